What follows belongs to an exercise in optimizing a design on an open flow for a short achievable clock period and few clock cycles per item; a production flow would make more cautious choices.
Where RTL was checked, it was by simulation tests only, not by an equivalence proof against the original.
Order is by start time. A run may have started before the one above it ended, and the first run may already hold edits.
Not every run is shown, and edits may drop behaviour that the tests do not exercise.
No functional check of the RTL was part of run 1.
No activity file was given, so power comes from the tool's default toggle rates.

==> design/flow/design.v <==
package fetch_pkg;
    typedef logic [32-1:0] addr_t;
    typedef enum logic [6:0] {
        OP_BRANCH = 7'b1100011,
        OP_JALR   = 7'b1100111,
        OP_JAL    = 7'b1101111
    } opcode_t;
endpackage
module fetch_fsm (
    input  logic             clk,
    input  logic             rst,
    input  logic             redirect_valid,
    input  fetch_pkg::addr_t redirect_pc,
    input  logic             icache_req_ready,
    input  logic             icache_resp_valid,
    input  fetch_pkg::addr_t icache_resp_data,
    input  logic             inst_ready,
    input  logic             pred_taken,
    input  fetch_pkg::addr_t pred_target,
    output logic             icache_req_valid,
    output fetch_pkg::addr_t icache_req_addr,
    output fetch_pkg::addr_t pc,
    output logic             issue,
    output fetch_pkg::addr_t issue_word,
    output logic             inst_valid,
    output fetch_pkg::addr_t inst,
    output fetch_pkg::addr_t inst_pc,
    output logic             inst_pred_taken,
    output fetch_pkg::addr_t inst_pred_target
);
    logic             st_req;
    logic             st_wait;
    logic             st_hold;
    logic             slot_free;
    logic [32-1:2] req_addr;
    fetch_pkg::addr_t hold_data;
    assign slot_free = !inst_valid || inst_ready;
    assign icache_req_valid = st_req;
    assign icache_req_addr  = {req_addr, 2'b00};
    assign issue      = !redirect_valid && slot_free
                        && (st_hold || (st_wait && icache_resp_valid));
    assign issue_word = st_hold ? hold_data : icache_resp_data;
    always_ff @(posedge clk) begin
        if (rst) begin
            st_req     <= 1'b1;
            st_wait    <= 1'b0;
            st_hold    <= 1'b0;
            pc         <= 32'haaaaa000;
            req_addr   <= 32'haaaaa000 >> 2;
            inst_valid <= 1'b0;
        end else if (redirect_valid) begin
            st_req     <= 1'b1;
            st_wait    <= 1'b0;
            st_hold    <= 1'b0;
            pc         <= redirect_pc;
            req_addr   <= redirect_pc[32-1:2];
            inst_valid <= 1'b0;
        end else begin
            if (st_req && icache_req_ready) begin
                st_req  <= 1'b0;
                st_wait <= 1'b1;
            end
            if (st_wait && icache_resp_valid && !issue) begin
                st_wait <= 1'b0;
                st_hold <= 1'b1;
            end
            if (issue) begin
                st_req     <= 1'b1;
                st_wait    <= 1'b0;
                st_hold    <= 1'b0;
                pc         <= pred_target;
                req_addr   <= pred_target[32-1:2];
                inst_valid <= 1'b1;
            end else if (inst_ready) begin
                inst_valid <= 1'b0;
            end
        end
    end
    always_ff @(posedge clk) begin
        if (issue) begin
            inst             <= issue_word;
            inst_pc          <= pc;
            inst_pred_taken  <= pred_taken;
            inst_pred_target <= pred_target;
        end
        if (st_wait && icache_resp_valid) begin
            hold_data <= icache_resp_data;
        end
    end
endmodule
module branch_target_buffer (
    input  logic             clk,
    input  logic             rst,
    input  fetch_pkg::addr_t lookup_pc,
    input  logic             update_valid,
    input  fetch_pkg::addr_t update_pc,
    input  fetch_pkg::addr_t update_target,
    output logic             hit,
    output fetch_pkg::addr_t target
);
    localparam int IDX_W = $clog2(32);
    localparam int TAG_W = 32 - IDX_W;
    logic                  entry_valid  [32];
    logic [TAG_W-1:0]      entry_tag    [32];
    fetch_pkg::addr_t      entry_target [32];
    logic [IDX_W-1:0]      lookup_idx;
    logic [IDX_W-1:0]      update_idx;
    logic [TAG_W-1:0]      lookup_tag;
    logic [TAG_W-1:0]      update_tag;
    logic                  bypass;
    logic                  row_valid;
    logic [TAG_W-1:0]      row_tag;
    fetch_pkg::addr_t      row_target;
    assign lookup_idx = lookup_pc[IDX_W+1:2];
    assign update_idx = update_pc[IDX_W+1:2];
    assign lookup_tag = {lookup_pc[32-1:IDX_W+2], lookup_pc[1:0]};
    assign update_tag = {update_pc[32-1:IDX_W+2], update_pc[1:0]};
    assign bypass     = update_valid && (update_idx == lookup_idx);
    always_ff @(posedge clk) begin
        if (rst) begin
            for (int i = 0; i < 32; i++) begin
                entry_valid[i] <= 1'b0;
            end
        end else if (update_valid) begin
            entry_valid[update_idx] <= 1'b1;
        end
    end
    always_ff @(posedge clk) begin
        if (!rst && update_valid) begin
            entry_tag[update_idx]    <= update_tag;
            entry_target[update_idx] <= update_target;
        end
    end
    always_ff @(posedge clk) begin
        if (rst) begin
            row_valid <= 1'b0;
        end else if (bypass) begin
            row_valid <= 1'b1;
        end else begin
            row_valid <= entry_valid[lookup_idx];
        end
        if (bypass) begin
            row_tag    <= update_tag;
            row_target <= update_target;
        end else begin
            row_tag    <= entry_tag[lookup_idx];
            row_target <= entry_target[lookup_idx];
        end
    end
    assign hit    = row_valid && (row_tag == lookup_tag);
    assign target = row_target;
endmodule
module return_stack (
    input logic  clk,
    input logic  rst,
    input logic  flush,
    input  logic             ras_push,
    input  fetch_pkg::addr_t ras_push_addr,
    input  logic             ras_pop,
    output fetch_pkg::addr_t ras_top_addr,
    output logic             ras_empty
);
    localparam int CNT_W = $clog2(8 + 1);
    localparam logic [CNT_W-1:0] FULL = CNT_W'(8);
    fetch_pkg::addr_t stack_mem [8];
    logic [CNT_W-1:0] count;
    logic             do_push;
    logic             do_pop;
    logic             do_replace;
    assign ras_top_addr = stack_mem[0];
    assign ras_empty    = (count == '0);
    assign do_replace = ras_push && ras_pop && !ras_empty;
    assign do_push    = ras_push && !do_replace;
    assign do_pop     = ras_pop && !ras_push && !ras_empty;
    always_ff @(posedge clk) begin
        if (rst || flush) begin
            count <= '0;
        end else if (do_push) begin
            if (count != FULL) begin
                count <= count + 1'b1;
            end
        end else if (do_pop) begin
            count <= count - 1'b1;
        end
    end
    always_ff @(posedge clk) begin
        if (do_push) begin
            stack_mem[0] <= ras_push_addr;
            for (int i = 1; i < 8; i++) begin
                stack_mem[i] <= stack_mem[i-1];
            end
        end else if (do_replace) begin
            stack_mem[0] <= ras_push_addr;
        end else if (do_pop) begin
            for (int i = 0; i < 8 - 1; i++) begin
                stack_mem[i] <= stack_mem[i+1];
            end
        end
    end
endmodule
module branch_predecode (
    input  logic             issue,
    input  fetch_pkg::addr_t issue_word,
    input  fetch_pkg::addr_t pc,
    input  logic             btb_hit,
    input  fetch_pkg::addr_t btb_target,
    output logic             ras_push,
    output fetch_pkg::addr_t ras_push_addr,
    output logic             ras_pop,
    input  fetch_pkg::addr_t ras_top_addr,
    input  logic             ras_empty,
    output logic             pred_taken,
    output fetch_pkg::addr_t pred_target
);
    logic               is_branch;
    logic               is_jal;
    logic               is_jalr;
    logic               is_jump;
    logic [4:0]         rd;
    logic [4:0]         rs1;
    logic               rd_link;
    logic               rs1_link;
    logic [20:0]        j_imm;
    fetch_pkg::addr_t   pc_plus4;
    fetch_pkg::addr_t   jal_target;
    logic [21:0]        low_sum;
    logic [10:0]        pc_hi;
    logic [10:0]        pc_hi_inc;
    logic [10:0]        pc_hi_dec;
    logic [10:0]        hi_sum;
    logic               use_ras;
    logic               use_btb;
    assign is_branch = (issue_word[6:0] == fetch_pkg::OP_BRANCH);
    assign is_jal    = (issue_word[6:0] == fetch_pkg::OP_JAL);
    assign is_jalr   = (issue_word[6:0] == fetch_pkg::OP_JALR);
    assign is_jump   = is_jal || is_jalr;
    assign rd  = issue_word[11:7];
    assign rs1 = issue_word[19:15];
    assign rd_link  = (rd == 5'd1) || (rd == 5'd5);
    assign rs1_link = (rs1 == 5'd1) || (rs1 == 5'd5);
    assign j_imm = {issue_word[31], issue_word[19:12], issue_word[20],
                    issue_word[30:21], 1'b0};
    assign pc_plus4 = pc + 32'd4;
    assign low_sum   = {1'b0, pc[20:0]} + {1'b0, j_imm};
    assign pc_hi     = pc[31:21];
    assign pc_hi_inc = pc_hi + 11'd1;
    assign pc_hi_dec = pc_hi - 11'd1;
    always_comb begin
        case ({j_imm[20], low_sum[21]})
            2'b01:   hi_sum = pc_hi_inc;
            2'b10:   hi_sum = pc_hi_dec;
            default: hi_sum = pc_hi;
        endcase
    end
    assign jal_target = {hi_sum, low_sum[20:0]};
    assign ras_push_addr = pc_plus4;
    always_comb begin
        ras_push = 1'b0;
        ras_pop  = 1'b0;
        if (issue && is_jump) begin
            case ({rd_link, rs1_link})
                2'b01: ras_pop = 1'b1;
                2'b10: ras_push = 1'b1;
                2'b11: begin
                    ras_push = 1'b1;
                    ras_pop  = (rd != rs1);
                end
                default: ;
            endcase
        end
    end
    assign pred_taken = is_jump || (is_branch && btb_hit);
    assign use_ras    = is_jalr && rs1_link && !ras_empty;
    assign use_btb    = pred_taken && btb_hit;
    always_comb begin
        if (use_ras) begin
            pred_target = ras_top_addr;
        end else if (use_btb) begin
            pred_target = btb_target;
        end else if (is_jal) begin
            pred_target = jal_target;
        end else begin
            pred_target = pc_plus4;
        end
    end
endmodule
module fetch_stage (
    input  logic             clk,
    input  logic             rst,
    input  logic             redirect_valid,
    input  fetch_pkg::addr_t redirect_pc,
    output logic             icache_req_valid,
    output fetch_pkg::addr_t icache_req_addr,
    input  logic             icache_req_ready,
    input  logic             icache_resp_valid,
    input  fetch_pkg::addr_t icache_resp_data,
    output logic             inst_valid,
    output fetch_pkg::addr_t inst,
    output fetch_pkg::addr_t inst_pc,
    output logic             inst_pred_taken,
    output fetch_pkg::addr_t inst_pred_target,
    input  logic             inst_ready,
    input  logic             btb_update_valid,
    input  fetch_pkg::addr_t btb_update_pc,
    input  fetch_pkg::addr_t btb_update_target
);
    fetch_pkg::addr_t pc;
    logic             issue;
    fetch_pkg::addr_t issue_word;
    logic             pred_taken;
    fetch_pkg::addr_t pred_target;
    logic             btb_hit;
    fetch_pkg::addr_t btb_target;
    logic             ras_push;
    fetch_pkg::addr_t ras_push_addr;
    logic             ras_pop;
    fetch_pkg::addr_t ras_top_addr;
    logic             ras_empty;
    fetch_fsm fetch_fsm_inst (
        .clk              (clk),
        .rst              (rst),
        .redirect_valid   (redirect_valid),
        .redirect_pc      (redirect_pc),
        .icache_req_ready (icache_req_ready),
        .icache_resp_valid(icache_resp_valid),
        .icache_resp_data (icache_resp_data),
        .inst_ready       (inst_ready),
        .pred_taken       (pred_taken),
        .pred_target      (pred_target),
        .icache_req_valid (icache_req_valid),
        .icache_req_addr  (icache_req_addr),
        .pc               (pc),
        .issue            (issue),
        .issue_word       (issue_word),
        .inst_valid       (inst_valid),
        .inst             (inst),
        .inst_pc          (inst_pc),
        .inst_pred_taken  (inst_pred_taken),
        .inst_pred_target (inst_pred_target)
    );
    branch_target_buffer branch_target_buffer_inst (
        .clk          (clk),
        .rst          (rst),
        .lookup_pc    (pc),
        .update_valid (btb_update_valid),
        .update_pc    (btb_update_pc),
        .update_target(btb_update_target),
        .hit          (btb_hit),
        .target       (btb_target)
    );
    return_stack return_stack_inst (
        .clk  (clk),
        .rst  (rst),
        .flush(redirect_valid),
        .ras_push     (ras_push),
        .ras_push_addr(ras_push_addr),
        .ras_pop      (ras_pop),
        .ras_top_addr (ras_top_addr),
        .ras_empty    (ras_empty)
    );
    branch_predecode branch_predecode_inst (
        .issue      (issue),
        .issue_word (issue_word),
        .pc         (pc),
        .btb_hit    (btb_hit),
        .btb_target (btb_target),
        .ras_push     (ras_push),
        .ras_push_addr(ras_push_addr),
        .ras_pop      (ras_pop),
        .ras_top_addr (ras_top_addr),
        .ras_empty    (ras_empty),
        .pred_taken (pred_taken),
        .pred_target(pred_target)
    );
endmodule
==> design/flow/run.sh <==
#!/bin/bash
# synth_recipe.tcl (not shown) runs the flow's synth.tcl, then flattens the netlist and writes it again
# the make line also repeats each setting of config.mk as NAME=value (left out here)
make -C /OpenROAD-flow-scripts/flow DESIGN_CONFIG=/design/flow/config.mk WORK_HOME=/design/flow/orfs CLKGATE_MAP_FILE= SYNTH_SCRIPT=/design/flow/synth_recipe.tcl finish
==> design/flow/config.mk <==
export PLATFORM = sky130hd
export DESIGN_NAME = fetch_stage
export DESIGN_NICKNAME = fetch_stage
export VERILOG_FILES = /design/flow/design.v
export SDC_FILE = /design/flow/constraint.sdc
export NUM_CORES = 4
export LEC_CHECK = 0
export ABC_CLOCK_PERIOD_IN_PS = 2400
export CAP_MARGIN = 20
export CORE_MARGIN = 2
export CORE_UTILIZATION = 40
export SETUP_SLACK_MARGIN = 3.5
export SLEW_MARGIN = 20
==> design/flow/constraint.sdc <==
create_clock -name core_clock -period 6.0 [get_ports {clk}]
set_input_delay 1.2000 -clock core_clock [delete_from_list [all_inputs] [get_ports {clk}]]
set_output_delay 1.2000 -clock core_clock [all_outputs]
set_load 0.01 [all_outputs]
==> impl_metrics.json, run 1 <==
{
  "synth_area_leaders": "edfxtp_1, mux4_2, dfxtp_1, mux2_2, mux2i_1",
  "ys_types": 83,
  "startpoint_type": "flop",
  "drv_slew": 0,
  "synth_top_area_share_pct": 72.1,
  "cts.htree.levels": 4,
  "crit_type": "reg2reg",
  "fp.dieH_um": 490,
  "fin_crit_sh_pct": 83.7,
  "cts_buffer_depth": 3,
  "rsz0062_at_grt": "true",
  "grt_first_pass_wirelength_mm": 398,
  "fin_nets": 5606,
  "root_buffer": "clkbuf_16",
  "cts_tree": "done",
  "synth-async-reset-ratio_pct": 0,
  "grt_pass1_vias": 50600,
  "cts.sinks": 2410,
  "die_x_um": 490,
  "vias_per_cell": 5.78,
  "synthFlopType": "edfxtp_1",
  "avgSynthCellArea_sq_um": 21.1,
  "synth.most_common_cell": "edfxtp_1",
  "ys_ff_latch": 2410,
  "synth-seq-area-share_pct": 75.0,
  "synth_cells": 4493,
  "dieArea_sq_mm": 0.241,
  "dp_hpwl_mm": 145,
  "slew-limit-headroom_pct": 28.1,
  "p_seq_share_pct": 51.9,
  "comb_power_share_pct": 7.2,
  "fill_cells": 18200,
  "hp-class": "reg2reg",
  "required_ns": 6.83,
  "rows": 178,
  "skew_ns": 0.0707,
  "critPathArrivalTime_ns": 5.86,
  "io_pins": 266,
  "fin_ws_ns": 0.975,
  "drt_iter0_markers": 6140,
  "cts-buffers-inserted": 236,
  "critPathMostFrequentCell": "buf_6",
  "yosys_warnings": 5,
  "finalCriticalPeriod_ns": 5.02,
  "clock_latency_ns": 0.91,
  "cp-end-kind": "flop",
  "swShare_pct": 22.1,
  "cp_slowest_cell": "nor4_4",
  "p_leak_nw": 38.4,
  "synth_area_sq_mm": 0.0947,
  "drv_cap": 0,
  "p_int_mw": 28.0,
  "worstPathMaxFanout": 7,
  "grt_max_degree": 98,
  "power.density_mw_per_mm2": 297,
  "firstDrtPassIters": 5,
  "synth_area_leader_cell": "edfxtp_1",
  "grt_util_all_layers_pct": 23.3,
  "peakVddDrop_v": 0.000248,
  "wl_per_cell_um": 32.6,
  "drive_above_1_share_pct": 42.3,
  "tightest_slew_ns": 1.07,
  "finalHoldViolCount": 0,
  "gp_congestion": 0.875,
  "wl_mm": 287,
  "setup_viol": 0,
  "max_freq_ghz": 0.199,
  "cts_hold_buf": 0,
  "antenna_found_initial": 33,
  "p_sw_mw": 7.98,
  "power_mw": 36.0,
  "run_status": "complete, no violations",
  "gr-total-overflow": 0,
  "max_stage_delay_ns": 0.39,
  "portBuffers": 263,
  "synth_edf_count": 2273,
  "design.core.area_sq_mm": 0.235,
  "pre_cts_slack_ns": -0.281,
  "start_util_pct": 40.3,
  "vias": 50900,
  "clkTransAtPathRegs_ns": 0.06,
  "post-route-util_pct": 51.5,
  "route.antenna.remaining_nets": 0,
  "power_frac_clock_pct": 40.9,
  "syn2layout_area_growth_pct": 27.9,
  "route.detailed.drc": 0,
  "ys_top_cells_by_count": "edfxtp_1, mux4_2, mux2_2"
}
==> cell type report <==
class / instances / area, sq um / share of cell area [%]
Antenna cell: 10 / 25.0 / 0.0207
Clock buffer: 311 / 6380 / 5.27
Clock inverter: 140 / 1320 / 1.09
Inverter: 19 / 108 / 0.0889
Multi-Input combinational cell: 1800 / 25300 / 20.9
Sequential cell: 2410 / 71100 / 58.7
Tap cell: 3150 / 3940 / 3.26
Timing Repair Buffer: 965 / 12800 / 10.6
Timing Repair inverter: 3 / 26.3 / 0.0217
==> power by group through the flow <==
| stage | clock network (mW) | registers [mW] | logic (mW) |
|---|---|---|---|
| 6_report | 14.7 | 18.7 | 2.58 |
| 3_5_place_dp | 0 | 19.1 | 2.04 |
| 3_3_place_gp | 0 | 19.1 | 2.02 |
| 5_1_grt | 15.6 | 18.7 | 2.70 |
| 4_1_cts | 14.9 | 18.7 | 2.40 |
| 2_1_floorplan | 0 | 19.0 | 1.19 |
==> repair_timing <==
action / 4_1_cts / 5_1_grt
resized for setup: 1223 / 205
setup buffers: 265 / 95
cloned: 105 / 33
setup endpoints to repair: 2663 / 1266
pin swaps: 78 / 49
==> path summary, 6_finish.rpt <==
| path | from | end | slack, ns | cells after the start |
|---|---|---|---|---|
| worst min register to register | return_stack_inst.stack_mem[6][11]$_DFFE_PP_ | return_stack_inst.stack_mem[7][11]$_DFFE_PP_ | 0.43 | 0 |
| worst max-delay path | fetch_fsm_inst.st_hold$_SDFFE_PP0P_ | return_stack_inst.count[3]$_SDFFE_PP0P_ | 0.98 | 31 |
| worst min-delay path | return_stack_inst.stack_mem[6][11]$_DFFE_PP_ | return_stack_inst.stack_mem[7][11]$_DFFE_PP_ | 0.43 | 0 |
| worst max register to register | fetch_fsm_inst.st_hold$_SDFFE_PP0P_ | return_stack_inst.count[3]$_SDFFE_PP0P_ | 0.98 | 31 |
==> worst max-delay path, delay by kind of cell (launching register included) <==
kind	cells	cell delay, ns
simple gates	2	0.75
flops	1	0.36
buf+inv	21	2.23
fa+ha+maj	1	0.19
mux	1	0.32
compound gates	5	0.98
xor+xnor	1	0.12
==> through the flow <==
| stage | hold WS (ns) | std cells | cell area [sq um] | setup TNS (ns) |
|---|---|---|---|---|
| after floorplan | 0.425 | 4494 | 96800 | 0 |
| after global placement | 0.429 | 7848 | 104000 | -1.28 |
| after detailed placement | 0.436 | 7848 | 104000 | -1.66 |
| after CTS | 0.448 | 8669 | 119000 | 0 |
| after global routing | 0.454 | 8802 | 121000 | 0 |
| final | 0.430 | 8808 | 121000 | 0 |
==> sequential cells by signal (all words and copies together) (netlist names), 3 cells and up, named ones only <==
signal	cells
branch_target_buffer_inst.entry_target	1024
branch_target_buffer_inst.entry_tag	864
return_stack_inst.stack_mem	256
branch_target_buffer_inst.entry_valid	32
branch_target_buffer_inst.row_target	32
fetch_fsm_inst.hold_data	32
fetch_fsm_inst.inst	32
fetch_fsm_inst.inst_pc	32
fetch_fsm_inst.inst_pred_target	32
fetch_fsm_inst.req_addr	29
branch_target_buffer_inst.row_tag	27
return_stack_inst.count	4
fetch_fsm_inst.pc	3
==> layer usage <==
metal / part of all wire (%) / GRT usage, % / vias up
met5: 0.029 / 0 / -
met4: 3.7 / 8.09 / 14
met3: 8.0 / 4.42 / 534
met2: 48 / 37.6 / 2400
met1: 40 / 31.9 / 27300
li1: - / - / 20600
==> cell usage in the layout (no fill, tap or decap), drive strengths merged, types with 6 or more instances in the layout <==
cell	netlist	final
nand4	19	19
clkbuf	139	341
inv	18	27
nor2	126	127
mux2i	71	71
nand3b	8	8
a211oi	14	14
mux4	600	600
ha	33	33
o211ai	9	9
nand3	25	25
nor3	14	14
xor2	29	29
nand2	150	150
nor4	7	7
dfxtp	137	137
bufinv	0	18
and3	14	17
xnor2	60	60
clkinv	1	113
dlygate4sd2	0	6
a31oi	13	13
buf	134	805
diode	0	10
a21o	45	45
mux2	230	230
or3	11	13
edfxtp	2273	2273
o2bb2ai	10	10
a22oi	22	22
clkdlybuf4s50	0	109
a21oi	92	92
clkdlybuf4s15	0	10
o21ai	105	105
o21a	5	7
==> kinds of logic after synthesis <==
logic type / synth area share [%]
buf+inv: 1.47
flops: 75.0
fa+ha+maj: 0.500
xor+xnor: 0.823
simple gates: 2.06
mux: 17.8
compound gates: 2.38
other cells: 0.00396
==> run 2, diff against run 1 <==
--- a/design/flow/design.v
+++ b/design/flow/design.v
@@ -15,13 +15,24 @@
     input  logic             icache_resp_valid,
     input  fetch_pkg::addr_t icache_resp_data,
     input  logic             inst_ready,
-    input  logic             pred_taken,
-    input  fetch_pkg::addr_t pred_target,
+    input  logic             fast_ok,
+    input  logic             fast_taken,
+    input  fetch_pkg::addr_t fast_target,
+    input  logic             fast_push,
+    input  logic             fast_pop,
+    input  logic             hold_taken,
+    input  fetch_pkg::addr_t hold_target,
+    input  logic             hold_push,
+    input  logic             hold_pop,
     output logic             icache_req_valid,
     output fetch_pkg::addr_t icache_req_addr,
     output fetch_pkg::addr_t pc,
-    output logic             issue,
-    output fetch_pkg::addr_t issue_word,
+    output fetch_pkg::addr_t pc_plus4,
+    output fetch_pkg::addr_t hold_data,
+    output fetch_pkg::addr_t hold_jal_target,
+    output logic             ras_push,
+    output logic             ras_pop,
+    output fetch_pkg::addr_t ras_push_addr,
     output logic             inst_valid,
     output fetch_pkg::addr_t inst,
     output fetch_pkg::addr_t inst_pc,
@@ -32,14 +43,91 @@
     logic             st_wait;
     logic             st_hold;
     logic             slot_free;
+    logic             issue_fast;
+    logic             issue_hold;
+    logic             issue;
+    logic             to_hold;
     logic [32-1:2] req_addr;
-    fetch_pkg::addr_t hold_data;
+    logic             next_taken;
+    fetch_pkg::addr_t next_target;
+    logic [20:0]      resp_j_imm;
+    logic [19:0]      resp_p;
+    logic [19:0]      resp_gen;
+    logic [19:0]      resp_prop;
+    logic [4:0]       resp_blk_g;
+    logic [4:0]       resp_blk_p;
+    logic [19:0]      hold_p;
+    logic [19:0]      hold_gen;
+    logic [19:0]      hold_prop;
+    logic [4:0]       hold_blk_g;
+    logic [4:0]       hold_blk_p;
+    logic             hold_pc0;
+    logic [19:0]      hold_low_sum;
+    logic             hold_low_carry;
+    logic             hold_j_sign;
+    fetch_pkg::addr_t pc_plus4_next;
+    logic [10:0]      pc_hi;
+    logic [10:0]      pc_hi_inc;
+    logic [10:0]      pc_hi_dec;
+    logic [10:0]      pc_hi_q;
+    logic [10:0]      pc_hi_inc_q;
+    logic [10:0]      pc_hi_dec_q;
+    logic [10:0]      hold_hi_sum;
     assign slot_free = !inst_valid || inst_ready;
     assign icache_req_valid = st_req;
     assign icache_req_addr  = {req_addr, 2'b00};
-    assign issue      = !redirect_valid && slot_free
-                        && (st_hold || (st_wait && icache_resp_valid));
-    assign issue_word = st_hold ? hold_data : icache_resp_data;
+    assign issue_fast = !redirect_valid && st_wait && icache_resp_valid && fast_ok && slot_free;
+    assign issue_hold = !redirect_valid && st_hold && slot_free;
+    assign issue      = issue_fast || issue_hold;
+    assign to_hold    = st_wait && icache_resp_valid && !issue_fast;
+    assign next_taken  = st_hold ? hold_taken : fast_taken;
+    assign next_target = st_hold ? hold_target : fast_target;
+    assign pc_plus4_next[1:0] = pc[1:0];
+    assign pc_plus4_next[2]   = !pc[2];
+    for (genvar i = 3; i < 32; i++) begin : g_inc
+        assign pc_plus4_next[i] = pc[i] ^ (&pc[i-1:2]);
+    end
+    assign resp_j_imm = {icache_resp_data[31], icache_resp_data[19:12], icache_resp_data[20],
+                         icache_resp_data[30:21], 1'b0};
+    jal_add_pre jal_add_pre_inst (
+        .a    (pc[20:1]),
+        .b    (resp_j_imm[20:1]),
+        .p    (resp_p),
+        .gen  (resp_gen),
+        .prop (resp_prop),
+        .blk_g(resp_blk_g),
+        .blk_p(resp_blk_p)
+    );
+    jal_add_post jal_add_post_inst (
+        .p    (hold_p),
+        .gen  (hold_gen),
+        .prop (hold_prop),
+        .blk_g(hold_blk_g),
+        .blk_p(hold_blk_p),
+        .sum  (hold_low_sum),
+        .cout (hold_low_carry)
+    );
+    assign pc_hi        = pc[31:21];
+    assign pc_hi_inc[0] = !pc_hi[0];
+    assign pc_hi_dec[0] = !pc_hi[0];
+    for (genvar i = 1; i < 11; i++) begin : g_hi
+        assign pc_hi_inc[i] = pc_hi[i] ^ (&pc_hi[i-1:0]);
+        assign pc_hi_dec[i] = pc_hi[i] ^ !(|pc_hi[i-1:0]);
+    end
+    always_ff @(posedge clk) begin
+        pc_plus4    <= pc_plus4_next;
+        pc_hi_q     <= pc_hi;
+        pc_hi_inc_q <= pc_hi_inc;
+        pc_hi_dec_q <= pc_hi_dec;
+    end
+    always_comb begin
+        case ({hold_j_sign, hold_low_carry})
+            2'b01:   hold_hi_sum = pc_hi_inc_q;
+            2'b10:   hold_hi_sum = pc_hi_dec_q;
+            default: hold_hi_sum = pc_hi_q;
+        endcase
+    end
+    assign hold_jal_target = {hold_hi_sum, hold_low_sum, hold_pc0};
     always_ff @(posedge clk) begin
         if (rst) begin
             st_req     <= 1'b1;
@@ -60,7 +148,7 @@
                 st_req  <= 1'b0;
                 st_wait <= 1'b1;
             end
-            if (st_wait && icache_resp_valid && !issue) begin
+            if (to_hold) begin
                 st_wait <= 1'b0;
                 st_hold <= 1'b1;
             end
@@ -68,8 +156,8 @@
                 st_req     <= 1'b1;
                 st_wait    <= 1'b0;
                 st_hold    <= 1'b0;
-                pc         <= pred_target;
-                req_addr   <= pred_target[32-1:2];
+                pc         <= next_target;
+                req_addr   <= next_target[32-1:2];
                 inst_valid <= 1'b1;
             end else if (inst_ready) begin
                 inst_valid <= 1'b0;
@@ -77,14 +165,38 @@
         end
     end
     always_ff @(posedge clk) begin
-        if (issue) begin
-            inst             <= issue_word;
+        if (rst) begin
+            ras_push <= 1'b0;
+            ras_pop  <= 1'b0;
+        end else begin
+            ras_push <= issue && (st_hold ? hold_push : fast_push);
+            ras_pop  <= issue && (st_hold ? hold_pop : fast_pop);
+        end
+        ras_push_addr <= pc_plus4;
+    end
+    always_ff @(posedge clk) begin
+        if (rst) begin
+            inst             <= '0;
+            inst_pc          <= '0;
+            inst_pred_taken  <= 1'b0;
+            inst_pred_target <= '0;
+        end else if (slot_free) begin
+            inst             <= st_hold ? hold_data : icache_resp_data;
             inst_pc          <= pc;
-            inst_pred_taken  <= pred_taken;
-            inst_pred_target <= pred_target;
+            inst_pred_taken  <= next_taken;
+            inst_pred_target <= next_target;
         end
-        if (st_wait && icache_resp_valid) begin
-            hold_data <= icache_resp_data;
+    end
+    always_ff @(posedge clk) begin
+        if (to_hold) begin
+            hold_data      <= icache_resp_data;
+            hold_p         <= resp_p;
+            hold_gen       <= resp_gen;
+            hold_prop      <= resp_prop;
+            hold_blk_g     <= resp_blk_g;
+            hold_blk_p     <= resp_blk_p;
+            hold_pc0       <= pc[0];
+            hold_j_sign    <= icache_resp_data[31];
         end
     end
 endmodule
@@ -100,55 +212,64 @@
 );
     localparam int IDX_W = $clog2(32);
     localparam int TAG_W = 32 - IDX_W;
-    logic                  entry_valid  [32];
+    logic [32-1:0] entry_valid;
     logic [TAG_W-1:0]      entry_tag    [32];
     fetch_pkg::addr_t      entry_target [32];
+    logic [32-1:0] row_sel;
+    logic [32-1:0] row_wr;
+    logic [32-1:0] row_match;
+    logic [32-1:0] row_hit;
+    logic                  bypass_hit;
+    fetch_pkg::addr_t      row_target;
     logic [IDX_W-1:0]      lookup_idx;
     logic [IDX_W-1:0]      update_idx;
     logic [TAG_W-1:0]      lookup_tag;
     logic [TAG_W-1:0]      update_tag;
     logic                  bypass;
-    logic                  row_valid;
-    logic [TAG_W-1:0]      row_tag;
-    fetch_pkg::addr_t      row_target;
     assign lookup_idx = lookup_pc[IDX_W+1:2];
     assign update_idx = update_pc[IDX_W+1:2];
     assign lookup_tag = {lookup_pc[32-1:IDX_W+2], lookup_pc[1:0]};
     assign update_tag = {update_pc[32-1:IDX_W+2], update_pc[1:0]};
     assign bypass     = update_valid && (update_idx == lookup_idx);
-    always_ff @(posedge clk) begin
-        if (rst) begin
-            for (int i = 0; i < 32; i++) begin
+    for (genvar i = 0; i < 32; i++) begin : g_row
+        assign row_sel[i] = (lookup_idx == IDX_W'(i));
+        assign row_wr[i]  = update_valid && (update_idx == IDX_W'(i));
+        always_ff @(posedge clk) begin
+            if (rst) begin
                 entry_valid[i] <= 1'b0;
+            end else if (row_wr[i]) begin
+                entry_valid[i] <= 1'b1;
             end
-        end else if (update_valid) begin
-            entry_valid[update_idx] <= 1'b1;
         end
+        always_ff @(posedge clk) begin
+            if (!rst && row_wr[i]) begin
+                entry_tag[i]    <= update_tag;
+                entry_target[i] <= update_target;
+            end
+        end
+        assign row_match[i] = row_sel[i] && entry_valid[i] && (entry_tag[i] == lookup_tag);
     end
-    always_ff @(posedge clk) begin
-        if (!rst && update_valid) begin
-            entry_tag[update_idx]    <= update_tag;
-            entry_target[update_idx] <= update_target;
+    always_comb begin
+        row_target = '0;
+        for (int i = 0; i < 32; i++) begin
+            row_target = row_target | (entry_target[i] & {32{row_sel[i]}});
         end
     end
     always_ff @(posedge clk) begin
         if (rst) begin
-            row_valid <= 1'b0;
-        end else if (bypass) begin
-            row_valid <= 1'b1;
+            row_hit    <= '0;
+            bypass_hit <= 1'b0;
         end else begin
-            row_valid <= entry_valid[lookup_idx];
+            row_hit    <= bypass ? '0 : row_match;
+            bypass_hit <= bypass && (update_tag == lookup_tag);
         end
         if (bypass) begin
-            row_tag    <= update_tag;
-            row_target <= update_target;
+            target <= update_target;
         end else begin
-            row_tag    <= entry_tag[lookup_idx];
-            row_target <= entry_target[lookup_idx];
+            target <= row_target;
         end
     end
-    assign hit    = row_valid && (row_tag == lookup_tag);
-    assign target = row_target;
+    assign hit = bypass_hit || (|row_hit);
 endmodule
 module return_stack (
     input logic  clk,
@@ -199,17 +320,18 @@
     end
 endmodule
 module branch_predecode (
-    input  logic             issue,
     input  fetch_pkg::addr_t issue_word,
-    input  fetch_pkg::addr_t pc,
+    input  fetch_pkg::addr_t jal_target,
+    input  fetch_pkg::addr_t pc_plus4,
     input  logic             btb_hit,
     input  fetch_pkg::addr_t btb_target,
-    output logic             ras_push,
-    output fetch_pkg::addr_t ras_push_addr,
-    output logic             ras_pop,
     input  fetch_pkg::addr_t ras_top_addr,
     input  logic             ras_empty,
+    output logic             ras_push,
+    output logic             ras_pop,
+    output logic             need_add,
     output logic             pred_taken,
+    output fetch_pkg::addr_t target_noadd,
     output fetch_pkg::addr_t pred_target
 );
     logic               is_branch;
@@ -220,14 +342,6 @@
     logic [4:0]         rs1;
     logic               rd_link;
     logic               rs1_link;
-    logic [20:0]        j_imm;
-    fetch_pkg::addr_t   pc_plus4;
-    fetch_pkg::addr_t   jal_target;
-    logic [21:0]        low_sum;
-    logic [10:0]        pc_hi;
-    logic [10:0]        pc_hi_inc;
-    logic [10:0]        pc_hi_dec;
-    logic [10:0]        hi_sum;
     logic               use_ras;
     logic               use_btb;
     assign is_branch = (issue_word[6:0] == fetch_pkg::OP_BRANCH);
@@ -238,26 +352,10 @@
     assign rs1 = issue_word[19:15];
     assign rd_link  = (rd == 5'd1) || (rd == 5'd5);
     assign rs1_link = (rs1 == 5'd1) || (rs1 == 5'd5);
-    assign j_imm = {issue_word[31], issue_word[19:12], issue_word[20],
-                    issue_word[30:21], 1'b0};
-    assign pc_plus4 = pc + 32'd4;
-    assign low_sum   = {1'b0, pc[20:0]} + {1'b0, j_imm};
-    assign pc_hi     = pc[31:21];
-    assign pc_hi_inc = pc_hi + 11'd1;
-    assign pc_hi_dec = pc_hi - 11'd1;
-    always_comb begin
-        case ({j_imm[20], low_sum[21]})
-            2'b01:   hi_sum = pc_hi_inc;
-            2'b10:   hi_sum = pc_hi_dec;
-            default: hi_sum = pc_hi;
-        endcase
-    end
-    assign jal_target = {hi_sum, low_sum[20:0]};
-    assign ras_push_addr = pc_plus4;
     always_comb begin
         ras_push = 1'b0;
         ras_pop  = 1'b0;
-        if (issue && is_jump) begin
+        if (is_jump) begin
             case ({rd_link, rs1_link})
                 2'b01: ras_pop = 1'b1;
                 2'b10: ras_push = 1'b1;
@@ -272,17 +370,63 @@
     assign pred_taken = is_jump || (is_branch && btb_hit);
     assign use_ras    = is_jalr && rs1_link && !ras_empty;
     assign use_btb    = pred_taken && btb_hit;
+    assign need_add   = is_jal && !btb_hit;
     always_comb begin
         if (use_ras) begin
-            pred_target = ras_top_addr;
+            target_noadd = ras_top_addr;
         end else if (use_btb) begin
-            pred_target = btb_target;
-        end else if (is_jal) begin
-            pred_target = jal_target;
+            target_noadd = btb_target;
         end else begin
-            pred_target = pc_plus4;
+            target_noadd = pc_plus4;
+        end
+    end
+    assign pred_target = need_add ? jal_target : target_noadd;
+endmodule
+module jal_add_pre (
+    input  logic [19:0] a,
+    input  logic [19:0] b,
+    output logic [19:0] p,
+    output logic [19:0] gen,
+    output logic [19:0] prop,
+    output logic [4:0]  blk_g,
+    output logic [4:0]  blk_p
+);
+    logic [19:0] g;
+    assign p = a ^ b;
+    assign g = a & b;
+    always_comb begin
+        for (int k = 0; k < 5; k++) begin
+            gen[4*k]  = 1'b0;
+            prop[4*k] = 1'b1;
+            for (int j = 1; j < 4; j++) begin
+                gen[4*k+j]  = g[4*k+j-1] | (p[4*k+j-1] & gen[4*k+j-1]);
+                prop[4*k+j] = p[4*k+j-1] & prop[4*k+j-1];
+            end
+            blk_g[k] = g[4*k+3] | (p[4*k+3] & gen[4*k+3]);
+            blk_p[k] = p[4*k+3] & prop[4*k+3];
+        end
+    end
+endmodule
+module jal_add_post (
+    input  logic [19:0] p,
+    input  logic [19:0] gen,
+    input  logic [19:0] prop,
+    input  logic [4:0]  blk_g,
+    input  logic [4:0]  blk_p,
+    output logic [19:0] sum,
+    output logic        cout
+);
+    logic [5:0] blk_c;
+    always_comb begin
+        blk_c[0] = 1'b0;
+        for (int k = 1; k < 6; k++) begin
+            blk_c[k] = blk_g[k-1] | (blk_p[k-1] & blk_c[k-1]);
+        end
+        for (int i = 0; i < 20; i++) begin
+            sum[i] = p[i] ^ (gen[i] | (prop[i] & blk_c[i/4]));
         end
     end
+    assign cout = blk_c[5];
 endmodule
 module fetch_stage (
     input  logic             clk,
@@ -305,10 +449,9 @@
     input  fetch_pkg::addr_t btb_update_target
 );
     fetch_pkg::addr_t pc;
-    logic             issue;
-    fetch_pkg::addr_t issue_word;
-    logic             pred_taken;
-    fetch_pkg::addr_t pred_target;
+    fetch_pkg::addr_t pc_plus4;
+    fetch_pkg::addr_t hold_data;
+    fetch_pkg::addr_t hold_jal_target;
     logic             btb_hit;
     fetch_pkg::addr_t btb_target;
     logic             ras_push;
@@ -316,6 +459,15 @@
     logic             ras_pop;
     fetch_pkg::addr_t ras_top_addr;
     logic             ras_empty;
+    logic             fast_need_add;
+    logic             fast_taken;
+    fetch_pkg::addr_t fast_target;
+    logic             fast_push;
+    logic             fast_pop;
+    logic             hold_taken;
+    fetch_pkg::addr_t hold_target;
+    logic             hold_push;
+    logic             hold_pop;
     fetch_fsm fetch_fsm_inst (
         .clk              (clk),
         .rst              (rst),
@@ -325,13 +477,24 @@
         .icache_resp_valid(icache_resp_valid),
         .icache_resp_data (icache_resp_data),
         .inst_ready       (inst_ready),
-        .pred_taken       (pred_taken),
-        .pred_target      (pred_target),
+        .fast_ok          (!fast_need_add),
+        .fast_taken       (fast_taken),
+        .fast_target      (fast_target),
+        .fast_push        (fast_push),
+        .fast_pop         (fast_pop),
+        .hold_taken       (hold_taken),
+        .hold_target      (hold_target),
+        .hold_push        (hold_push),
+        .hold_pop         (hold_pop),
         .icache_req_valid (icache_req_valid),
         .icache_req_addr  (icache_req_addr),
         .pc               (pc),
-        .issue            (issue),
-        .issue_word       (issue_word),
+        .pc_plus4         (pc_plus4),
+        .hold_data        (hold_data),
+        .hold_jal_target  (hold_jal_target),
+        .ras_push         (ras_push),
+        .ras_pop          (ras_pop),
+        .ras_push_addr    (ras_push_addr),
         .inst_valid       (inst_valid),
         .inst             (inst),
         .inst_pc          (inst_pc),
@@ -358,18 +521,34 @@
         .ras_top_addr (ras_top_addr),
         .ras_empty    (ras_empty)
     );
-    branch_predecode branch_predecode_inst (
-        .issue      (issue),
-        .issue_word (issue_word),
-        .pc         (pc),
-        .btb_hit    (btb_hit),
-        .btb_target (btb_target),
-        .ras_push     (ras_push),
-        .ras_push_addr(ras_push_addr),
-        .ras_pop      (ras_pop),
-        .ras_top_addr (ras_top_addr),
-        .ras_empty    (ras_empty),
-        .pred_taken (pred_taken),
-        .pred_target(pred_target)
+    branch_predecode predecode_fast (
+        .issue_word  (icache_resp_data),
+        .jal_target  ('0),
+        .pc_plus4    (pc_plus4),
+        .btb_hit     (btb_hit),
+        .btb_target  (btb_target),
+        .ras_top_addr(ras_top_addr),
+        .ras_empty   (ras_empty),
+        .ras_push    (fast_push),
+        .ras_pop     (fast_pop),
+        .need_add    (fast_need_add),
+        .pred_taken  (fast_taken),
+        .target_noadd(fast_target),
+        .pred_target ()
+    );
+    branch_predecode predecode_hold (
+        .issue_word  (hold_data),
+        .jal_target  (hold_jal_target),
+        .pc_plus4    (pc_plus4),
+        .btb_hit     (btb_hit),
+        .btb_target  (btb_target),
+        .ras_top_addr(ras_top_addr),
+        .ras_empty   (ras_empty),
+        .ras_push    (hold_push),
+        .ras_pop     (hold_pop),
+        .need_add    (),
+        .pred_taken  (hold_taken),
+        .target_noadd(),
+        .pred_target (hold_target)
     );
 endmodule
==> design/flow/flow/run.sh (new file) <==
#!/bin/bash
# Standard layout, with more cells kept out of synthesis and sizing: the slow
# wide OR/AND/NOR gates, the four-input AND-OR/OR-AND gates and the adder cells
# (with those gone, synthesis leaves adders to ABC as plain gates). Registers,
# their names and cell types are those of the standard synthesis.
set -euo pipefail
extra=$(tr -s ' \n' ' ' < flow/dont_use.txt)
printf '\nexport DONT_USE_CELLS = %s\n' "$extra" >> config.mk
bash standard.sh finish > standard_flow.log 2>&1
==> design/flow/flow/dont_use.txt (new file) <==
sky130_fd_sc_hd__a2111o_1 sky130_fd_sc_hd__a2111o_2 sky130_fd_sc_hd__a2111o_4 sky130_fd_sc_hd__a2111oi_0 sky130_fd_sc_hd__a2111oi_1 sky130_fd_sc_hd__a2111oi_2 sky130_fd_sc_hd__a2111oi_4 sky130_fd_sc_hd__a41o_1 sky130_fd_sc_hd__a41o_2 sky130_fd_sc_hd__a41o_4 sky130_fd_sc_hd__a41oi_1 sky130_fd_sc_hd__a41oi_2 sky130_fd_sc_hd__a41oi_4 sky130_fd_sc_hd__and4_1 sky130_fd_sc_hd__and4_2 sky130_fd_sc_hd__and4_4 sky130_fd_sc_hd__and4b_1 sky130_fd_sc_hd__and4b_2 sky130_fd_sc_hd__and4b_4 sky130_fd_sc_hd__and4bb_1 sky130_fd_sc_hd__and4bb_2 sky130_fd_sc_hd__and4bb_4 sky130_fd_sc_hd__fa_1 sky130_fd_sc_hd__fa_2 sky130_fd_sc_hd__fa_4 sky130_fd_sc_hd__ha_1 sky130_fd_sc_hd__ha_2 sky130_fd_sc_hd__ha_4 sky130_fd_sc_hd__nor4_1 sky130_fd_sc_hd__nor4_2 sky130_fd_sc_hd__nor4_4 sky130_fd_sc_hd__nor4b_1 sky130_fd_sc_hd__nor4b_2 sky130_fd_sc_hd__nor4b_4 sky130_fd_sc_hd__nor4bb_1 sky130_fd_sc_hd__nor4bb_2 sky130_fd_sc_hd__nor4bb_4 sky130_fd_sc_hd__o2111a_1 sky130_fd_sc_hd__o2111a_2 sky130_fd_sc_hd__o2111a_4 sky130_fd_sc_hd__o2111ai_1 sky130_fd_sc_hd__o2111ai_2 sky130_fd_sc_hd__o2111ai_4 sky130_fd_sc_hd__o41a_1 sky130_fd_sc_hd__o41a_2 sky130_fd_sc_hd__o41a_4 sky130_fd_sc_hd__o41ai_1 sky130_fd_sc_hd__o41ai_2 sky130_fd_sc_hd__o41ai_4 sky130_fd_sc_hd__or3_1 sky130_fd_sc_hd__or3_2 sky130_fd_sc_hd__or3_4 sky130_fd_sc_hd__or3b_1 sky130_fd_sc_hd__or3b_2 sky130_fd_sc_hd__or3b_4 sky130_fd_sc_hd__or4_1 sky130_fd_sc_hd__or4_2 sky130_fd_sc_hd__or4_4 sky130_fd_sc_hd__or4b_1 sky130_fd_sc_hd__or4b_2 sky130_fd_sc_hd__or4b_4 sky130_fd_sc_hd__or4bb_1 sky130_fd_sc_hd__or4bb_2 sky130_fd_sc_hd__or4bb_4 
==> design/flow/standard.sh (new file) <==
#!/bin/bash
# synth_recipe.tcl (not shown) runs the flow's synth.tcl, then flattens the netlist and writes it again
# the make line also repeats each setting of config.mk as NAME=value (left out here)
make -C /OpenROAD-flow-scripts/flow DESIGN_CONFIG=/design/flow/config.mk WORK_HOME=/design/flow/orfs CLKGATE_MAP_FILE= SYNTH_SCRIPT=/design/flow/synth_recipe.tcl "${@:-finish}"
--- a/design/flow/config.mk
+++ b/design/flow/config.mk
@@ -8,6 +8,9 @@
 export ABC_CLOCK_PERIOD_IN_PS = 2400
 export CAP_MARGIN = 20
 export CORE_MARGIN = 2
-export CORE_UTILIZATION = 40
+export CORE_UTILIZATION = 65
+export PLACE_DENSITY = 0.75
 export SETUP_SLACK_MARGIN = 3.5
 export SLEW_MARGIN = 20
+
+export DONT_USE_CELLS = sky130_fd_sc_hd__a2111o_1 sky130_fd_sc_hd__a2111o_2 sky130_fd_sc_hd__a2111o_4 sky130_fd_sc_hd__a2111oi_0 sky130_fd_sc_hd__a2111oi_1 sky130_fd_sc_hd__a2111oi_2 sky130_fd_sc_hd__a2111oi_4 sky130_fd_sc_hd__a41o_1 sky130_fd_sc_hd__a41o_2 sky130_fd_sc_hd__a41o_4 sky130_fd_sc_hd__a41oi_1 sky130_fd_sc_hd__a41oi_2 sky130_fd_sc_hd__a41oi_4 sky130_fd_sc_hd__and4_1 sky130_fd_sc_hd__and4_2 sky130_fd_sc_hd__and4_4 sky130_fd_sc_hd__and4b_1 sky130_fd_sc_hd__and4b_2 sky130_fd_sc_hd__and4b_4 sky130_fd_sc_hd__and4bb_1 sky130_fd_sc_hd__and4bb_2 sky130_fd_sc_hd__and4bb_4 sky130_fd_sc_hd__fa_1 sky130_fd_sc_hd__fa_2 sky130_fd_sc_hd__fa_4 sky130_fd_sc_hd__ha_1 sky130_fd_sc_hd__ha_2 sky130_fd_sc_hd__ha_4 sky130_fd_sc_hd__nor4_1 sky130_fd_sc_hd__nor4_2 sky130_fd_sc_hd__nor4_4 sky130_fd_sc_hd__nor4b_1 sky130_fd_sc_hd__nor4b_2 sky130_fd_sc_hd__nor4b_4 sky130_fd_sc_hd__nor4bb_1 sky130_fd_sc_hd__nor4bb_2 sky130_fd_sc_hd__nor4bb_4 sky130_fd_sc_hd__o2111a_1 sky130_fd_sc_hd__o2111a_2 sky130_fd_sc_hd__o2111a_4 sky130_fd_sc_hd__o2111ai_1 sky130_fd_sc_hd__o2111ai_2 sky130_fd_sc_hd__o2111ai_4 sky130_fd_sc_hd__o41a_1 sky130_fd_sc_hd__o41a_2 sky130_fd_sc_hd__o41a_4 sky130_fd_sc_hd__o41ai_1 sky130_fd_sc_hd__o41ai_2 sky130_fd_sc_hd__o41ai_4 sky130_fd_sc_hd__or3_1 sky130_fd_sc_hd__or3_2 sky130_fd_sc_hd__or3_4 sky130_fd_sc_hd__or3b_1 sky130_fd_sc_hd__or3b_2 sky130_fd_sc_hd__or3b_4 sky130_fd_sc_hd__or4_1 sky130_fd_sc_hd__or4_2 sky130_fd_sc_hd__or4_4 sky130_fd_sc_hd__or4b_1 sky130_fd_sc_hd__or4b_2 sky130_fd_sc_hd__or4b_4 sky130_fd_sc_hd__or4bb_1 sky130_fd_sc_hd__or4bb_2 sky130_fd_sc_hd__or4bb_4 
removed: design/flow/run.sh
==> impl_metrics.json, run 2 <==
{
  "largest_register_ff_count": 1024,
  "firstDrtPassIters": 9,
  "r2r_slack_ns": 3.28,
  "synth-seq-area-share_pct": 73.5,
  "ys_types": 60,
  "skew_ns": 0.0680,
  "ys_ff_latch": 2561,
  "swShare_pct": 22.8,
  "synth_area_leaders": "edfxtp_1, xnor2_1, dfxtp_1, nand2_1, nand4_1",
  "synth.most_common_cell": "edfxtp_1",
  "power_frac_clock_pct": 40.3,
  "start_util_pct": 65.2,
  "fill_cells": 8770,
  "layout_commonest_cell": "edfxtp_1",
  "root_buffer": "clkbuf_16",
  "fin_ws_ns": 3.28,
  "synth_top_area_share_pct": 66.9,
  "synthFlopType": "edfxtp_1",
  "gr-total-overflow": 0,
  "drt_iter0_markers": 12500,
  "synth_edf_count": 2229,
  "synth-async-reset-ratio_pct": 0,
  "comb_power_share_pct": 6.0,
  "power_mw": 36.9,
  "max_freq_ghz": 0.367,
  "hp-class": "reg2reg",
  "worstPathMaxFanout": 10,
  "power.density_mw_per_mm2": 313,
  "final_area_sq_mm": 0.118,
  "rows": 144,
  "min_to": "fetch_fsm_inst.ras_push_addr[0]$_DFF_P_",
  "crit_type": "reg2reg",
  "setup_viol": 0,
  "cp-end-kind": "flop",
  "holdWs_ns": 0.362,
  "cts_hold_buf": 0,
  "route.antenna.remaining_nets": 0,
  "fin_crit_sh_pct": 45.4,
  "worst_r2r_path_depth": 9,
  "p_leak_nw": 39.3,
  "startpoint_type": "flop",
  "drive_above_1_share_pct": 19.3,
  "fp.dieH_um": 396,
  "clock_latency_ns": 0.88,
  "route.detailed.drc": 0,
  "synth_area_leader_cell": "edfxtp_1",
  "vias_per_cell": 7.01,
  "cts-buffers-inserted": 239,
  "portBuffers": 263,
  "p_int_mw": 28.5,
  "avgSynthCellArea_sq_um": 15.0,
  "die_x_um": 396,
  "p_sw_mw": 8.44,
  "placed_area_sq_mm": 0.106,
  "io_pins": 266,
  "pre_cts_slack_ns": 1.69,
  "reg_top3": "branch_target_buffer_inst.entry_target x1024, branch_target_buffer_inst.entry_tag x864, return_stack_inst.stack_mem x256",
  "finalHoldViolCount": 0,
  "hold_depth": 0,
  "synth_area_sq_mm": 0.100,
  "drv_cap": 0,
  "grt_max_degree": 193,
  "vias": 66900,
  "gp_congestion": 0.958,
  "tightest_slew_ns": 1.11,
  "r2r-start": "fetch_fsm_inst.req_addr[3]$_SDFFE_PP0P_",
  "required_ns": 6.77,
  "antenna_found_initial": 27,
  "wl_per_cell_um": 36.7,
  "finalCriticalPeriod_ns": 2.72,
  "drv_slew": 0,
  "cts.sinks": 2561,
  "clkTransAtPathRegs_ns": 0.06,
  "p_seq_share_pct": 53.8,
  "design.core.area_sq_mm": 0.154,
  "synth_cells": 6679,
  "critPathArrivalTime_ns": 3.49,
  "grt_pass1_vias": 62500,
  "wl_mm": 350,
  "dieArea_sq_mm": 0.157,
  "regMostFlops": "branch_target_buffer_inst.entry_target",
  "syn2layout_area_growth_pct": 17.8,
  "fin_nets": 7384,
  "cts_buffer_depth": 3,
  "grt_first_pass_wirelength_mm": 475,
  "hp-start": "fetch_fsm_inst.pc_plus4[0]$_DFF_P_",
  "rsz0062_at_grt": "true",
  "slew-limit-headroom_pct": 25.8,
  "yosys_warnings": 9,
  "dp_hpwl_mm": 184,
  "run_status": "complete, no violations",
  "rr_endpoint": "branch_target_buffer_inst.target[26]$_DFF_P_",
  "cts.htree.levels": 4,
  "finalSetupTns_ns": 0,
  "grt_util_all_layers_pct": 43.6,
  "most-common-layout-cells": "edfxtp_1, xnor2_1, nand2_1",
  "ys_top_cells_by_count": "edfxtp_1, xnor2_1, nand2_1",
  "cts_tree": "done",
  "peakVddDrop_v": 0.000320
}
[run 2: cell count changes in the layout (fill, tap and decap cells not counted), sizes merged, moves of 195 or more]
cell,previous run,this run
xnor2,60,868
mux4,600,0
nand2,150,714
nand4,19,342
a22oi,22,282
nor2,127,334
dfxtp,137,332
[run 2: how the worst max path moves through the flow]
stage | from | slack [ns] | depth (start not counted) | endpoint
finish | fetch_fsm_inst.req_addr[3]$_SDFFE_PP0P_ | 3.28 | 9 | branch_target_buffer_inst.target[26]$_DFF_P_
global route | fetch_fsm_inst.req_addr[5]$_SDFFE_PP0P_ | 3.34 | 1 | icache_req_addr[5]
floorplan | return_stack_inst.count[0]$_SDFFE_PP0P_ | 1.59 | 5 | return_stack_inst.stack_mem[1][0]$_DFFE_PP_
detailed placement | btb_update_pc[5] | 1.69 | 4 | branch_target_buffer_inst.entry_tag[8][6]$_DFFE_PP_
CTS | fetch_fsm_inst.req_addr[2]$_SDFFE_PP0P_ | 3.33 | 1 | icache_req_addr[2]
global placement | btb_update_pc[5] | 1.65 | 8 | branch_target_buffer_inst.row_hit[10]$_SDFF_PP0_
[run 2: area by class of cell]
cell class,instances,area (sq um),share of cell area (%)
Antenna cell,30,75.1,0.0637
Timing Repair Buffer,721,7350,6.23
Multi-Input combinational cell,3706,26300,22.3
Tap cell,2044,2560,2.17
Clock inverter,111,931,0.789
Inverter,18,111,0.0944
Sequential cell,2561,73900,62.7
Timing Repair inverter,2,20.0,0.0170
Clock buffer,341,6720,5.70
[run 2: metal layers]
| metal | up-vias | track usage (%) | routed length [um] |
|---|---|---|---|
| li1 | 26300 | - | - |
| met4 | 24 | 25.0 | 26500 |
| met3 | 1438 | 15.3 | 58900 |
| met5 | - | 0 | 259 |
| met2 | 6349 | 64.3 | 152000 |
| met1 | 32800 | 56.5 | 113000 |
[run 2: per-stage QoR]
step | std cells | utilization [%]
2_1_floorplan | 6680 | -
3_3_place_gp | 8775 | 68.9
3_5_place_dp | 8776 | 68.9
4_1_cts | 9434 | 75.9
5_1_grt | 9508 | 76.8
6_report | 9534 | 76.8
[run 2: cell families (layout without fill, tap and decap cells)]
| group | Yosys count | count (layout) | share of synthesized area [%] |
|---|---|---|---|
| compound gates | 908 | 910 | 6.75 |
| xor+xnor | 989 | 989 | 8.65 |
| fa+ha+maj | 15 | 15 | 0.150 |
| buf+inv | 428 | 1193 | 1.94 |
| flops | 2561 | 2561 | 73.5 |
| mux | 140 | 140 | 1.48 |
| other cells | 1 | 32 | 0.00375 |
| simple gates | 1637 | 1650 | 7.51 |
[run 2: power groups by stage]
stage,Clock [mW],Sequential (mW),Combinational [mW]
after floorplan,0,20.0,0.951
after global placement,0,20.3,1.79
after detailed placement,0,20.3,1.81
after CTS,14.8,19.8,2.07
after global routing,15.5,19.8,2.24
final,14.9,19.9,2.20
[run 2: worst max-delay path, stage by stage (launching register included)]
cell and delay (ns):
dfxtp_4 0.39, buf_4 0.15, nand2b_4 0.23, buf_4 0.19
buf_4 0.16, nor2_2 0.84, a22oi_1 0.28, nand4_1 0.21
nor3_2 0.07, a21oi_1 0.13
[run 2: repair_timing]
item / 4_1_cts / 5_1_grt
endpoints found under the setup margin: 2484 / 1614
pin swaps: 57 / 49
gates cloned: 20 / 8
resized for setup: 1024 / 172
setup buffers: 186 / 62
Testbench counts for the RTL of run 2, summed over its fixed seeds: cycles 861,219, items 160,000.
==> run 3, diff against run 2 <==
==> design/flow/run.sh (new file) <==
#!/bin/bash
# synth_recipe.tcl (not shown) runs the flow's synth.tcl, then flattens the netlist and writes it again
# the make line also repeats each setting of config.mk as NAME=value (left out here)
make -C /OpenROAD-flow-scripts/flow DESIGN_CONFIG=/design/flow/config.mk WORK_HOME=/design/flow/orfs CLKGATE_MAP_FILE= SYNTH_SCRIPT=/design/flow/synth_recipe.tcl finish
==> design/flow/config.mk (replaced) <==
export PLATFORM = sky130hd
export DESIGN_NAME = fetch_stage
export DESIGN_NICKNAME = fetch_stage
export VERILOG_FILES = /design/flow/design.v
export SDC_FILE = /design/flow/constraint.sdc
export NUM_CORES = 4
export LEC_CHECK = 0
export ABC_CLOCK_PERIOD_IN_PS = 2400
export CAP_MARGIN = 20
export CORE_MARGIN = 2
export CORE_UTILIZATION = 65
export PLACE_DENSITY = 0.75
export SETUP_SLACK_MARGIN = 3.5
export SLEW_MARGIN = 20
removed: design/flow/flow/run.sh
removed: design/flow/flow/dont_use.txt
removed: design/flow/standard.sh
==> impl_metrics.json, run 3 <==
{
  "run_status": "complete, no violations",
  "dp_hpwl_mm": 180,
  "ys_ff_latch": 2561,
  "met2_usage_pct": 65.2,
  "antenna_found_initial": 32,
  "route.detailed.drc": 0,
  "syn2layout_area_growth_pct": 22.5,
  "wl_mm": 371,
  "startpoint_type": "flop",
  "grt_util_met1_pct": 57.1,
  "tightest_slew_ns": 1.18,
  "clock_latency_ns": 0.88,
  "wl_per_cell_um": 38.7,
  "hp-start": "fetch_fsm_inst.pc_plus4[30]$_DFF_P_",
  "regMostFlops": "branch_target_buffer_inst.entry_target",
  "rows": 143,
  "layout_commonest_cell": "edfxtp_1",
  "io_pins": 266,
  "root_buffer": "clkbuf_16",
  "largest_register_ff_count": 1024,
  "rsz0062_at_grt": "true",
  "drive_above_1_share_pct": 23.8,
  "synthFlopType": "edfxtp_1",
  "grt_pass1_vias": 64200,
  "drv_cap": 0,
  "cts_buffer_depth": 3,
  "gr-total-overflow": 0,
  "fin_crit_sh_pct": 53.5,
  "grt_max_degree": 176,
  "crit_type": "reg2reg",
  "grt_busiest_layer": "met2",
  "met3_usage_pct": 16.3,
  "cp_slowest_cell": "a222oi_1",
  "grt_first_pass_wirelength_mm": 485,
  "drt_iter0_markers": 14300,
  "avgSynthCellArea_sq_um": 15.2,
  "max_stage_delay_ns": 0.89,
  "finalSetupTns_ns": 0,
  "cts_tree": "done",
  "cts.sinks": 2561,
  "synth-async-reset-ratio_pct": 0,
  "dieArea_sq_mm": 0.156,
  "worstPathMaxFanout": 7,
  "cts-buffers-inserted": 238,
  "critPathArrivalTime_ns": 3.92,
  "synth-seq-area-share_pct": 73.8,
  "placed_area_sq_mm": 0.105,
  "finalHoldViolCount": 0,
  "fin_nets": 7508,
  "synth_top_area_share_pct": 67.2,
  "r2r_slack_ns": 2.79,
  "power.density_mw_per_mm2": 310,
  "fp.dieH_um": 396,
  "synth_area_leader_cell": "edfxtp_1",
  "reg_top3": "branch_target_buffer_inst.entry_target x1024, branch_target_buffer_inst.entry_tag x864, return_stack_inst.stack_mem x256",
  "synth_area_leaders": "edfxtp_1, dfxtp_1, xor2_1, nand2_1, a22oi_1",
  "yosys_warnings": 9,
  "ys_top_cells_by_count": "edfxtp_1, nand2_1, xor2_1",
  "finalNonFillerCells": 9590,
  "startpoint": "fetch_fsm_inst.req_addr[4]$_SDFFE_PP0P_",
  "placedCellCount": 8636,
  "vias_per_cell": 7.23,
  "setup_viol": 0,
  "drv_slew": 0,
  "power_mw": 37.8,
  "start_util_pct": 65.5,
  "final_area_sq_mm": 0.122,
  "p_leak_nw": 41.5,
  "synth.most_common_cell": "edfxtp_1",
  "finalCriticalPeriod_ns": 3.21,
  "cp-end-kind": "flop",
  "required_ns": 6.71,
  "worstPathCellList": "buf_12 > buf_8 > buf_12 > and3_4 > ha_4 > buf_12 > a222oi_1 > nand4_1 > nor2_1 > a31oi_1",
  "worst_r2r_path_depth": 10,
  "max_freq_ghz": 0.311,
  "slew-limit-headroom_pct": 21.3,
  "clkTransAtPathRegs_ns": 0.06,
  "vias": 69300,
  "synth_cells": 6567,
  "portBuffers": 263,
  "critPathMostFrequentCell": "buf_12",
  "hp-class": "reg2reg",
  "ys_types": 73,
  "hold_depth": 0,
  "design.core.area_sq_mm": 0.152,
  "post-route-util_pct": 80.3,
  "peakVddDrop_v": 0.000324,
  "cts_hold_buf": 0,
  "most-common-layout-cells": "edfxtp_1, nand2_1, xor2_1",
  "grt_util_all_layers_pct": 44.7,
  "cts.htree.levels": 4,
  "skew_ns": 0.0339,
  "synth_edf_count": 2229,
  "r2r-start": "fetch_fsm_inst.req_addr[4]$_SDFFE_PP0P_",
  "die_x_um": 396,
  "route.antenna.remaining_nets": 0,
  "synth_area_sq_mm": 0.0997,
  "firstDrtPassIters": 12,
  "gp_congestion": 0.965
}
-- run 3: changes by cell type in the layout (fill, tap and decap cells not counted), moves of 50 or more --
cell      change
xnor2_1     -573
buf_6        +64
nand4_1     -135
nor2_1      -157
a22o_1       -88
a222oi_1     +64
a21oi_1      -50
a221oi_1     -79
buf_4        +56
xor2_1      +540
nor4_1      +188
-- run 3: timing repair --
action / CTS / global route
gates resized for setup: 1323 / 303
pin swaps: 227 / 206
setup endpoints to repair: 2675 / 1126
setup buffers: 278 / 143
cloned: 41 / 18
endpoints found under the hold margin: 0 / 0
-- run 3: path summary, 6_finish.rpt --
check,end
worst max register to register,branch_target_buffer_inst.target[16]$_DFF_P_
worst max-delay path,branch_target_buffer_inst.target[16]$_DFF_P_
worst min-delay path,fetch_fsm_inst.ras_push_addr[30]$_DFF_P_
worst min register to register,fetch_fsm_inst.ras_push_addr[30]$_DFF_P_
-- run 3: power by group --
| group | total (mW) | switching [mW] | internal [mW] |
|---|---|---|---|
| registers | 19.9 | 0.350 | 19.6 |
| clock network | 15.4 | 6.81 | 8.57 |
| logic | 2.56 | 1.69 | 0.869 |
-- run 3: layout make-up --
class	count	area [sq um]
sequential	2561	73900
fill	7617	30000
multi-input combinational	3588	27500
timing repair buffer	908	10100
clock buffer	335	6710
tap	2030	2540
clock inverter	119	1180
inverter	30	155
antenna	19	47.5
-- run 3: critical path, delay by kind of cell (launching register included) --
| family | cells | cell delay, ns |
|---|---|---|
| buf+inv | 4 | 0.55 |
| fa+ha+maj | 1 | 0.19 |
| simple gates | 3 | 0.98 |
| flops | 1 | 0.33 |
| compound gates | 2 | 1.00 |
-- run 3: per-stage QoR --
stage               worst slack, ns  hold WS [ns]
floorplan                      1.68         0.345
global placement               1.28         0.363
detailed placement             1.56         0.362
CTS                            3.26         0.371
global route                   2.90         0.388
finish                         2.79         0.377
-- run 3: logic make-up (layout without fill, tap and decap cells) --
logic type      count (synthesis)  count (layout)  synth area share [%]
compound gates                899             899                  6.85
simple gates                 1565            1585                  7.43
buf+inv                       439            1392                  1.83
other cells                     1              21               0.00376
mux                           101             101                  1.07
flops                        2561            2561                  73.8
xor+xnor                      955             955                  8.39
fa+ha+maj                      46              46                 0.585
-- run 3: layer usage --
| layer | vias up | share of wire (%) |
|---|---|---|
| met2 | 7166 | 43 |
| met3 | 1900 | 17 |
| met4 | 28 | 8.5 |
| met5 | - | 0.19 |
| met1 | 33700 | 31 |
| li1 | 26500 | - |
==> run 4, diff against run 3 <==
--- a/design/flow/design.v
+++ b/design/flow/design.v
@@ -16,6 +16,8 @@
     input  fetch_pkg::addr_t icache_resp_data,
     input  logic             inst_ready,
     input  logic             fast_ok,
+    input  logic             fast_use_btb,
+    input  logic             btb_target_ok,
     input  logic             fast_taken,
     input  fetch_pkg::addr_t fast_target,
     input  logic             fast_push,
@@ -27,6 +29,7 @@
     output logic             icache_req_valid,
     output fetch_pkg::addr_t icache_req_addr,
     output fetch_pkg::addr_t pc,
+    output logic             pc_new,
     output fetch_pkg::addr_t pc_plus4,
     output fetch_pkg::addr_t hold_data,
     output fetch_pkg::addr_t hold_jal_target,
@@ -48,6 +51,7 @@
     logic             issue;
     logic             to_hold;
     logic [32-1:2] req_addr;
+    fetch_pkg::addr_t pc_n;
     logic             next_taken;
     fetch_pkg::addr_t next_target;
     logic [20:0]      resp_j_imm;
@@ -74,9 +78,11 @@
     logic [10:0]      pc_hi_dec_q;
     logic [10:0]      hold_hi_sum;
     assign slot_free = !inst_valid || inst_ready;
+    assign pc = ~pc_n;
     assign icache_req_valid = st_req;
     assign icache_req_addr  = {req_addr, 2'b00};
-    assign issue_fast = !redirect_valid && st_wait && icache_resp_valid && fast_ok && slot_free;
+    assign issue_fast = !redirect_valid && st_wait && icache_resp_valid && fast_ok
+                        && !(fast_use_btb && !btb_target_ok) && slot_free;
     assign issue_hold = !redirect_valid && st_hold && slot_free;
     assign issue      = issue_fast || issue_hold;
     assign to_hold    = st_wait && icache_resp_valid && !issue_fast;
@@ -133,14 +139,14 @@
             st_req     <= 1'b1;
             st_wait    <= 1'b0;
             st_hold    <= 1'b0;
-            pc         <= 32'haaaaa000;
+            pc_n       <= ~32'haaaaa000;
             req_addr   <= 32'haaaaa000 >> 2;
             inst_valid <= 1'b0;
         end else if (redirect_valid) begin
             st_req     <= 1'b1;
             st_wait    <= 1'b0;
             st_hold    <= 1'b0;
-            pc         <= redirect_pc;
+            pc_n       <= ~redirect_pc;
             req_addr   <= redirect_pc[32-1:2];
             inst_valid <= 1'b0;
         end else begin
@@ -156,7 +162,7 @@
                 st_req     <= 1'b1;
                 st_wait    <= 1'b0;
                 st_hold    <= 1'b0;
-                pc         <= next_target;
+                pc_n       <= ~next_target;
                 req_addr   <= next_target[32-1:2];
                 inst_valid <= 1'b1;
             end else if (inst_ready) begin
@@ -165,6 +171,9 @@
         end
     end
     always_ff @(posedge clk) begin
+        pc_new <= rst || redirect_valid || issue;
+    end
+    always_ff @(posedge clk) begin
         if (rst) begin
             ras_push <= 1'b0;
             ras_pop  <= 1'b0;
@@ -188,7 +197,7 @@
         end
     end
     always_ff @(posedge clk) begin
-        if (to_hold) begin
+        if (st_wait) begin
             hold_data      <= icache_resp_data;
             hold_p         <= resp_p;
             hold_gen       <= resp_gen;
@@ -207,8 +216,10 @@
     input  logic             update_valid,
     input  fetch_pkg::addr_t update_pc,
     input  fetch_pkg::addr_t update_target,
+    input  logic             lookup_new,
     output logic             hit,
-    output fetch_pkg::addr_t target
+    output fetch_pkg::addr_t target,
+    output logic             target_ok
 );
     localparam int IDX_W = $clog2(32);
     localparam int TAG_W = 32 - IDX_W;
@@ -218,9 +229,11 @@
     logic [32-1:0] row_sel;
     logic [32-1:0] row_wr;
     logic [32-1:0] row_match;
-    logic [32-1:0] row_hit;
+    logic [3:0]            grp_hit;
     logic                  bypass_hit;
     fetch_pkg::addr_t      row_target;
+    logic [32-1:0] row_sel_q;
+    logic                  lookup_new_q;
     logic [IDX_W-1:0]      lookup_idx;
     logic [IDX_W-1:0]      update_idx;
     logic [TAG_W-1:0]      lookup_tag;
@@ -249,18 +262,25 @@
         end
         assign row_match[i] = row_sel[i] && entry_valid[i] && (entry_tag[i] == lookup_tag);
     end
+    always_ff @(posedge clk) begin
+        row_sel_q    <= row_sel;
+        lookup_new_q <= lookup_new;
+    end
+    assign target_ok = !lookup_new && !lookup_new_q;
     always_comb begin
         row_target = '0;
         for (int i = 0; i < 32; i++) begin
-            row_target = row_target | (entry_target[i] & {32{row_sel[i]}});
+            row_target = row_target | (entry_target[i] & {32{row_sel_q[i]}});
         end
     end
     always_ff @(posedge clk) begin
         if (rst) begin
-            row_hit    <= '0;
+            grp_hit    <= '0;
             bypass_hit <= 1'b0;
         end else begin
-            row_hit    <= bypass ? '0 : row_match;
+            for (int k = 0; k < 4; k++) begin
+                grp_hit[k] <= !bypass && (|row_match[8*k +: 8]);
+            end
             bypass_hit <= bypass && (update_tag == lookup_tag);
         end
         if (bypass) begin
@@ -269,7 +289,7 @@
             target <= row_target;
         end
     end
-    assign hit = bypass_hit || (|row_hit);
+    assign hit = bypass_hit || (|grp_hit);
 endmodule
 module return_stack (
     input logic  clk,
@@ -330,6 +350,7 @@
     output logic             ras_push,
     output logic             ras_pop,
     output logic             need_add,
+    output logic             use_btb,
     output logic             pred_taken,
     output fetch_pkg::addr_t target_noadd,
     output fetch_pkg::addr_t pred_target
@@ -343,7 +364,6 @@
     logic               rd_link;
     logic               rs1_link;
     logic               use_ras;
-    logic               use_btb;
     assign is_branch = (issue_word[6:0] == fetch_pkg::OP_BRANCH);
     assign is_jal    = (issue_word[6:0] == fetch_pkg::OP_JAL);
     assign is_jalr   = (issue_word[6:0] == fetch_pkg::OP_JALR);
@@ -454,6 +474,9 @@
     fetch_pkg::addr_t hold_jal_target;
     logic             btb_hit;
     fetch_pkg::addr_t btb_target;
+    logic             btb_target_ok;
+    logic             pc_new;
+    logic             fast_use_btb;
     logic             ras_push;
     fetch_pkg::addr_t ras_push_addr;
     logic             ras_pop;
@@ -478,6 +501,8 @@
         .icache_resp_data (icache_resp_data),
         .inst_ready       (inst_ready),
         .fast_ok          (!fast_need_add),
+        .fast_use_btb     (fast_use_btb),
+        .btb_target_ok    (btb_target_ok),
         .fast_taken       (fast_taken),
         .fast_target      (fast_target),
         .fast_push        (fast_push),
@@ -489,6 +514,7 @@
         .icache_req_valid (icache_req_valid),
         .icache_req_addr  (icache_req_addr),
         .pc               (pc),
+        .pc_new           (pc_new),
         .pc_plus4         (pc_plus4),
         .hold_data        (hold_data),
         .hold_jal_target  (hold_jal_target),
@@ -505,11 +531,13 @@
         .clk          (clk),
         .rst          (rst),
         .lookup_pc    (pc),
+        .lookup_new   (pc_new),
         .update_valid (btb_update_valid),
         .update_pc    (btb_update_pc),
         .update_target(btb_update_target),
         .hit          (btb_hit),
-        .target       (btb_target)
+        .target       (btb_target),
+        .target_ok    (btb_target_ok)
     );
     return_stack return_stack_inst (
         .clk  (clk),
@@ -532,6 +560,7 @@
         .ras_push    (fast_push),
         .ras_pop     (fast_pop),
         .need_add    (fast_need_add),
+        .use_btb     (fast_use_btb),
         .pred_taken  (fast_taken),
         .target_noadd(fast_target),
         .pred_target ()
@@ -547,6 +576,7 @@
         .ras_push    (hold_push),
         .ras_pop     (hold_pop),
         .need_add    (),
+        .use_btb     (),
         .pred_taken  (hold_taken),
         .target_noadd(),
         .pred_target (hold_target)
==> design/flow/flow/run.sh (new file) <==
#!/bin/bash
# Standard layout, with more cells kept out of synthesis and sizing: the slow
# wide OR/AND/NOR gates, the four-input AND-OR/OR-AND gates, the adder cells
# (with those gone, synthesis leaves adders to ABC as plain gates) and the
# clock delay buffers, which the port buffers otherwise start as. Registers,
# their names and cell types are those of the standard synthesis. Clock tree
# synthesis places its wire repeaters 200 um apart.
set -euo pipefail
extra=$(tr -s ' \n' ' ' < flow/dont_use.txt)
printf '\nexport DONT_USE_CELLS = %s\n' "$extra" >> config.mk
bash standard.sh "CTS_ARGS=-sink_clustering_enable -repair_clock_nets -distance_between_buffers 200" finish > standard_flow.log 2>&1
==> design/flow/flow/dont_use.txt (new file) <==
sky130_fd_sc_hd__a2111o_1 sky130_fd_sc_hd__a2111o_2 sky130_fd_sc_hd__a2111o_4 sky130_fd_sc_hd__a2111oi_0 sky130_fd_sc_hd__a2111oi_1 sky130_fd_sc_hd__a2111oi_2 sky130_fd_sc_hd__a2111oi_4 sky130_fd_sc_hd__a41o_1 sky130_fd_sc_hd__a41o_2 sky130_fd_sc_hd__a41o_4 sky130_fd_sc_hd__a41oi_1 sky130_fd_sc_hd__a41oi_2 sky130_fd_sc_hd__a41oi_4 sky130_fd_sc_hd__and4_1 sky130_fd_sc_hd__and4_2 sky130_fd_sc_hd__and4_4 sky130_fd_sc_hd__and4b_1 sky130_fd_sc_hd__and4b_2 sky130_fd_sc_hd__and4b_4 sky130_fd_sc_hd__and4bb_1 sky130_fd_sc_hd__and4bb_2 sky130_fd_sc_hd__and4bb_4 sky130_fd_sc_hd__fa_1 sky130_fd_sc_hd__fa_2 sky130_fd_sc_hd__fa_4 sky130_fd_sc_hd__ha_1 sky130_fd_sc_hd__ha_2 sky130_fd_sc_hd__ha_4 sky130_fd_sc_hd__nor4_1 sky130_fd_sc_hd__nor4_2 sky130_fd_sc_hd__nor4_4 sky130_fd_sc_hd__nor4b_1 sky130_fd_sc_hd__nor4b_2 sky130_fd_sc_hd__nor4b_4 sky130_fd_sc_hd__nor4bb_1 sky130_fd_sc_hd__nor4bb_2 sky130_fd_sc_hd__nor4bb_4 sky130_fd_sc_hd__o2111a_1 sky130_fd_sc_hd__o2111a_2 sky130_fd_sc_hd__o2111a_4 sky130_fd_sc_hd__o2111ai_1 sky130_fd_sc_hd__o2111ai_2 sky130_fd_sc_hd__o2111ai_4 sky130_fd_sc_hd__o41a_1 sky130_fd_sc_hd__o41a_2 sky130_fd_sc_hd__o41a_4 sky130_fd_sc_hd__o41ai_1 sky130_fd_sc_hd__o41ai_2 sky130_fd_sc_hd__o41ai_4 sky130_fd_sc_hd__or3_1 sky130_fd_sc_hd__or3_2 sky130_fd_sc_hd__or3_4 sky130_fd_sc_hd__or3b_1 sky130_fd_sc_hd__or3b_2 sky130_fd_sc_hd__or3b_4 sky130_fd_sc_hd__or4_1 sky130_fd_sc_hd__or4_2 sky130_fd_sc_hd__or4_4 sky130_fd_sc_hd__or4b_1 sky130_fd_sc_hd__or4b_2 sky130_fd_sc_hd__or4b_4 sky130_fd_sc_hd__or4bb_1 sky130_fd_sc_hd__or4bb_2 sky130_fd_sc_hd__or4bb_4  sky130_fd_sc_hd__clkdlybuf4s15_1 sky130_fd_sc_hd__clkdlybuf4s15_2 sky130_fd_sc_hd__clkdlybuf4s18_1 sky130_fd_sc_hd__clkdlybuf4s18_2 sky130_fd_sc_hd__clkdlybuf4s25_1 sky130_fd_sc_hd__clkdlybuf4s25_2 sky130_fd_sc_hd__clkdlybuf4s50_1 sky130_fd_sc_hd__clkdlybuf4s50_2 
==> design/flow/standard.sh (new file) <==
#!/bin/bash
# synth_recipe.tcl (not shown) runs the flow's synth.tcl, then flattens the netlist and writes it again
# the make line also repeats each setting of config.mk as NAME=value (left out here)
make -C /OpenROAD-flow-scripts/flow DESIGN_CONFIG=/design/flow/config.mk WORK_HOME=/design/flow/orfs CLKGATE_MAP_FILE= SYNTH_SCRIPT=/design/flow/synth_recipe.tcl "${@:-finish}"
--- a/design/flow/config.mk
+++ b/design/flow/config.mk
@@ -12,3 +12,5 @@
 export PLACE_DENSITY = 0.75
 export SETUP_SLACK_MARGIN = 3.5
 export SLEW_MARGIN = 20
+
+export DONT_USE_CELLS = sky130_fd_sc_hd__a2111o_1 sky130_fd_sc_hd__a2111o_2 sky130_fd_sc_hd__a2111o_4 sky130_fd_sc_hd__a2111oi_0 sky130_fd_sc_hd__a2111oi_1 sky130_fd_sc_hd__a2111oi_2 sky130_fd_sc_hd__a2111oi_4 sky130_fd_sc_hd__a41o_1 sky130_fd_sc_hd__a41o_2 sky130_fd_sc_hd__a41o_4 sky130_fd_sc_hd__a41oi_1 sky130_fd_sc_hd__a41oi_2 sky130_fd_sc_hd__a41oi_4 sky130_fd_sc_hd__and4_1 sky130_fd_sc_hd__and4_2 sky130_fd_sc_hd__and4_4 sky130_fd_sc_hd__and4b_1 sky130_fd_sc_hd__and4b_2 sky130_fd_sc_hd__and4b_4 sky130_fd_sc_hd__and4bb_1 sky130_fd_sc_hd__and4bb_2 sky130_fd_sc_hd__and4bb_4 sky130_fd_sc_hd__fa_1 sky130_fd_sc_hd__fa_2 sky130_fd_sc_hd__fa_4 sky130_fd_sc_hd__ha_1 sky130_fd_sc_hd__ha_2 sky130_fd_sc_hd__ha_4 sky130_fd_sc_hd__nor4_1 sky130_fd_sc_hd__nor4_2 sky130_fd_sc_hd__nor4_4 sky130_fd_sc_hd__nor4b_1 sky130_fd_sc_hd__nor4b_2 sky130_fd_sc_hd__nor4b_4 sky130_fd_sc_hd__nor4bb_1 sky130_fd_sc_hd__nor4bb_2 sky130_fd_sc_hd__nor4bb_4 sky130_fd_sc_hd__o2111a_1 sky130_fd_sc_hd__o2111a_2 sky130_fd_sc_hd__o2111a_4 sky130_fd_sc_hd__o2111ai_1 sky130_fd_sc_hd__o2111ai_2 sky130_fd_sc_hd__o2111ai_4 sky130_fd_sc_hd__o41a_1 sky130_fd_sc_hd__o41a_2 sky130_fd_sc_hd__o41a_4 sky130_fd_sc_hd__o41ai_1 sky130_fd_sc_hd__o41ai_2 sky130_fd_sc_hd__o41ai_4 sky130_fd_sc_hd__or3_1 sky130_fd_sc_hd__or3_2 sky130_fd_sc_hd__or3_4 sky130_fd_sc_hd__or3b_1 sky130_fd_sc_hd__or3b_2 sky130_fd_sc_hd__or3b_4 sky130_fd_sc_hd__or4_1 sky130_fd_sc_hd__or4_2 sky130_fd_sc_hd__or4_4 sky130_fd_sc_hd__or4b_1 sky130_fd_sc_hd__or4b_2 sky130_fd_sc_hd__or4b_4 sky130_fd_sc_hd__or4bb_1 sky130_fd_sc_hd__or4bb_2 sky130_fd_sc_hd__or4bb_4 sky130_fd_sc_hd__clkdlybuf4s15_1 sky130_fd_sc_hd__clkdlybuf4s15_2 sky130_fd_sc_hd__clkdlybuf4s18_1 sky130_fd_sc_hd__clkdlybuf4s18_2 sky130_fd_sc_hd__clkdlybuf4s25_1 sky130_fd_sc_hd__clkdlybuf4s25_2 sky130_fd_sc_hd__clkdlybuf4s50_1 sky130_fd_sc_hd__clkdlybuf4s50_2 
removed: design/flow/run.sh
==> impl_metrics.json, run 4 <==
{
  "run_status": "complete, no violations",
  "drt_iter0_markers": 12300,
  "vias_per_cell": 6.94,
  "die_x_um": 399,
  "slew-limit-headroom_pct": 16.0,
  "finalHoldViolCount": 0,
  "route.antenna.remaining_nets": 0,
  "gp_congestion": 0.942,
  "multi_input_area_sq_mm": 0.0265,
  "grt_max_degree": 133,
  "clkTransAtPathRegs_ns": 0.06,
  "wl_per_cell_um": 35.6,
  "largest_register_ff_count": 1024,
  "route.detailed.drc": 0,
  "dieArea_sq_mm": 0.159,
  "cts.sinks": 2597,
  "portBuffers": 263,
  "clock_latency_ns": 0.83,
  "setup_viol": 0,
  "startpoint_type": "input port",
  "hp-class": "reg2reg",
  "synthFlopType": "edfxtp_1",
  "vias": 67300,
  "ys_types": 85,
  "peakVddDrop_v": 0.000224,
  "finalNonFillerCells": 9695,
  "drive_above_1_share_pct": 15.8,
  "drv_slew": 0,
  "gr-total-overflow": 0,
  "regMostFlops": "branch_target_buffer_inst.entry_target",
  "rsz0062_at_grt": "true",
  "yosys_warnings": 9,
  "synth-seq-area-share_pct": 73.1,
  "hold_depth": 0,
  "skew_ns": 0.0510,
  "fin_nets": 7556,
  "antenna_found_initial": 28,
  "synth_area_sq_mm": 0.102,
  "cts_hold_buf": 0,
  "cts-buffers-inserted": 267,
  "rr_endpoint": "branch_target_buffer_inst.grp_hit[0]$_SDFF_PP0_",
  "grt_pass1_vias": 64000,
  "finalCriticalPeriod_ns": 2.57,
  "dp_hpwl_mm": 187,
  "placedCellCount": 9008,
  "synth-async-reset-ratio_pct": 0,
  "synth_cells": 6873,
  "synth_edf_count": 2229,
  "design.core.area_sq_mm": 0.156,
  "synth_area_leaders": "edfxtp_1, xor2_1, dfxtp_1, nand2_1, nand4_1",
  "required_ns": 6.44,
  "reg_top3": "branch_target_buffer_inst.entry_target x1024, branch_target_buffer_inst.entry_tag x864, return_stack_inst.stack_mem x256",
  "cts_buffer_depth": 4,
  "p_leak_nw": 38.7,
  "worstPathMaxFanout": 59,
  "max_freq_ghz": 0.389,
  "root_buffer": "clkbuf_16",
  "crit_type": "in2reg",
  "r2r_slack_ns": 3.44,
  "min_to": "fetch_fsm_inst.ras_push_addr[23]$_DFF_P_",
  "synth_area_leader_cell": "edfxtp_1",
  "critPathArrivalTime_ns": 3.01,
  "grt_first_pass_wirelength_mm": 475,
  "ys_top_cells_by_count": "edfxtp_1, xor2_1, nand2_1",
  "cp-end-kind": "flop",
  "cts_tree": "done",
  "synth_top_area_share_pct": 65.9,
  "firstDrtPassIters": 6,
  "r2r-start": "fetch_fsm_inst.pc_n[2]$_SDFFE_PP1P_",
  "most-common-layout-cells": "edfxtp_1, xor2_1, nand2_1",
  "syn2layout_area_growth_pct": 15.1,
  "hp-start": "fetch_fsm_inst.pc_plus4[23]$_DFF_P_",
  "cts.htree.levels": 5,
  "io_pins": 266,
  "synth.most_common_cell": "edfxtp_1",
  "start_util_pct": 65.3,
  "avgSynthCellArea_sq_um": 14.8,
  "ff_latch_area_sq_mm": 0.0746,
  "fill_cells": 9228,
  "fin_crit_sh_pct": 42.8,
  "rows": 145,
  "wl_mm": 345,
  "tightest_slew_ns": 1.26,
  "grt_util_all_layers_pct": 42.8,
  "layout_commonest_cell": "edfxtp_1",
  "drv_cap": 0,
  "ys_ff_latch": 2597,
  "fp.dieH_um": 399,
  "worst_r2r_path_depth": 7,
  "finalSetupTns_ns": 0,
  "power.density_mw_per_mm2": 327
}
==> run 4: cell count changes after synthesis, sizes merged, moves of 69 or more <==
cell	previous run	this run
nand4	206	371
a22oi	366	257
nor2	187	369
a22o	42	132
nor4	215	0
clkbuf	271	187
xnor2	296	92
xor2	659	880
a221oi	52	135
nor3	41	110
==> run 4: kinds of logic (layout without fill, tap and decap cells) <==
| logic type | after synthesis | count (layout) | share of synthesized area (%) |
|---|---|---|---|
| flops | 2597 | 2597 | 73.1 |
| compound gates | 1014 | 1014 | 7.45 |
| xor+xnor | 972 | 972 | 8.38 |
| fa+ha+maj | 12 | 12 | 0.118 |
| buf+inv | 463 | 1184 | 2.01 |
| mux | 100 | 100 | 1.02 |
| other cells | 1 | 14 | 0.00369 |
| simple gates | 1714 | 1744 | 7.89 |
==> run 4: timing repair <==
action,CTS,global route
cloned,32,8
setup endpoints to repair,2384,1955
resized for setup,493,150
pin swaps,35,23
setup buffers,106,54
==> run 4: routing by layer <==
metal	global-route usage [%]	share of wire, %	vias to the layer above	routed length (um)
met5	0	0.055	-	189
met4	24.6	6.9	28	24000
met3	13.5	16	1320	54400
met2	64.4	44	5966	153000
met1	55.3	33	33000	114000
li1	-	-	27000	-
==> run 4: worst max-delay path by stage <==
| stage | from | endpoint | slack [ns] | depth (start not counted) |
|---|---|---|---|---|
| after global routing | fetch_fsm_inst.hold_data[0]$_DFFE_PP_ | fetch_fsm_inst.pc_n[22]$_SDFFE_PP1P_ | 3.40 | 9 |
| after detailed placement | icache_resp_data[16] | fetch_fsm_inst.pc_n[15]$_SDFFE_PP0P_ | 1.74 | 10 |
| after floorplan | rst | branch_target_buffer_inst.entry_tag[0][0]$_DFFE_PP_ | 2.77 | 4 |
| final | rst | branch_target_buffer_inst.entry_target[15][2]$_DFFE_PP_ | 3.43 | 6 |
| after CTS | fetch_fsm_inst.ras_push$_SDFF_PP0_ | return_stack_inst.stack_mem[0][1]$_DFFE_PP_ | 3.44 | 2 |
| after global placement | icache_resp_data[16] | fetch_fsm_inst.pc_n[15]$_SDFFE_PP0P_ | 1.72 | 10 |
==> run 4: worst max-delay path: stages <==
cell,delay (ns)
buf_4,0.25
nor3b_4,0.28
buf_6,0.16
nand3_4,0.32
nor2_4,0.21
clkbuf_16,0.35
==> run 4: layout make-up <==
type | count | area share [%]
clock inverters | 101 | 0.713
clock buffers | 372 | 6.35
inverters | 70 | 0.250
flip-flops and latches | 2597 | 63.8
repair inverters | 2 | 0.0150
repair buffers | 639 | 4.01
well taps | 2058 | 2.20
multi-input cells | 3844 | 22.6
diodes | 12 | 0.0257
==> run 4: power by group <==
part           total (mW)  internal, mW  switching [mW]
sequential           20.3          19.8           0.450
combinational        1.93         0.569            1.36
clock                16.0          9.14            6.87
==> run 4: stage by stage <==
step           setup WS [ns]  hold slack, ns  util, %  power, mW  cell area (sq um)
3_3_place_gp            1.72           0.361     67.6       22.2             105000
5_1_grt                 3.40           0.394     75.1       38.9             117000
6_report                3.43           0.379     75.1       38.2             117000
4_1_cts                 3.44           0.382     74.4       38.0             116000
2_1_floorplan           2.77           0.326        -       21.2             102000
3_5_place_dp            1.74           0.370     67.6       22.3             105000
Testbench counts for the RTL of run 4, summed over its fixed seeds: cycles 864,045, items 160,000.
==> run 5, diff against run 4 <==
--- a/design/flow/design.v
+++ b/design/flow/design.v
@@ -239,14 +239,26 @@
     logic [TAG_W-1:0]      lookup_tag;
     logic [TAG_W-1:0]      update_tag;
     logic                  bypass;
+    logic                  bypass_pend;
+    logic                  wr_valid_q;
+    logic [IDX_W-1:0]      wr_idx_q;
+    logic [TAG_W-1:0]      wr_tag_q;
+    fetch_pkg::addr_t      wr_target_q;
     assign lookup_idx = lookup_pc[IDX_W+1:2];
     assign update_idx = update_pc[IDX_W+1:2];
     assign lookup_tag = {lookup_pc[32-1:IDX_W+2], lookup_pc[1:0]};
     assign update_tag = {update_pc[32-1:IDX_W+2], update_pc[1:0]};
     assign bypass     = update_valid && (update_idx == lookup_idx);
+    always_ff @(posedge clk) begin
+        wr_valid_q  <= update_valid && !rst;
+        wr_idx_q    <= update_idx;
+        wr_tag_q    <= update_tag;
+        wr_target_q <= update_target;
+    end
+    assign bypass_pend = wr_valid_q && (wr_idx_q == lookup_idx);
     for (genvar i = 0; i < 32; i++) begin : g_row
         assign row_sel[i] = (lookup_idx == IDX_W'(i));
-        assign row_wr[i]  = update_valid && (update_idx == IDX_W'(i));
+        assign row_wr[i]  = wr_valid_q && (wr_idx_q == IDX_W'(i));
         always_ff @(posedge clk) begin
             if (rst) begin
                 entry_valid[i] <= 1'b0;
@@ -255,9 +267,9 @@
             end
         end
         always_ff @(posedge clk) begin
-            if (!rst && row_wr[i]) begin
-                entry_tag[i]    <= update_tag;
-                entry_target[i] <= update_target;
+            if (row_wr[i]) begin
+                entry_tag[i]    <= wr_tag_q;
+                entry_target[i] <= wr_target_q;
             end
         end
         assign row_match[i] = row_sel[i] && entry_valid[i] && (entry_tag[i] == lookup_tag);
@@ -279,12 +291,18 @@
             bypass_hit <= 1'b0;
         end else begin
             for (int k = 0; k < 4; k++) begin
-                grp_hit[k] <= !bypass && (|row_match[8*k +: 8]);
+                grp_hit[k] <= !bypass && !bypass_pend && (|row_match[8*k +: 8]);
+            end
+            if (bypass) begin
+                bypass_hit <= (update_tag == lookup_tag);
+            end else begin
+                bypass_hit <= bypass_pend && (wr_tag_q == lookup_tag);
             end
-            bypass_hit <= bypass && (update_tag == lookup_tag);
         end
         if (bypass) begin
             target <= update_target;
+        end else if (bypass_pend) begin
+            target <= wr_target_q;
         end else begin
             target <= row_target;
         end
==> impl_metrics.json, run 5 <==
{
  "worst_r2r_path_depth": 7,
  "pre_cts_slack_ns": 1.65,
  "placed_area_sq_mm": 0.107,
  "dp_hpwl_mm": 194,
  "synth-async-reset-ratio_pct": 0,
  "gp_congestion": 1.03,
  "cts.sinks": 2662,
  "synth_edf_count": 2229,
  "cp-end-kind": "flop",
  "power.density_mw_per_mm2": 331,
  "largest_register_ff_count": 1024,
  "syn2layout_area_growth_pct": 14.9,
  "synthFlopType": "edfxtp_1",
  "finalSetupTns_ns": 0,
  "p_leak_nw": 39.3,
  "route.detailed.drc": 0,
  "drive_above_1_share_pct": 15.5,
  "die_x_um": 403,
  "synth_area_sq_mm": 0.103,
  "min_to": "fetch_fsm_inst.ras_push_addr[23]$_DFF_P_",
  "drt_iter0_markers": 12000,
  "required_ns": 6.68,
  "hp-class": "reg2reg",
  "yosys_warnings": 9,
  "post-route-util_pct": 75.1,
  "grt_pass1_vias": 65500,
  "fp.dieH_um": 403,
  "holdWs_ns": 0.387,
  "fin_crit_sh_pct": 43.7,
  "firstDrtPassIters": 9,
  "start_util_pct": 65.4,
  "r2r_slack_ns": 3.38,
  "grt_util_all_layers_pct": 43.6,
  "synth-seq-area-share_pct": 73.1,
  "fin_nets": 7776,
  "worstPathMaxFanout": 21,
  "grt_first_pass_wirelength_mm": 492,
  "reg_top3": "branch_target_buffer_inst.entry_target x1024, branch_target_buffer_inst.entry_tag x864, return_stack_inst.stack_mem x256",
  "rsz0062_at_grt": "true",
  "design.core.area_sq_mm": 0.158,
  "clkTransAtPathRegs_ns": 0.06,
  "skew_ns": 0.0547,
  "cts_hold_buf": 0,
  "antenna_found_initial": 26,
  "ys_types": 82,
  "r2r-start": "branch_target_buffer_inst.row_sel_q[23]$_DFF_P_",
  "finalHoldViolCount": 0,
  "vias_per_cell": 7.01,
  "rr_endpoint": "branch_target_buffer_inst.target[10]$_DFF_P_",
  "setup_viol": 0,
  "clock_latency_ns": 0.83,
  "startpoint_type": "flop",
  "vias": 69700,
  "dieArea_sq_mm": 0.162,
  "root_buffer": "clkbuf_16",
  "slew-limit-headroom_pct": 11.0,
  "hp-start": "fetch_fsm_inst.pc_plus4[23]$_DFF_P_",
  "avgSynthCellArea_sq_um": 14.7,
  "finalCriticalPeriod_ns": 2.62,
  "synth.most_common_cell": "edfxtp_1",
  "io_pins": 266,
  "rows": 146,
  "tightest_slew_ns": 1.33,
  "max_freq_ghz": 0.382,
  "most-common-layout-cells": "edfxtp_1, xor2_1, nand2_1",
  "critPathArrivalTime_ns": 3.30,
  "wl_mm": 361,
  "cts-buffers-inserted": 268,
  "hold_depth": 0,
  "gr-total-overflow": 0,
  "run_status": "complete, no violations",
  "synth_area_leader_cell": "edfxtp_1",
  "layout_commonest_cell": "edfxtp_1",
  "grt_max_degree": 102,
  "cts.htree.levels": 5,
  "ys_top_cells_by_count": "edfxtp_1, xor2_1, nand2_1",
  "cts_tree": "done",
  "final_area_sq_mm": 0.119,
  "portBuffers": 263,
  "drv_cap": 0,
  "synth_top_area_share_pct": 64.7,
  "synth_cells": 7055,
  "regMostFlops": "branch_target_buffer_inst.entry_target",
  "crit_type": "reg2reg",
  "ys_ff_latch": 2662,
  "wl_per_cell_um": 36.4,
  "fin_ws_ns": 3.38,
  "cts_buffer_depth": 4,
  "peakVddDrop_v": 0.000226,
  "drv_slew": 0,
  "synth_area_leaders": "edfxtp_1, dfxtp_1, xor2_1, a22oi_1, nand2_1",
  "route.antenna.remaining_nets": 0
}
## run 5: cell families (layout without fill, tap and decap cells)
family,Yosys count,in the layout,synth area share [%]
mux,79,79,0.810
buf+inv,446,1213,1.88
simple gates,1768,1796,7.97
fa+ha+maj,11,11,0.107
compound gates,1081,1082,7.57
flops,2662,2662,73.1
other cells,1,12,0.00363
xor+xnor,1007,1007,8.53
## run 5: cell type report
class,count,area (sq um)
Fill cell,9398,39400
Clock inverter,100,903
Inverter,42,188
Timing Repair Buffer,689,4360
Antenna cell,10,25.0
Sequential cell,2662,76000
Clock buffer,381,7570
Tap cell,2072,2590
Timing Repair inverter,1,8.76
Multi-Input combinational cell,3977,27200
## run 5: worst max path at each step
stage | from | end | slack [ns] | depth (start not counted)
6_report | branch_target_buffer_inst.row_sel_q[23]$_DFF_P_ | branch_target_buffer_inst.target[10]$_DFF_P_ | 3.38 | 7
5_1_grt | fetch_fsm_inst.pc_n[12]$_SDFFE_PP1P_ | branch_target_buffer_inst.grp_hit[0]$_SDFF_PP0_ | 3.40 | 8
4_1_cts | fetch_fsm_inst.pc_n[4]$_SDFFE_PP1P_ | branch_target_buffer_inst.grp_hit[0]$_SDFF_PP0_ | 3.08 | 7
3_5_place_dp | icache_resp_data[2] | fetch_fsm_inst.pc_n[16]$_SDFFE_PP1P_ | 1.65 | 8
3_3_place_gp | icache_resp_data[2] | fetch_fsm_inst.pc_n[16]$_SDFFE_PP1P_ | 1.72 | 8
2_1_floorplan | icache_resp_data[4] | fetch_fsm_inst.pc_n[15]$_SDFFE_PP0P_ | 3.09 | 9
## run 5: worst max-delay path, cell delays in order (launching register included)
cell	delay, ns
dfxtp_2	0.66
buf_2	0.84
a22oi_1	0.17
nand4_1	0.14
nor2_1	0.07
nand2_1	0.10
o32ai_2	0.13
o21ai_0	0.32
## run 5: where the power goes
group	internal (mW)	switching [mW]	total [mW]
Combinational	0.619	1.29	1.91
Sequential	20.3	0.686	21.0
Clock	9.47	7.02	16.5
Total	30.4	9.00	39.4
## run 5: stage by stage
step | instances | total power, mW
finish | 9934 | 39.4
global route | 9928 | 40.0
CTS | 9808 | 39.1
detailed placement | 9170 | 22.9
global placement | 9167 | 22.9
floorplan | 7056 | 21.9
## run 5: routing by layer
layer,wire length (um),vias up,GRT usage [%],part of all wire [%]
li1,-,27600,-,-
met1,118000,34100,56.0,33
met2,156000,6435,64.3,43
met3,59100,1532,14.9,16
met4,27900,20,27.4,7.7
met5,146,-,0.178,0.040
## run 5: what timing repair did
item,4_1_cts,5_1_grt
pin swaps,46,17
gates resized for setup,479,136
gates cloned,29,2
endpoints found under the setup margin,2023,937
setup buffers,128,113
hold endpoints to repair,0,0
Testbench counts for the RTL of run 5, summed over its fixed seeds: cycles 864,045, items 160,000.

-- re-timing with driven ports --
No port has a modelled driver above. Below, the same layouts with a new extraction and two added sets of constraints. Step 1 assumes that a clkbuf_16 drives the clock port and a buf_2 every other input. Step 2 also shifts input and output timing later by t, the mid clock arrival at the registers, as if the neighbouring blocks saw the same clock. Slacks: ideal / step 1 / step 2; pairs: ideal / step 1.
run	t, ns	setup slack, ns	clock arrival spread, ns
run 1	0.967	0.975 / 0.975 / 0.065	0.071 / 0.071
run 2	0.935	3.276 / 3.257 / 2.387	0.073 / 0.074
run 3	0.950	2.789 / 2.789 / 2.341	0.046 / 0.047
run 4	0.889	3.429 / 3.306 / 2.417	0.061 / 0.061
run 5	0.889	3.381 / 3.370 / 2.650	0.055 / 0.055
After both steps every run listed still meets setup and hold. For run 4, which loses most, drivers alone change the setup slack by -0.123 ns; drivers and shift together by -1.012 ns.
